This is an optimization exercise on Yosys and OpenROAD, whose aim is a short achievable clock period and few clock cycles per item, not a production implementation.
RTL that was checked went through simulation tests only; none was proved equivalent to the original.
Runs are listed by start time; runs that overlapped did not see each other's results, and the first one shown may already differ from the original design.
The series may have gaps, and a smaller design here may also do less where the tests do not look.
For runs 2 and 5, only the layout was checked, not whether the RTL still works.
Power and IR drop assume default switching activity.

==> design/flow/design.v <==
package ecgr_pkg;
  localparam int SAMPLE_W    = 12;
  localparam int ALPHA_W     = 11;
  localparam int THRESH_W    = 12;
  localparam int REFR_W      = 16;
  localparam int NUMER_W     = 16;
  localparam int RATE_W      = 8;
  localparam int CFG_INDEX_W = 3;
  localparam int CFG_DATA_W  = 16;
  localparam logic [ALPHA_W-1:0]  ALPHA_RESET     = 11'd410;
  localparam logic [THRESH_W-1:0] THRESH_RESET    = 12'd2300;
  localparam logic [REFR_W-1:0]   REFR_RESET      = 16'd40;
  localparam logic [NUMER_W-1:0]  NUMER_RESET     = 16'd12000;
  localparam logic [RATE_W-1:0]   RATE_MIN_RESET  = 8'd30;
  localparam logic [RATE_W-1:0]   RATE_MAX_RESET  = 8'd220;
endpackage
module ecgr_div
#(
  parameter int BITS = 2
) (
  input  logic [15:0]     rem_in,
  input  logic [15:0]     divisor,
  input  logic [BITS-1:0] dvd_bits,
  output logic [15:0]     rem_out,
  output logic [BITS-1:0] q_bits
);
  always_comb begin
    logic [16:0] r2;
    logic [16:0] t;
    logic [15:0] r;
    r = rem_in;
    for (int i = BITS - 1; i >= 0; i--) begin
      r2 = {r, dvd_bits[i]};
      t  = r2 - {1'b0, divisor};
      if (!t[16]) begin
        r         = t[15:0];
        q_bits[i] = 1'b1;
      end else begin
        r         = r2[15:0];
        q_bits[i] = 1'b0;
      end
    end
    rem_out = r;
  end
endmodule
module ecgr_seq
#(
  parameter int W     = 22,
  parameter int DEPTH = 32
) (
  input  logic         clk,
  input  logic         rst,
  input  logic         in_valid,
  input  logic [W-1:0] in_data,
  input  logic         out_stall,
  output logic         out_valid,
  output logic [W-1:0] out_data
);
  localparam int AW = $clog2(DEPTH);
  logic [W-1:0] mem [DEPTH];
  logic [AW:0]  wr_ptr;
  logic [AW:0]  rd_ptr;
  logic         nonempty;
  logic         pop;
  assign nonempty = (wr_ptr != rd_ptr);
  assign pop      = !out_valid || !out_stall;
  always_ff @(posedge clk) begin
    if (in_valid) begin
      mem[wr_ptr[AW-1:0]] <= in_data;
    end
    if (pop && nonempty) begin
      out_data <= mem[rd_ptr[AW-1:0]];
    end
  end
  always_ff @(posedge clk) begin
    if (rst) begin
      wr_ptr    <= '0;
      rd_ptr    <= '0;
      out_valid <= 1'b0;
    end else begin
      if (in_valid) begin
        wr_ptr <= wr_ptr + 1'b1;
      end
      if (pop) begin
        out_valid <= nonempty;
        if (nonempty) begin
          rd_ptr <= rd_ptr + 1'b1;
        end
      end
    end
  end
endmodule
module ecgr_datapath
#(
  parameter int DIV_BITS = 2
) (
  input  logic        clk,
  input  logic        rst,
  input  logic [10:0] cfg_alpha,
  input  logic [11:0] cfg_thresh,
  input  logic [15:0] cfg_refr,
  input  logic [15:0] cfg_numer,
  input  logic [7:0]  cfg_rate_min,
  input  logic [7:0]  cfg_rate_max,
  input  logic        in_valid,
  input  logic [11:0] in_x,
  output logic        out_valid,
  output logic [21:0] out_data
);
  localparam int NDIV = 16 / DIV_BITS;
  logic [10:0] a_c;
  logic [10:0] b_c;
  logic [5:0]  bth_one, bth_two, bth_neg;
  logic [31:0] bth_k;
  always_ff @(posedge clk) begin
    logic [10:0] a;
    logic [10:0] b;
    logic [12:0] bx;
    logic [31:0] k;
    a = (cfg_alpha > 11'd1024) ? 11'd1024 : cfg_alpha;
    b = 11'd1024 - a;
    bx = {1'b0, b, 1'b0};
    k = '0;
    for (int i = 0; i < 6; i++) begin
      bth_one[i] <= bx[2*i+1] ^ bx[2*i];
      bth_two[i] <= (bx[2*i+2] & !bx[2*i+1] & !bx[2*i]) | (!bx[2*i+2] & bx[2*i+1] & bx[2*i]);
      bth_neg[i] <= bx[2*i+2] & !(bx[2*i+1] & bx[2*i]);
      if (bx[2*i+2] && !(bx[2*i+1] && bx[2*i])) begin
        k = k + (32'd1 << (2*i)) - (32'd1 << (23 + 2*i));
      end
    end
    a_c   <= a;
    b_c   <= b;
    bth_k <= k;
  end
  logic        v1;
  logic [31:0] xa1;
  always_ff @(posedge clk) begin
    xa1 <= {(22'(in_x) * 22'(a_c)), 10'd0} + bth_k;
    if (rst) v1 <= 1'b0;
    else     v1 <= in_valid;
  end
  logic        v2;
  logic [21:0] s;
  logic [31:0] acc;
  always_comb begin
    logic [22:0] f;
    acc = xa1;
    for (int i = 0; i < 6; i++) begin
      f = ({23{bth_one[i]}} & {1'b0, s}) | ({23{bth_two[i]}} & {s, 1'b0});
      f = f ^ {23{bth_neg[i]}};
      acc = acc + (32'(f) << (2*i));
    end
  end
  always_ff @(posedge clk) begin
    if (rst) begin
      v2 <= 1'b0;
      s  <= 22'd2048 << 10;
    end else begin
      v2 <= v1;
      if (v1) s <= acc[31:10];
    end
  end
  logic        v3;
  logic [11:0] filt3;
  logic        peak3;
  logic        rate3;
  logic [31:0] dvs3;
  logic [21:0] p1, p2;
  logic [31:0] dst;      
  logic        seen;
  logic [31:0] gap;
  logic        is_peak;
  assign gap     = dst + 1'b1;
  assign is_peak = (gap > 32'(cfg_refr)) && (p1 > p2) && (p1 > s) && (p1 > {cfg_thresh, 10'd0});
  always_ff @(posedge clk) begin
    if (rst) begin
      v3   <= 1'b0;
      p1   <= 22'd2048 << 10;
      p2   <= 22'd2048 << 10;
      dst  <= '0;
      seen <= 1'b0;
    end else begin
      v3 <= v2;
      if (v2) begin
        p1   <= s;
        p2   <= p1;
        dst  <= is_peak ? 32'd1 : gap;
        seen <= seen | is_peak;
      end
    end
  end
  always_ff @(posedge clk) begin
    filt3 <= s[21:10];
    peak3 <= is_peak;
    rate3 <= is_peak && seen && (dst != 32'd0);
    dvs3  <= dst;
  end
  logic        dv   [NDIV+1];
  logic [11:0] dfilt[NDIV+1];
  logic        dpeak[NDIV+1];
  logic        drate[NDIV+1];
  logic        dbig [NDIV+1];
  logic [15:0] ddvs [NDIV+1];
  logic [15:0] drem [NDIV+1];
  logic [15:0] dq   [NDIV+1];
  assign dv[0]    = v3;
  assign dfilt[0] = filt3;
  assign dpeak[0] = peak3;
  assign drate[0] = rate3;
  assign dbig[0]  = (dvs3[31:16] != 16'd0);
  assign ddvs[0]  = dvs3[15:0];
  assign drem[0]  = '0;
  assign dq[0]    = '0;
  for (genvar g = 0; g < NDIV; g++) begin : g_div
    logic [15:0]         rem_n;
    logic [DIV_BITS-1:0] qb;
    ecgr_div #(.BITS(DIV_BITS)) u_step (
      .rem_in  (drem[g]),
      .divisor (ddvs[g]),
      .dvd_bits(cfg_numer[15-g*DIV_BITS -: DIV_BITS]),
      .rem_out (rem_n),
      .q_bits  (qb)
    );
    always_ff @(posedge clk) begin
      if (rst) dv[g+1] <= 1'b0;
      else     dv[g+1] <= dv[g];
      dfilt[g+1] <= dfilt[g];
      dpeak[g+1] <= dpeak[g];
      drate[g+1] <= drate[g];
      dbig[g+1]  <= dbig[g];
      ddvs[g+1]  <= ddvs[g];
      drem[g+1]  <= rem_n;
      dq[g+1]    <= {dq[g][15-DIV_BITS:0], qb};
    end
  end
  logic        vh;
  logic [11:0] filth;
  logic        peakh;
  logic        updh;
  logic [9:0]  sumh;
  logic [2:0]  fillh;
  logic [7:0]  hist [4];
  logic [1:0]  ptr;
  logic [2:0]  fill;
  logic [9:0]  sum;
  logic [15:0] bpm;
  logic        upd;
  logic [9:0]  sum_n;
  logic [2:0]  fill_n;
  assign bpm    = dbig[NDIV] ? 16'd0 : dq[NDIV];
  assign upd    = drate[NDIV] && (bpm >= 16'(cfg_rate_min)) && (bpm <= 16'(cfg_rate_max));
  assign sum_n  = sum - 10'(hist[ptr]) + 10'(bpm[7:0]);
  assign fill_n = (fill == 3'd4) ? 3'd4 : fill + 1'b1;
  always_ff @(posedge clk) begin
    if (rst) begin
      vh   <= 1'b0;
      for (int i = 0; i < 4; i++) hist[i] <= '0;
      ptr  <= '0;
      fill <= '0;
      sum  <= '0;
    end else begin
      vh <= dv[NDIV];
      if (dv[NDIV] && upd) begin
        hist[ptr] <= bpm[7:0];
        ptr       <= ptr + 1'b1;
        fill      <= fill_n;
        sum       <= sum_n;
      end
    end
  end
  always_ff @(posedge clk) begin
    filth <= dfilt[NDIV];
    peakh <= dpeak[NDIV];
    updh  <= upd;
    sumh  <= sum_n;
    fillh <= fill_n;
  end
  logic [7:0]  held;
  logic [7:0]  avg;
  logic [20:0] third;
  always_comb begin
    third = 21'(sumh) * 21'd683;
    unique case (fillh)
      3'd1:    avg = sumh[7:0];
      3'd2:    avg = sumh[8:1];
      3'd3:    avg = third[18:11];
      default: avg = sumh[9:2];
    endcase
  end
  always_ff @(posedge clk) begin
    if (rst) begin
      held      <= '0;
      out_valid <= 1'b0;
    end else begin
      out_valid <= vh;
      if (vh && updh) held <= avg;
    end
  end
  always_ff @(posedge clk) begin
    out_data <= {filth, peakh, updh, (updh ? avg : held)};
  end
endmodule
module ecg_r_peak_heart_rate
#(
  parameter int AVG_DEPTH   = 4,
  parameter int FRAC_BITS   = 10,
  parameter int COUNT_WIDTH = 32
) (
  input  logic                   clk,
  input  logic                   rst,
  input  logic                   sample_valid,
  output logic                   sample_stall,
  input  logic [ecgr_pkg::SAMPLE_W-1:0]    adc_sample,
  output logic                   result_valid,
  input  logic                   result_stall,
  output logic [ecgr_pkg::SAMPLE_W-1:0]    filtered_sample,
  output logic                   peak_flag,
  output logic                   rate_updated,
  output logic [ecgr_pkg::RATE_W-1:0]      heart_rate,
  input  logic                   cfg_valid,
  output logic                   cfg_ready,
  input  logic [ecgr_pkg::CFG_INDEX_W-1:0] cfg_index,
  input  logic [ecgr_pkg::CFG_DATA_W-1:0]  cfg_data
);
  localparam int QDEPTH = 32;
  logic [10:0] cfg_alpha;
  logic [11:0] cfg_thresh;
  logic [15:0] cfg_refr;
  logic [15:0] cfg_numer;
  logic [7:0]  cfg_rate_min;
  logic [7:0]  cfg_rate_max;
  assign cfg_ready = 1'b1;
  always_ff @(posedge clk) begin
    if (rst) begin
      cfg_alpha    <= ecgr_pkg::ALPHA_RESET;
      cfg_thresh   <= ecgr_pkg::THRESH_RESET;
      cfg_refr     <= ecgr_pkg::REFR_RESET;
      cfg_numer    <= ecgr_pkg::NUMER_RESET;
      cfg_rate_min <= ecgr_pkg::RATE_MIN_RESET;
      cfg_rate_max <= ecgr_pkg::RATE_MAX_RESET;
    end else if (cfg_valid) begin
      case (cfg_index)
        3'd0: cfg_alpha    <= cfg_data[10:0];
        3'd1: cfg_thresh   <= cfg_data[11:0];
        3'd2: cfg_refr     <= cfg_data[15:0];
        3'd3: cfg_numer    <= cfg_data[15:0];
        3'd4: cfg_rate_min <= cfg_data[7:0];
        3'd5: cfg_rate_max <= cfg_data[7:0];
        default: begin
        end
      endcase
    end
  end
  logic        v0;
  logic [11:0] x0;
  logic        dlv;
  logic [5:0]  pending;    
  always_ff @(posedge clk) begin
    x0 <= adc_sample;
    if (rst) begin
      v0           <= 1'b0;
      dlv          <= 1'b0;
      pending      <= '0;
      sample_stall <= 1'b1;
    end else begin
      v0           <= sample_valid && !sample_stall;
      dlv          <= result_valid && !result_stall;
      pending      <= pending + 6'(v0) - 6'(dlv);
      sample_stall <= (7'(pending) + 7'(v0) + 7'd2) > 7'(QDEPTH);
    end
  end
  logic        dp_valid;
  logic [21:0] dp_data;
  logic [21:0] q_data;
  ecgr_datapath u_datapath (
    .clk         (clk),
    .rst         (rst),
    .cfg_alpha   (cfg_alpha),
    .cfg_thresh  (cfg_thresh),
    .cfg_refr    (cfg_refr),
    .cfg_numer   (cfg_numer),
    .cfg_rate_min(cfg_rate_min),
    .cfg_rate_max(cfg_rate_max),
    .in_valid    (v0),
    .in_x        (x0),
    .out_valid   (dp_valid),
    .out_data    (dp_data)
  );
  ecgr_seq #(.W(22), .DEPTH(QDEPTH)) u_queue (
    .clk      (clk),
    .rst      (rst),
    .in_valid (dp_valid),
    .in_data  (dp_data),
    .out_stall(result_stall),
    .out_valid(result_valid),
    .out_data (q_data)
  );
  assign filtered_sample = q_data[21:10];
  assign peak_flag       = q_data[9];
  assign rate_updated    = q_data[8];
  assign heart_rate      = q_data[7:0];
endmodule
==> design/flow/run.sh <==
#!/bin/bash
# synth_recipe.tcl (not shown) runs the flow's synth.tcl, then flattens the netlist and writes it again
# the make line also repeats each setting of config.mk as NAME=value (left out here)
make -C /OpenROAD-flow-scripts/flow DESIGN_CONFIG=/design/flow/config.mk WORK_HOME=/design/flow/orfs CLKGATE_MAP_FILE= SYNTH_SCRIPT=/design/flow/synth_recipe.tcl finish
==> design/flow/config.mk <==
export PLATFORM = sky130hd
export DESIGN_NAME = ecg_r_peak_heart_rate
export DESIGN_NICKNAME = ecg_r_peak_heart_rate
export VERILOG_FILES = /design/flow/design.v
export SDC_FILE = /design/flow/constraint.sdc
export NUM_CORES = 4
export LEC_CHECK = 0
export CAP_MARGIN = 20
export CORE_MARGIN = 2
export CORE_UTILIZATION = 40
export SLEW_MARGIN = 20
==> design/flow/constraint.sdc <==
create_clock -name core_clock -period 10.0 [get_ports {clk}]
set_input_delay 2.0000 -clock core_clock [delete_from_list [all_inputs] [get_ports {clk}]]
set_output_delay 2.0000 -clock core_clock [all_outputs]
set_load 0.01 [all_outputs]
==> results by group, run 1 <==
Worst setup path
  • Worst EP required: 10.70 ns
  • Kind of critical path: reg2reg
  • Top cell by count, worst path: fa_1
  • Worst-path maximum fanout: 12
  • CP peak stage delay: 0.62 ns
  • Slowest-stage cell, CP: dfxtp_1
  • Critical path arrival: 7.98 ns
  • CP Capture Type: flip-flop
  • CP startpoint kind: flip-flop
  • Worst R2R Path Depth: 27

Detailed routing
  • Detailed Routing Iterations Pass 1: 6
  • Vias/cell: 5.25
  • Routed len/inst: 19.3 um
  • Final ANT Viol Nets: 0
  • First DRT Iteration DRCs: 3328
  • Remaining DRCs: 0
  • Final WL: 180 mm
  • Routed vias: 48.9k

Floorplanning
  • Core ar.: 195000 um^2
  • Initial Utilization: 40.3%
  • Boundary Pins: 61
  • Die footprint: 200000 um^2
  • Die width: 448 um
  • Rows: 162
  • Die Ht: 448 um

Global routing
  • First-pass GRT wire length: 286 mm
  • Number of global-route vias before repair: 50.4k
  • Largest net degree at the start of global routing: 104
  • Initial antenna violation count: 8
  • Global route total overflow: 0
  • Gr usage total: 18.2%

Clock network
  • Clock Tree Root: clkbuf_16
  • Clock sink count: 1572
  • CTS Buffer Depth: 3
  • Post-CTS Setup Inserts: 0
  • Clock latency on the worst-skew pair: 0.83 ns
  • CTS tree: done
  • Htree depth: 4
  • CTS resizes: 0
  • Post-CTS Hold Fix Bufs: 0
  • Reg clk slew, reported paths: 0.06 ns
  • TritonCTS buffer count: 165

Power
  • Total Power: 0.0326 W
  • Comb power frac: 55.8%
  • PD cells: 370 nW/um^2
  • Sw Ratio: 39.7%
  • Clock share of power: 19.1%
  • P_int: 0.0197 W
  • Leakage power: 33.1 nW
  • Net Switching: 0.0129 W
  • Peak VDD IR: 0.427 mV
  • Register share of total power: 25.1%

Synthesis
  • Synthesized area: 78800 um^2
  • Seq/Total Area, Yosys: 49.6%
  • EDFF count, synth: 758
  • Main flop type after synthesis: dfxtp_1
  • Yosys reg bits: 1572
  • Mapped Cells: 6494
  • Ys async rst share: 0%
  • Avg Cell Area, Syn: 12.1 um^2
  • Synth cell types: 97
  • Warnings, synthesis: 20

Flow run
  • # Max-Cap Violations: 0

STA
  • Final TNS setup: 0 ns
  • Slew headroom: 26.0%
  • RSZ-0062 raised after global routing: false
  • Actual slew at the worst max-slew pin: 1.11 ns
  • Final worst path period need: 7.29 ns
  • Worst Skew: 0.0520 ns
  • Peak Freq: 137 MHz
  • Final Max Slew Viols: 0
  • Final hold vios: 0
  • Endpoints failing setup: 0
  • Tcrit/Tclk final: 72.9%

Worst hold path
  • Worst min path class: reg2reg
  • Hold path depth: 0

Cells and area
  • Most frequent cells in the layout: 805 x dfxtp_1, 758 x edfxtp_1, 582 x inv_1
  • Nets: 7372
  • Area growth from synthesis to layout: 11.9%
  • Commonest non-fill, non-tap cell in the layout: dfxtp_1
  • Share of layout cells above drive strength 1: 12.1%

Placement
  • Input/output buffers: 59
  • DP Wirelength: 121 mm
  • RD Place Congestion: 0.849

Outcome
  • Status: no timing/DRC/antenna violations
sequential cells by signal (all words and copies together), names as in the netlist, 12 cells and up, named ones only:
signal / count
cfg_refr: 16
u_datapath.dvs3: 32
u_datapath.s: 22
u_datapath.bth_k: 12
u_queue.out_data: 22
u_datapath.xa1: 27
cfg_thresh: 12
cfg_numer: 16
u_queue.mem: 704
u_datapath.dst: 32
u_datapath.p1: 22
u_datapath.filth: 12
x0: 12
u_datapath.dfilt: 96
u_datapath.filt3: 12
u_datapath.out_data: 22
u_datapath.ddvs: 112
u_datapath.dq: 72
u_datapath.hist: 32
u_datapath.drem: 112
u_datapath.p2: 22
worst max-delay path, delay by kind of cell, from the launching register on:
| family | cells | cell delay [ns] |
|---|---|---|
| AND/OR/NAND/NOR | 3 | 0.37 |
| flip-flops | 1 | 0.62 |
| buffers and inverters | 1 | 0.04 |
| AO/OA/AOI/OAI | 15 | 2.88 |
| XOR/XNOR | 1 | 0.14 |
| adder cells (fa/ha/maj) | 7 | 3.10 |
power by group through the flow:
stage	clock network, W	logic (W)	registers (W)
after floorplan	0	0.0146	0.00804
after global placement	0	0.0178	0.00831
after detailed placement	0	0.0181	0.00833
after CTS	0.00638	0.0183	0.00819
after global routing	0.00662	0.0207	0.00827
final	0.00623	0.0182	0.00818
metal layers:
| layer | track usage, % | up-vias | part of all wire, % |
|---|---|---|---|
| met5 | 0 | - | 0 |
| met4 | 4.95 | 0 | 2.3 |
| met3 | 2.57 | 256 | 4.3 |
| met2 | 30.0 | 1037 | 47 |
| met1 | 24.9 | 24300 | 46 |
| li1 | - | 23300 | - |
path summary, 6_finish.rpt:
path	startpoint	end	slack (ns)
min	u_datapath.dq[2][2]	u_datapath.dq[3][4]	0.31
min reg2reg	u_datapath.dq[2][2]	u_datapath.dq[3][4]	0.31
max reg2reg	u_datapath.a_c[3]	u_datapath.xa1[31]	2.71
max	u_datapath.a_c[3]	u_datapath.xa1[31]	2.71
through the flow:
| step | cells | cell area [um^2] | hold WS, ns | setup slack (ns) | util [%] |
|---|---|---|---|---|---|
| after CTS | 9316 | 88100 | 0.303 | 2.72 | 45.1 |
| after detailed placement | 9010 | 82400 | 0.312 | 2.72 | 42.2 |
| after global routing | 9320 | 88100 | 0.317 | 2.17 | 45.1 |
| final | 9320 | 88100 | 0.311 | 2.71 | 45.1 |
| after global placement | 9010 | 82400 | 0.310 | 2.73 | 42.2 |
| after floorplan | 6500 | 78800 | 0.310 | 3.28 | - |
cells by family (layout without fill, tap and decap cells):
| family | Yosys count | in the layout | share of synthesized area, % |
|---|---|---|---|
| AO/OA/AOI/OAI | 1042 | 1042 | 8.82 |
| XOR/XNOR | 431 | 431 | 4.86 |
| adder cells (fa/ha/maj) | 782 | 782 | 14.7 |
| buffers and inverters | 840 | 1033 | 4.04 |
| flip-flops | 1572 | 1572 | 49.6 |
| multiplexers | 462 | 462 | 9.74 |
| other | 2 | 11 | 0.00954 |
| AND/OR/NAND/NOR | 1363 | 1363 | 8.29 |
cells in the mapped netlist (15+ instances only):
master | number | area (um^2)
a211oi_1 | 36 | 270
a21o_1 | 92 | 691
a21oi_1 | 265 | 1330
a22o_1 | 29 | 254
a22oi_1 | 132 | 991
a31oi_1 | 22 | 138
and2_1 | 84 | 526
and3_1 | 25 | 156
buf_1 | 58 | 218
clkbuf_1 | 182 | 683
dfxtp_1 | 814 | 16300
edfxtp_1 | 758 | 22800
fa_1 | 234 | 4680
ha_1 | 548 | 6860
inv_1 | 583 | 2190
mux2_2 | 134 | 1510
mux2i_1 | 95 | 951
mux4_2 | 228 | 5130
nand2_1 | 428 | 1610
nand2b_1 | 73 | 457
nand3_1 | 94 | 470
nand4_1 | 45 | 282
nor2_1 | 325 | 1220
nor2b_1 | 70 | 438
nor3_1 | 92 | 460
nor4_1 | 26 | 163
o211ai_1 | 42 | 315
o21a_1 | 60 | 450
o21ai_0 | 174 | 871
o21bai_1 | 23 | 173
o31a_1 | 16 | 140
o31ai_1 | 23 | 173
or2_2 | 15 | 93.8
or3_1 | 37 | 231
xnor2_1 | 290 | 2540
xor2_1 | 136 | 1190
cell type report:
cell class | instances | area (um^2)
multi-input cells | 4088 | 36700
fillers | 17600 | 107000
repair buffers | 140 | 1220
clock inverters | 81 | 961
diodes | 3 | 7.51
flip-flops and latches | 1572 | 39100
clock buffers | 225 | 4670
well taps | 2624 | 3280
inverters | 587 | 2200
Testbench counts, summed over its fixed seeds: cycles 69,122, items 68,482.
==> run 2: changes to the inputs <==
--- a/design/flow/design.v
+++ b/design/flow/design.v
@@ -92,7 +92,7 @@
 endmodule
 module ecgr_datapath
 #(
-  parameter int DIV_BITS = 2
+  parameter int DIV_BITS = 1
 ) (
   input  logic        clk,
   input  logic        rst,
@@ -111,12 +111,12 @@
   logic [10:0] a_c;
   logic [10:0] b_c;
   logic [5:0]  bth_one, bth_two, bth_neg;
-  logic [31:0] bth_k;
+  logic [32:0] bth_k;
   always_ff @(posedge clk) begin
     logic [10:0] a;
     logic [10:0] b;
     logic [12:0] bx;
-    logic [31:0] k;
+    logic [32:0] k;
     a = (cfg_alpha > 11'd1024) ? 11'd1024 : cfg_alpha;
     b = 11'd1024 - a;
     bx = {1'b0, b, 1'b0};
@@ -126,39 +126,103 @@
       bth_two[i] <= (bx[2*i+2] & !bx[2*i+1] & !bx[2*i]) | (!bx[2*i+2] & bx[2*i+1] & bx[2*i]);
       bth_neg[i] <= bx[2*i+2] & !(bx[2*i+1] & bx[2*i]);
       if (bx[2*i+2] && !(bx[2*i+1] && bx[2*i])) begin
-        k = k + (32'd1 << (2*i)) - (32'd1 << (23 + 2*i));
+        k = k + (33'd1 << (2*i));
       end
     end
     a_c   <= a;
     b_c   <= b;
     bth_k <= k;
   end
-  logic        v1;
-  logic [31:0] xa1;
+  logic        vm;
+  logic [21:0] xam;
   always_ff @(posedge clk) begin
-    xa1 <= {(22'(in_x) * 22'(a_c)), 10'd0} + bth_k;
-    if (rst) v1 <= 1'b0;
-    else     v1 <= in_valid;
+    xam <= 22'(in_x) * 22'(a_c);
+    if (rst) vm <= 1'b0;
+    else     vm <= in_valid;
   end
-  logic        v2;
-  logic [21:0] s;
-  logic [31:0] acc;
+  logic        vx;
+  logic [32:0] xa_x;     
+  logic [32:0] xab_x;    
+  logic [10:0] b_x;
+  logic [5:0]  one_x, two_x, neg_x;
+  always_ff @(posedge clk) begin
+    if (vm && !rst) begin
+      xa_x  <= 33'({xam, 10'd0}) + bth_k;
+      xab_x <= 33'({xam, 10'd0}) + bth_k + 33'(b_c);
+      b_x   <= b_c;
+      one_x <= bth_one;
+      two_x <= bth_two;
+      neg_x <= bth_neg;
+    end else begin
+      xa_x  <= '0;
+      xab_x <= 33'd1024;
+      b_x   <= 11'd1024;
+      one_x <= 6'b100000;
+      two_x <= '0;
+      neg_x <= '0;
+    end
+    if (rst) vx <= 1'b0;
+    else     vx <= vm;
+  end
+  logic        vl;
+  logic [22:0] ls;
+  logic        lca, lcl;
+  logic [32:0] r1, r2;
+  logic [10:0] low;
+  logic [11:0] blk_a;
+  logic [11:0] blk_b;
+  function automatic void csa(input logic [32:0] x, input logic [32:0] y, input logic [32:0] z,
+                              output logic [32:0] sum, output logic [32:0] cry);
+    sum = x ^ y ^ z;
+    cry = ((x & y) | (x & z) | (y & z)) << 1;
+  endfunction
   always_comb begin
-    logic [22:0] f;
-    acc = xa1;
+    logic [32:0] rows [8];
+    logic [32:0] nxt  [8];
+    logic [32:0] ext;
+    logic [32:0] f;
+    ext = {{10{ls[22]}}, ls};
     for (int i = 0; i < 6; i++) begin
-      f = ({23{bth_one[i]}} & {1'b0, s}) | ({23{bth_two[i]}} & {s, 1'b0});
-      f = f ^ {23{bth_neg[i]}};
-      acc = acc + (32'(f) << (2*i));
+      f = ({33{one_x[i]}} & ext) | ({33{two_x[i]}} & {ext[31:0], 1'b0});
+      f = f ^ {33{neg_x[i]}};
+      rows[i] = f << (2*i);
     end
+    rows[6] = lca ? (33'(b_x) << 11) : 33'd0;
+    rows[7] = lcl ? xab_x : xa_x;
+    csa(rows[0], rows[1], rows[2], nxt[0], nxt[1]);
+    csa(rows[3], rows[4], rows[5], nxt[2], nxt[3]);
+    csa(nxt[0], nxt[1], nxt[2], rows[0], rows[1]);
+    csa(nxt[3], rows[6], rows[7], rows[2], rows[3]);
+    csa(rows[0], rows[1], rows[2], nxt[0], nxt[1]);
+    csa(nxt[0], nxt[1], rows[3], rows[0], rows[1]);
+    r1    = rows[0];
+    r2    = rows[1];
+    low   = {1'b0, r1[9:0]} + {1'b0, r2[9:0]};
+    blk_a = {1'b0, r1[20:10]} + {1'b0, r2[20:10]};
+    blk_b = r1[32:21] + r2[32:21];
   end
   always_ff @(posedge clk) begin
     if (rst) begin
+      vl  <= 1'b0;
+      ls  <= 23'd2048 << 10;
+      lca <= 1'b0;
+      lcl <= 1'b0;
+    end else begin
+      vl  <= vx;
+      ls  <= {blk_b, blk_a[10:0]};
+      lca <= blk_a[11];
+      lcl <= low[10];
+    end
+  end
+  logic        v2;
+  logic [21:0] s;
+  always_ff @(posedge clk) begin
+    if (rst) begin
       v2 <= 1'b0;
       s  <= 22'd2048 << 10;
     end else begin
-      v2 <= v1;
-      if (v1) s <= acc[31:10];
+      v2 <= vl;
+      s  <= ls[21:0] + {10'd0, lca, 11'd0} + 22'(lcl);
     end
   end
   logic        v3;
--- a/design/flow/config.mk
+++ b/design/flow/config.mk
@@ -5,7 +5,9 @@
 export SDC_FILE = /design/flow/constraint.sdc
 export NUM_CORES = 4
 export LEC_CHECK = 0
+export ABC_CLOCK_PERIOD_IN_PS = 3500
 export CAP_MARGIN = 20
 export CORE_MARGIN = 2
 export CORE_UTILIZATION = 40
+export SETUP_SLACK_MARGIN = 5
 export SLEW_MARGIN = 20
==> results by group, run 2 <==
Power
  • Leakage power: 39.4 nW
  • Net Switching: 0.00889 W
  • PD cells: 267 nW/um^2
  • P_int: 0.0191 W
  • Comb power frac: 33.6%
  • Clock share of power: 29.1%
  • Peak VDD IR: 0.489 mV
  • Sw Ratio: 31.7%
  • Register share of total power: 37.4%

Synthesis
  • Synth cell types: 80
  • Post-synth top area share: 29.6%
  • Leading post-synthesis cells by instance count: 1367 x dfxtp_1, 773 x inv_1, 758 x edfxtp_1
  • Mapped Cells: 7405
  • EDFF count, synth: 758
  • Synth top area cells: dfxtp_1 30%, edfxtp_1 25%, ha_1 7.5%, fa_1 5.8%, mux4_2 5.6%
  • Avg Cell Area, Syn: 12.5 um^2
  • Seq/Total Area, Yosys: 54.2%
  • Synthesized area: 92400 um^2
  • Yosys reg bits: 2125
  • Ys async rst share: 0%
  • Dominant cell type by area after synthesis: dfxtp_1
  • Most frequent cell after synthesis: dfxtp_1
  • Main flop type after synthesis: dfxtp_1
  • Warnings, synthesis: 24

Global routing
  • Global route total overflow: 0
  • Largest net degree at the start of global routing: 172
  • Number of global-route vias before repair: 55.8k
  • First-pass GRT wire length: 307 mm
  • Gr usage total: 16.3%
  • Initial antenna violation count: 1

STA
  • Slew headroom: 26.4%
  • Final setup margin: 5.13 ns
  • Final Max Slew Viols: 0
  • Final TNS setup: 0 ns
  • Tcrit/Tclk final: 48.7%
  • Actual slew at the worst max-slew pin: 1.10 ns
  • Final worst path period need: 4.87 ns
  • Endpoints failing setup: 0
  • Peak Freq: 205 MHz
  • Worst Skew: 0.0820 ns
  • Final hold vios: 0
  • RSZ-0062 raised after global routing: true

Detailed routing
  • Final WL: 193 mm
  • Routed len/inst: 17.9 um
  • Remaining DRCs: 0
  • Final ANT Viol Nets: 0
  • Detailed Routing Iterations Pass 1: 6
  • Routed vias: 54.3k
  • First DRT Iteration DRCs: 3138
  • Vias/cell: 5.06

Cells and area
  • Nets: 8375
  • Commonest non-fill, non-tap cell in the layout: dfxtp_1
  • Finished Layout Cells: 10.7k
  • Area growth from synthesis to layout: 13.5%
  • # fillers: 20.7k
  • Share of layout cells above drive strength 1: 14.3%
  • Most frequent cells in the layout: 1302 x dfxtp_1, 769 x inv_1, 758 x edfxtp_1
  • Max reg flops: 704

Placement
  • Pre-CTS WS: 4.28 ns
  • Input/output buffers: 59
  • RD Place Congestion: 0.847
  • Dpl cells: 10.3k
  • DP Wirelength: 126 mm

Floorplanning
  • Die width: 485 um
  • Die Ht: 485 um
  • Boundary Pins: 61
  • Die footprint: 235000 um^2
  • Rows: 176
  • Initial Utilization: 40.2%
  • Core ar.: 230000 um^2

Clock network
  • CTS tree: done
  • Reg clk slew, reported paths: 0.06 ns
  • Clock sink count: 2125
  • Clock Tree Root: clkbuf_16
  • Post-CTS Hold Fix Bufs: 0
  • TritonCTS buffer count: 216
  • Htree depth: 4
  • CTS Buffer Depth: 3
  • Clock latency on the worst-skew pair: 0.86 ns

Worst hold path
  • Min-delay src: u_datapath.filt3[11]
  • Worst Hold End: u_datapath.dfilt[1][11]
  • Worst min path class: reg2reg
  • Hold path depth: 0

Worst setup path
  • Critical path's top delay family: adder cells
  • Kind of critical path: reg2reg
  • CP Capture Type: flip-flop
  • Critical-path cell list: buf_6, a22oi_2, xor2_2, fa_1, fa_1, fa_1, fa_1, inv_1, ha_2, fa_2, a21o_1, a21oi_2, o21bai_1, a21oi_2, o21bai_1, a21oi_2, o21ai_2, xnor2_1, nor2_1
  • Worst R2R Path Depth: 19
  • Buf/Inv on CP: 2
  • Top cell by count, worst path: fa_1
  • CP peak stage delay: 0.59 ns
  • Reg2Reg Capture Point: u_datapath.ls[10]
  • Reg2reg start: u_datapath.b_x[0]
  • Worst EP required: 10.70 ns
  • Worst R2R Setup Slack: 5.13 ns
  • CP startpoint kind: flip-flop
  • Slowest-stage cell, CP: fa_1
  • Worst-path maximum fanout: 25
  • Critical path arrival: 5.57 ns

Flow run
  • # Max-Cap Violations: 0

Outcome
  • Status: no timing/DRC/antenna violations
==> run 2: changes by cell type in the layout (fill, tap and decap cells not counted), sizes merged, moves of 42 or more <==
cell    delta
mux2      +97
xnor2     +66
nand2     -73
clkbuf    +59
inv      +184
dfxtp    +553
nor2b     +42
nor2      +74
and2      +54
==> run 2: final cells by class <==
cell class	count	area, um^2	share of cell area, %
diodes	4	10.0	0.00954
clock buffers	279	6000	5.72
clock inverters	128	1410	1.34
inverters	774	2910	2.77
multi-input cells	4254	39000	37.2
flip-flops and latches	2125	50300	48.0
well taps	3026	3790	3.61
repair buffers	146	1480	1.41
==> run 2: cell families (layout without fill, tap and decap cells) <==
logic type               count (synthesis)  after routing  share of synthesized area, %
multiplexers                           571            571                          9.62
flip-flops                            2125           2125                          54.2
AND/OR/NAND/NOR                       1432           1432                          7.47
other                                    2             12                       0.00812
buffers and inverters                 1032           1327                          4.23
AO/OA/AOI/OAI                          939            939                          6.58
adder cells (fa/ha/maj)                822            822                          13.3
XOR/XNOR                               482            482                          4.58
==> run 2: how the worst max path moves through the flow <==
| stage | start | end | slack (ns) | depth (start not counted) |
|---|---|---|---|---|
| global route | u_datapath.one_x[4] | u_datapath.ls[22] | 4.87 | 19 |
| CTS | u_datapath.one_x[4] | u_datapath.ls[10] | 4.98 | 20 |
| global placement | u_datapath.neg_x[1] | u_datapath.ls[21] | 4.20 | 21 |
| finish | u_datapath.b_x[0] | u_datapath.ls[10] | 5.13 | 19 |
| detailed placement | u_datapath.neg_x[1] | u_datapath.ls[21] | 4.28 | 21 |
| floorplan | u_datapath.ls[20] | u_datapath.ls[21] | 5.00 | 22 |
==> run 2: power by group through the flow <==
stage	combinational, W	sequential (W)	clock [W]
after floorplan	0.00736	0.0104	0
after global placement	0.00892	0.0106	0
after detailed placement	0.00910	0.0106	0
after CTS	0.00925	0.0105	0.00838
after global routing	0.0107	0.0106	0.00873
final	0.00941	0.0105	0.00815
==> run 2: stage by stage <==
stage / util (%) / hold slack (ns) / power, W / cell area [um^2]
6_report: 45.6 / 0.257 / 0.0280 / 105000
5_1_grt: 45.6 / 0.250 / 0.0300 / 105000
4_1_cts: 45.4 / 0.238 / 0.0281 / 104000
3_5_place_dp: 42.0 / 0.312 / 0.0198 / 96600
3_3_place_gp: 42.0 / 0.310 / 0.0195 / 96600
2_1_floorplan: - / 0.310 / 0.0177 / 92500
==> run 2: repair_timing <==
action | CTS | global route
setup endpoints to repair | 28 | 48
gates resized for setup | 97 | 80
pin swaps | 4 | 27
setup buffers | 2 | 13
cloned | 1 | 3
==> run 2: per-layer routing <==
metal	GRT usage, %	share of wire [%]
met1	21.4	44
met2	28.1	49
met3	2.29	4.4
met4	4.69	2.2
met5	0	0
==> run 3: changes to the inputs <==
--- a/design/flow/design.v
+++ b/design/flow/design.v
@@ -14,33 +14,34 @@
   localparam logic [RATE_W-1:0]   RATE_MIN_RESET  = 8'd30;
   localparam logic [RATE_W-1:0]   RATE_MAX_RESET  = 8'd220;
 endpackage
-module ecgr_div
-#(
-  parameter int BITS = 2
-) (
-  input  logic [15:0]     rem_in,
-  input  logic [15:0]     divisor,
-  input  logic [BITS-1:0] dvd_bits,
-  output logic [15:0]     rem_out,
-  output logic [BITS-1:0] q_bits
+module ecgr_div (
+  input  logic [15:0] rem_in,
+  input  logic [15:0] divisor,
+  input  logic [17:0] divisor3,
+  input  logic [1:0]  dvd_bits,
+  output logic [15:0] rem_out,
+  output logic [1:0]  q_bits
 );
+  logic [17:0] r4;
+  logic [18:0] t1, t2, t3;
+  assign r4 = {rem_in, dvd_bits};
+  assign t1 = {1'b0, r4} - {3'b0, divisor};
+  assign t2 = {1'b0, r4} - {2'b0, divisor, 1'b0};
+  assign t3 = {1'b0, r4} - {1'b0, divisor3};
   always_comb begin
-    logic [16:0] r2;
-    logic [16:0] t;
-    logic [15:0] r;
-    r = rem_in;
-    for (int i = BITS - 1; i >= 0; i--) begin
-      r2 = {r, dvd_bits[i]};
-      t  = r2 - {1'b0, divisor};
-      if (!t[16]) begin
-        r         = t[15:0];
-        q_bits[i] = 1'b1;
-      end else begin
-        r         = r2[15:0];
-        q_bits[i] = 1'b0;
-      end
+    if (!t3[18]) begin
+      rem_out = t3[15:0];
+      q_bits  = 2'd3;
+    end else if (!t2[18]) begin
+      rem_out = t2[15:0];
+      q_bits  = 2'd2;
+    end else if (!t1[18]) begin
+      rem_out = t1[15:0];
+      q_bits  = 2'd1;
+    end else begin
+      rem_out = r4[15:0];
+      q_bits  = 2'd0;
     end
-    rem_out = r;
   end
 endmodule
 module ecgr_seq
@@ -90,10 +91,7 @@
     end
   end
 endmodule
-module ecgr_datapath
-#(
-  parameter int DIV_BITS = 1
-) (
+module ecgr_datapath (
   input  logic        clk,
   input  logic        rst,
   input  logic [10:0] cfg_alpha,
@@ -107,78 +105,128 @@
   output logic        out_valid,
   output logic [21:0] out_data
 );
-  localparam int NDIV = 16 / DIV_BITS;
+  localparam int NDIV = 8;
+  function automatic void csa33(input logic [32:0] x, input logic [32:0] y, input logic [32:0] z,
+                                output logic [32:0] sum, output logic [32:0] cry);
+    sum = x ^ y ^ z;
+    cry = ((x & y) | (x & z) | (y & z)) << 1;
+  endfunction
+  function automatic void csa22(input logic [21:0] x, input logic [21:0] y, input logic [21:0] z,
+                                output logic [21:0] sum, output logic [21:0] cry);
+    sum = x ^ y ^ z;
+    cry = ((x & y) | (x & z) | (y & z)) << 1;
+  endfunction
   logic [10:0] a_c;
   logic [10:0] b_c;
+  logic [5:0]  ath_one, ath_two, ath_neg;
   logic [5:0]  bth_one, bth_two, bth_neg;
-  logic [32:0] bth_k;
+  logic [21:0] ka;
+  logic [32:0] kb;
+  function automatic logic [17:0] booth(input logic [10:0] v);
+    logic [12:0] vx;
+    logic [17:0] r;
+    vx = {1'b0, v, 1'b0};
+    for (int i = 0; i < 6; i++) begin
+      r[i]      = vx[2*i+1] ^ vx[2*i];
+      r[6 + i]  = (vx[2*i+2] & !vx[2*i+1] & !vx[2*i]) | (!vx[2*i+2] & vx[2*i+1] & vx[2*i]);
+      r[12 + i] = vx[2*i+2] & !(vx[2*i+1] & vx[2*i]);
+    end
+    booth = r;
+  endfunction
   always_ff @(posedge clk) begin
     logic [10:0] a;
-    logic [10:0] b;
-    logic [12:0] bx;
-    logic [32:0] k;
-    a = (cfg_alpha > 11'd1024) ? 11'd1024 : cfg_alpha;
-    b = 11'd1024 - a;
-    bx = {1'b0, b, 1'b0};
-    k = '0;
+    logic [17:0] ea, eb;
+    logic [21:0] k1;
+    logic [32:0] k2;
+    a  = (cfg_alpha > 11'd1024) ? 11'd1024 : cfg_alpha;
+    ea = booth(a);
+    eb = booth(11'd1024 - a);
+    k1 = '0;
+    k2 = '0;
     for (int i = 0; i < 6; i++) begin
-      bth_one[i] <= bx[2*i+1] ^ bx[2*i];
-      bth_two[i] <= (bx[2*i+2] & !bx[2*i+1] & !bx[2*i]) | (!bx[2*i+2] & bx[2*i+1] & bx[2*i]);
-      bth_neg[i] <= bx[2*i+2] & !(bx[2*i+1] & bx[2*i]);
-      if (bx[2*i+2] && !(bx[2*i+1] && bx[2*i])) begin
-        k = k + (33'd1 << (2*i));
-      end
+      if (ea[12 + i]) k1 = k1 + (22'd1 << (2*i));
+      if (eb[12 + i]) k2 = k2 + (33'd1 << (2*i));
     end
-    a_c   <= a;
-    b_c   <= b;
-    bth_k <= k;
+    a_c     <= a;
+    b_c     <= 11'd1024 - a;
+    ath_one <= ea[5:0];
+    ath_two <= ea[11:6];
+    ath_neg <= ea[17:12];
+    bth_one <= eb[5:0];
+    bth_two <= eb[11:6];
+    bth_neg <= eb[17:12];
+    ka      <= k1;
+    kb      <= k2;
+  end
+  logic [32:0] kv [4];
+  always_ff @(posedge clk) begin
+    kv[0] <= kb;
+    kv[1] <= kb + 33'(b_c);
+    kv[2] <= kb + (33'(b_c) << 6);
+    kv[3] <= kb + 33'(b_c) + (33'(b_c) << 6);
   end
   logic        vm;
-  logic [21:0] xam;
+  logic [21:0] mr1, mr2;
   always_ff @(posedge clk) begin
-    xam <= 22'(in_x) * 22'(a_c);
+    logic [21:0] rows [6];
+    logic [21:0] t [4];
+    logic [12:0] f;
+    logic [21:0] o1, o2;
+    for (int i = 0; i < 6; i++) begin
+      f = ({13{ath_one[i]}} & {1'b0, in_x}) | ({13{ath_two[i]}} & {in_x, 1'b0});
+      rows[i] = (ath_neg[i] ? ~{9'd0, f} : {9'd0, f}) << (2*i);
+    end
+    csa22(rows[0], rows[1], rows[2], t[0], t[1]);
+    csa22(rows[3], rows[4], rows[5], t[2], t[3]);
+    csa22(t[0], t[1], t[2], rows[0], rows[1]);
+    csa22(rows[0], rows[1], t[3], o1, o2);
+    mr1 <= o1;
+    mr2 <= o2;
     if (rst) vm <= 1'b0;
     else     vm <= in_valid;
   end
+  logic        vm2;
+  logic [21:0] xa;
+  always_ff @(posedge clk) begin
+    xa <= mr1 + mr2 + ka;
+    if (rst) vm2 <= 1'b0;
+    else     vm2 <= vm;
+  end
   logic        vx;
-  logic [32:0] xa_x;     
-  logic [32:0] xab_x;    
+  logic [32:0] xav [4];
   logic [10:0] b_x;
   logic [5:0]  one_x, two_x, neg_x;
   always_ff @(posedge clk) begin
-    if (vm && !rst) begin
-      xa_x  <= 33'({xam, 10'd0}) + bth_k;
-      xab_x <= 33'({xam, 10'd0}) + bth_k + 33'(b_c);
+    if (vm2 && !rst) begin
+      for (int i = 0; i < 4; i++) xav[i] <= {1'b0, xa, 10'd0} + kv[i];
       b_x   <= b_c;
       one_x <= bth_one;
       two_x <= bth_two;
       neg_x <= bth_neg;
     end else begin
-      xa_x  <= '0;
-      xab_x <= 33'd1024;
-      b_x   <= 11'd1024;
-      one_x <= 6'b100000;
-      two_x <= '0;
-      neg_x <= '0;
+      xav[0] <= 33'd0;
+      xav[1] <= 33'd1024;
+      xav[2] <= 33'd1024 << 6;
+      xav[3] <= 33'd1024 + (33'd1024 << 6);
+      b_x    <= 11'd1024;
+      one_x  <= 6'b100000;
+      two_x  <= '0;
+      neg_x  <= '0;
     end
     if (rst) vx <= 1'b0;
-    else     vx <= vm;
+    else     vx <= vm2;
   end
   logic        vl;
   logic [22:0] ls;
-  logic        lca, lcl;
+  logic        c0, c6, c12, c17;
   logic [32:0] r1, r2;
-  logic [10:0] low;
-  logic [11:0] blk_a;
-  logic [11:0] blk_b;
-  function automatic void csa(input logic [32:0] x, input logic [32:0] y, input logic [32:0] z,
-                              output logic [32:0] sum, output logic [32:0] cry);
-    sum = x ^ y ^ z;
-    cry = ((x & y) | (x & z) | (y & z)) << 1;
-  endfunction
+  logic [10:0] blk0;
+  logic [6:0]  blk1, blk2;
+  logic [5:0]  blk3;
+  logic [5:0]  blk4;
   always_comb begin
-    logic [32:0] rows [8];
-    logic [32:0] nxt  [8];
+    logic [32:0] rows [9];
+    logic [32:0] t [6];
     logic [32:0] ext;
     logic [32:0] f;
     ext = {{10{ls[22]}}, ls};
@@ -187,78 +235,106 @@
       f = f ^ {33{neg_x[i]}};
       rows[i] = f << (2*i);
     end
-    rows[6] = lca ? (33'(b_x) << 11) : 33'd0;
-    rows[7] = lcl ? xab_x : xa_x;
-    csa(rows[0], rows[1], rows[2], nxt[0], nxt[1]);
-    csa(rows[3], rows[4], rows[5], nxt[2], nxt[3]);
-    csa(nxt[0], nxt[1], nxt[2], rows[0], rows[1]);
-    csa(nxt[3], rows[6], rows[7], rows[2], rows[3]);
-    csa(rows[0], rows[1], rows[2], nxt[0], nxt[1]);
-    csa(nxt[0], nxt[1], rows[3], rows[0], rows[1]);
-    r1    = rows[0];
-    r2    = rows[1];
-    low   = {1'b0, r1[9:0]} + {1'b0, r2[9:0]};
-    blk_a = {1'b0, r1[20:10]} + {1'b0, r2[20:10]};
-    blk_b = r1[32:21] + r2[32:21];
+    rows[6] = c12 ? (33'(b_x) << 12) : 33'd0;
+    rows[7] = c17 ? (33'(b_x) << 17) : 33'd0;
+    rows[8] = xav[{c6, c0}];
+    csa33(rows[0], rows[1], rows[2], t[0], t[1]);
+    csa33(rows[3], rows[4], rows[5], t[2], t[3]);
+    csa33(rows[6], rows[7], rows[8], t[4], t[5]);
+    csa33(t[0], t[1], t[2], rows[0], rows[1]);
+    csa33(t[3], t[4], t[5], rows[2], rows[3]);
+    csa33(rows[0], rows[1], rows[2], t[0], t[1]);
+    csa33(t[0], t[1], rows[3], r1, r2);
+    blk0 = {1'b0, r1[9:0]}  + {1'b0, r2[9:0]};
+    blk1 = {1'b0, r1[15:10]} + {1'b0, r2[15:10]};
+    blk2 = {1'b0, r1[21:16]} + {1'b0, r2[21:16]};
+    blk3 = {1'b0, r1[26:22]} + {1'b0, r2[26:22]};
+    blk4 = r1[32:27] + r2[32:27];
   end
   always_ff @(posedge clk) begin
     if (rst) begin
       vl  <= 1'b0;
       ls  <= 23'd2048 << 10;
-      lca <= 1'b0;
-      lcl <= 1'b0;
+      c0  <= 1'b0;
+      c6  <= 1'b0;
+      c12 <= 1'b0;
+      c17 <= 1'b0;
     end else begin
       vl  <= vx;
-      ls  <= {blk_b, blk_a[10:0]};
-      lca <= blk_a[11];
-      lcl <= low[10];
+      ls  <= {blk4, blk3[4:0], blk2[5:0], blk1[5:0]};
+      c0  <= blk0[10];
+      c6  <= blk1[6];
+      c12 <= blk2[6];
+      c17 <= blk3[5];
     end
   end
-  logic        v2;
+  logic        vr;
   logic [21:0] s;
   always_ff @(posedge clk) begin
     if (rst) begin
-      v2 <= 1'b0;
+      vr <= 1'b0;
       s  <= 22'd2048 << 10;
     end else begin
-      v2 <= vl;
-      s  <= ls[21:0] + {10'd0, lca, 11'd0} + 22'(lcl);
+      vr <= vl;
+      s  <= ls[21:0] + {4'd0, c17, 4'd0, c12, 5'd0, c6, 5'd0, c0};
     end
   end
-  logic        v3;
-  logic [11:0] filt3;
-  logic        peak3;
-  logic        rate3;
-  logic [31:0] dvs3;
+  logic        vp1;
+  logic [11:0] filt_p1;
+  logic        cmp_p1;
   logic [21:0] p1, p2;
-  logic [31:0] dst;      
+  always_ff @(posedge clk) begin
+    if (rst) begin
+      vp1 <= 1'b0;
+      p1  <= 22'd2048 << 10;
+      p2  <= 22'd2048 << 10;
+    end else begin
+      vp1 <= vr;
+      if (vr) begin
+        p1 <= s;
+        p2 <= p1;
+      end
+    end
+    filt_p1 <= s[21:10];
+    cmp_p1  <= (p1 > p2) && (p1 > s) && (p1 > {cfg_thresh, 10'd0});
+  end
+  logic        vp2;
+  logic [11:0] filt_p2;
+  logic        peak_p2;
+  logic        rate_p2;
+  logic        big_p2;
+  logic [15:0] dvs_p2;
+  logic [17:0] dvs3_p2;
+  logic [31:0] dst;
+  logic        gt;
   logic        seen;
-  logic [31:0] gap;
   logic        is_peak;
-  assign gap     = dst + 1'b1;
-  assign is_peak = (gap > 32'(cfg_refr)) && (p1 > p2) && (p1 > s) && (p1 > {cfg_thresh, 10'd0});
+  logic [31:0] dst1, dst2;
+  assign is_peak = cmp_p1 && gt;
+  assign dst1    = dst + 32'd1;
+  assign dst2    = dst + 32'd2;
   always_ff @(posedge clk) begin
     if (rst) begin
-      v3   <= 1'b0;
-      p1   <= 22'd2048 << 10;
-      p2   <= 22'd2048 << 10;
+      vp2  <= 1'b0;
       dst  <= '0;
+      gt   <= 1'b0;
       seen <= 1'b0;
     end else begin
-      v3 <= v2;
-      if (v2) begin
-        p1   <= s;
-        p2   <= p1;
-        dst  <= is_peak ? 32'd1 : gap;
+      vp2 <= vp1;
+      if (vp1) begin
+        dst  <= is_peak ? 32'd1 : dst1;
+        gt   <= is_peak ? (cfg_refr < 16'd2) : (dst2 > 32'(cfg_refr));
         seen <= seen | is_peak;
+      end else begin
+        gt   <= dst1 > 32'(cfg_refr);
       end
     end
-  end
-  always_ff @(posedge clk) begin
-    filt3 <= s[21:10];
-    peak3 <= is_peak;
-    rate3 <= is_peak && seen && (dst != 32'd0);
-    dvs3  <= dst;
+    filt_p2 <= filt_p1;
+    peak_p2 <= is_peak;
+    rate_p2 <= is_peak && seen && (dst != 32'd0);
+    big_p2  <= (dst[31:16] != 16'd0);
+    dvs_p2  <= dst[15:0];
+    dvs3_p2 <= 18'(dst[15:0]) + {1'b0, dst[15:0], 1'b0};
   end
   logic        dv   [NDIV+1];
   logic [11:0] dfilt[NDIV+1];
@@ -266,23 +342,26 @@
   logic        drate[NDIV+1];
   logic        dbig [NDIV+1];
   logic [15:0] ddvs [NDIV+1];
+  logic [17:0] ddvs3[NDIV+1];
   logic [15:0] drem [NDIV+1];
   logic [15:0] dq   [NDIV+1];
-  assign dv[0]    = v3;
-  assign dfilt[0] = filt3;
-  assign dpeak[0] = peak3;
-  assign drate[0] = rate3;
-  assign dbig[0]  = (dvs3[31:16] != 16'd0);
-  assign ddvs[0]  = dvs3[15:0];
+  assign dv[0]    = vp2;
+  assign dfilt[0] = filt_p2;
+  assign dpeak[0] = peak_p2;
+  assign drate[0] = rate_p2;
+  assign dbig[0]  = big_p2;
+  assign ddvs[0]  = dvs_p2;
+  assign ddvs3[0] = dvs3_p2;
   assign drem[0]  = '0;
   assign dq[0]    = '0;
   for (genvar g = 0; g < NDIV; g++) begin : g_div
-    logic [15:0]         rem_n;
-    logic [DIV_BITS-1:0] qb;
-    ecgr_div #(.BITS(DIV_BITS)) u_step (
+    logic [15:0] rem_n;
+    logic [1:0]  qb;
+    ecgr_div u_step (
       .rem_in  (drem[g]),
       .divisor (ddvs[g]),
-      .dvd_bits(cfg_numer[15-g*DIV_BITS -: DIV_BITS]),
+      .divisor3(ddvs3[g]),
+      .dvd_bits(cfg_numer[15-2*g -: 2]),
       .rem_out (rem_n),
       .q_bits  (qb)
     );
@@ -294,8 +373,9 @@
       drate[g+1] <= drate[g];
       dbig[g+1]  <= dbig[g];
       ddvs[g+1]  <= ddvs[g];
+      ddvs3[g+1] <= ddvs3[g];
       drem[g+1]  <= rem_n;
-      dq[g+1]    <= {dq[g][15-DIV_BITS:0], qb};
+      dq[g+1]    <= {dq[g][13:0], qb};
     end
   end
   logic        vh;
@@ -332,37 +412,42 @@
         sum       <= sum_n;
       end
     end
-  end
-  always_ff @(posedge clk) begin
     filth <= dfilt[NDIV];
     peakh <= dpeak[NDIV];
     updh  <= upd;
     sumh  <= sum_n;
     fillh <= fill_n;
   end
-  logic [7:0]  held;
-  logic [7:0]  avg;
-  logic [20:0] third;
-  always_comb begin
-    third = 21'(sumh) * 21'd683;
+  logic        va;
+  logic [11:0] filta;
+  logic        peaka;
+  logic        upda;
+  logic [7:0]  avga;
+  always_ff @(posedge clk) begin
+    logic [20:0] third;
+    third = 21'(sumh) * 21'd683;    
+    if (rst) va <= 1'b0;
+    else     va <= vh;
+    filta <= filth;
+    peaka <= peakh;
+    upda  <= updh;
     unique case (fillh)
-      3'd1:    avg = sumh[7:0];
-      3'd2:    avg = sumh[8:1];
-      3'd3:    avg = third[18:11];
-      default: avg = sumh[9:2];
+      3'd1:    avga <= sumh[7:0];
+      3'd2:    avga <= sumh[8:1];
+      3'd3:    avga <= third[18:11];
+      default: avga <= sumh[9:2];
     endcase
   end
+  logic [7:0] held;
   always_ff @(posedge clk) begin
     if (rst) begin
       held      <= '0;
       out_valid <= 1'b0;
     end else begin
-      out_valid <= vh;
-      if (vh && updh) held <= avg;
+      out_valid <= va;
+      if (va && upda) held <= avga;
     end
-  end
-  always_ff @(posedge clk) begin
-    out_data <= {filth, peakh, updh, (updh ? avg : held)};
+    out_data <= {filta, peaka, upda, (upda ? avga : held)};
   end
 endmodule
 module ecg_r_peak_heart_rate
--- a/design/flow/config.mk
+++ b/design/flow/config.mk
@@ -5,9 +5,8 @@
 export SDC_FILE = /design/flow/constraint.sdc
 export NUM_CORES = 4
 export LEC_CHECK = 0
-export ABC_CLOCK_PERIOD_IN_PS = 3500
 export CAP_MARGIN = 20
 export CORE_MARGIN = 2
-export CORE_UTILIZATION = 40
+export CORE_UTILIZATION = 50
 export SETUP_SLACK_MARGIN = 5
 export SLEW_MARGIN = 20
==> results by group, run 3 <==
Synthesis
  • Leading post-synthesis cells by instance count: 1225 x dfxtp_1, 770 x inv_1, 758 x edfxtp_1
  • Seq/Total Area, Yosys: 48.5%
  • Synthesized area: 97500 um^2
  • Synth cell types: 97
  • Post-synthesis simple-gate area fraction: 9.00%
  • Adder-cell share of the synthesized area: 14.6%
  • Synth top area cells: dfxtp_1 25%, edfxtp_1 23%, ha_1 9.4%, mux4_2 5.8%, fa_1 5.2%
  • Dominant cell type by area after synthesis: dfxtp_1
  • EDFF count, synth: 758
  • Post-synth top area share: 25.2%
  • Xor-xnor portion of the synthesized cell area: 5.41%
  • Yosys reg bits: 1983
  • Compound-Gate Fraction of Synth Area: 10.3%
  • Main combinational cell family by area after synthesis: adder cells
  • Most frequent cell after synthesis: dfxtp_1
  • Avg Cell Area, Syn: 11.5 um^2
  • Mux contribution to synthesized area: 7.79%
  • Ys async rst share: 0%
  • Mapped Cells: 8451
  • Warnings, synthesis: 34
  • Main flop type after synthesis: dfxtp_1

Detailed routing
  • First DRT Iteration DRCs: 4191
  • Routed len/inst: 20.7 um
  • Remaining DRCs: 0
  • Routed vias: 62.4k
  • Detailed Routing Iterations Pass 1: 7
  • Final ANT Viol Nets: 0
  • Vias/cell: 5.58
  • Final WL: 232 mm

Floorplanning
  • Die width: 446 um
  • Core ar.: 194000 um^2
  • Die Ht: 446 um
  • Initial Utilization: 50.1%
  • Die footprint: 198000 um^2
  • Rows: 162
  • Boundary Pins: 61

Clock network
  • Clock latency on the worst-skew pair: 0.89 ns
  • CTS Buffer Depth: 3
  • CTS tree: done
  • Reg clk slew, reported paths: 0.06 ns
  • Clock sink count: 1983
  • TritonCTS buffer count: 202
  • Htree depth: 4
  • Clock Tree Root: clkbuf_16

Worst setup path
  • Critical path arrival: 5.45 ns
  • Critical-path cell list: buf_4, o21ai_1, xor2_2, xnor2_2, xnor2_2, inv_1, fa_1, inv_1, fa_1, inv_1, fa_1, ha_1, a21o_1, a21oi_1, o21bai_1, a21oi_1, xnor2_1, nor2_1
  • Slowest-stage cell, CP: fa_1
  • Worst-path maximum fanout: 27
  • CP peak stage delay: 0.58 ns
  • Kind of critical path: reg2reg
  • Worst EP required: 10.69 ns
  • CP startpoint kind: flip-flop
  • CP Capture Type: flip-flop

Placement
  • RD Place Congestion: 0.876
  • DP Wirelength: 161 mm
  • Dpl cells: 10.8k
  • Input/output buffers: 59

Global routing
  • GR peak layer: met2
  • M2 GR Usage: 39.1%
  • Largest net degree at the start of global routing: 182
  • Number of global-route vias before repair: 63.6k
  • First-pass GRT wire length: 362 mm
  • Initial antenna violation count: 2
  • Global route total overflow: 0
  • Met1 Use GR: 31.9%
  • GRT met3 Usage: 2.86%
  • Gr usage total: 23.3%

Cells and area
  • Nets: 9484
  • Commonest non-fill, non-tap cell in the layout: dfxtp_1
  • # fillers: 16.2k
  • Area growth from synthesis to layout: 11.0%
  • Most frequent cells in the layout: 1199 x dfxtp_1, 768 x inv_1, 758 x edfxtp_1
  • Max reg flops: 704
  • Fin util: 55.6%
  • Finished Layout Cells: 11.2k
  • Share of layout cells above drive strength 1: 10.0%

STA
  • RSZ-0062 raised after global routing: false
  • Endpoints failing setup: 0
  • Tcrit/Tclk final: 47.5%
  • Peak Freq: 210 MHz
  • Final worst path period need: 4.75 ns
  • Actual slew at the worst max-slew pin: 1.14 ns
  • Final Max Slew Viols: 0
  • Final TNS setup: 0 ns
  • Slew headroom: 24.1%
  • Final hold vios: 0
  • Hold Worst Slack: 0.275 ns
  • Worst Skew: 0.0919 ns

Outcome
  • Status: no timing/DRC/antenna violations

Power
  • Peak VDD IR: 0.452 mV
  • Leakage power: 41.0 nW
  • Total Power: 0.0279 W
  • PD cells: 258 nW/um^2

Worst hold path
  • Worst min path class: reg2reg

Flow run
  • # Max-Cap Violations: 0
## run 3: changes by cell type in the layout (fill, tap and decap cells not counted), sizes merged, moves of 73 or more
cell,delta
o21ai,+90
mux2,-168
ha,+176
nor3,+74
nand2,+113
o21a,+73
dfxtp,-142
a21oi,+112
xor2,+77
## run 3: cells by family after synthesis
logic type / count (synthesis)
other cells: 2
compound gates: 1516
simple gates: 1821
fa+ha+maj: 988
xor+xnor: 602
mux: 435
flops: 1983
buf+inv: 1104
## run 3: metal layers
layer,vias up,wire (um)
li1,30000,-
met1,30800,106000
met2,1305,111000
met3,296,9600
met4,0,5320
met5,-,0
## run 3: final cells by class
class / count / area (um^2) / share of cell area [%]
Sequential cell: 1983 / 47300 / 43.8
Timing Repair Buffer: 142 / 1320 / 1.22
Tap cell: 2542 / 3180 / 2.94
Multi-Input combinational cell: 5364 / 46300 / 42.8
Antenna cell: 1 / 2.50 / 0.00231
Inverter: 772 / 2900 / 2.68
Clock buffer: 274 / 5670 / 5.24
Clock inverter: 103 / 1500 / 1.38
## run 3: power by group
group	total [W]	internal [W]	switching [W]	leakage, nW
Combinational	0.0105	0.00471	0.00580	20.7
Clock	0.00787	0.00460	0.00327	3.46
Sequential	0.00957	0.00895	0.000620	16.8
## run 3: what timing repair did
item / CTS / global route
setup buffers: 0 / 7
resized for setup: 3 / 29
hold buffers: 0 / 0
setup endpoints to repair: 5 / 16
pin swaps: 0 / 5
## run 3: metrics by stage
| stage | setup WS [ns] | cell area, um^2 |
|---|---|---|
| floorplan | 5.14 | 97500 |
| global placement | 4.64 | 101000 |
| detailed placement | 4.60 | 101000 |
| CTS | 4.94 | 108000 |
| global route | 4.96 | 108000 |
| finish | 5.25 | 108000 |
## run 3: critical path: cells and delay by family (launching register included)
family | cells | cell delay (ns)
adders and majority gates | 4 | 1.92
AOI/OAI and AO/OA | 5 | 0.96
and+or+nand+nor | 1 | 0.05
buffers and inverters | 4 | 0.50
DFF | 1 | 0.30
xor gates and xnor gates | 4 | 0.90
## run 3: path summary, 6_finish.rpt
kind | startpoint | depth (start not counted) | endpoint | slack, ns
worst max register to register | u_datapath.b_x[0] | 18 | u_datapath.ls[22] | 5.25
worst min register to register | u_datapath.dfilt[2][7] | 0 | u_datapath.dfilt[3][7] | 0.27
worst min-delay path | u_datapath.dfilt[2][7] | 0 | u_datapath.dfilt[3][7] | 0.27
worst max-delay path | u_datapath.b_x[0] | 18 | u_datapath.ls[22] | 5.25
Testbench counts for the RTL of run 3, summed over its fixed seeds: cycles 69,322, items 68,482.
==> run 4: changes to the inputs <==
==> design/flow/flow/run.sh (new file) <==
#!/bin/bash
# Layout flow: the standard synthesis unchanged, then the standard ORFS steps with a
# larger setup repair margin, so that repair_timing keeps improving paths well below the
# 10 ns constraint. The SDC (clock period, I/O delays, loads) is the design's, unchanged.
set -euo pipefail
MARGIN=${MARGIN:-6.5}
bash standard.sh synth > run_synth.log 2>&1
bash standard.sh SETUP_SLACK_MARGIN=$MARGIN finish > run_layout.log 2>&1
==> design/flow/standard.sh (new file) <==
#!/bin/bash
# synth_recipe.tcl (not shown) runs the flow's synth.tcl, then flattens the netlist and writes it again
# the make line also repeats each setting of config.mk as NAME=value (left out here)
make -C /OpenROAD-flow-scripts/flow DESIGN_CONFIG=/design/flow/config.mk WORK_HOME=/design/flow/orfs CLKGATE_MAP_FILE= SYNTH_SCRIPT=/design/flow/synth_recipe.tcl "${@:-finish}"
--- a/design/flow/config.mk
+++ b/design/flow/config.mk
@@ -8,5 +8,4 @@
 export CAP_MARGIN = 20
 export CORE_MARGIN = 2
 export CORE_UTILIZATION = 50
-export SETUP_SLACK_MARGIN = 5
 export SLEW_MARGIN = 20
removed: design/flow/run.sh
==> results by group, run 4 <==
Floorplanning
  • Boundary Pins: 61
  • Core ar.: 194000 um^2
  • Initial Utilization: 50.1%
  • Rows: 162
  • Die Ht: 446 um
  • Die footprint: 198000 um^2
  • Die width: 446 um

Worst setup path
  • Worst R2R Path Depth: 15
  • CP peak stage delay: 0.57 ns
  • Crit. Startpoint: u_datapath.c6
  • Critical-path cell list: buf_12, mux4_2, inv_2, fa_1, fa_1, fa_1, inv_2, fa_1, ha_1, a21o_1, a21o_1, a21o_1, a21oi_2, xor2_1, nor2_1
  • Buf/Inv on CP: 3
  • Kind of critical path: reg2reg
  • CP startpoint kind: flip-flop
  • CP Capture Type: flip-flop
  • Top cell by count, worst path: fa_1
  • Critical path's top delay family: adder cells
  • Slowest-stage cell, CP: fa_1
  • Critical path arrival: 5.08 ns
  • Worst-path maximum fanout: 4
  • Worst R2R Setup Slack: 5.64 ns
  • Worst path depth: 15
  • Reg2Reg Capture Point: u_datapath.ls[11]
  • Reg2reg start: u_datapath.c6
  • Worst EP required: 10.71 ns

Power
  • PD cells: 263 nW/um^2
  • Peak VDD IR: 0.573 mV
  • P_int: 0.0192 W
  • Net Switching: 0.0101 W
  • Leakage power: 42.1 nW
  • Register share of total power: 32.7%
  • Comb power frac: 39.4%
  • Sw Ratio: 34.5%
  • Clock share of power: 27.9%

Cells and area
  • Max reg flops: 704
  • Most frequent cells in the layout: 1151 x dfxtp_1, 758 x edfxtp_1, 747 x inv_1
  • # fillers: 15.8k
  • Commonest non-fill, non-tap cell in the layout: dfxtp_1
  • Area growth from synthesis to layout: 14.1%
  • Nets: 9582
  • Share of layout cells above drive strength 1: 14.6%

Worst hold path
  • Worst min path class: reg2reg
  • Min-delay src: u_datapath.dpeak[5]
  • Hold path depth: 0
  • Worst Hold End: u_datapath.dpeak[6]

Detailed routing
  • Final ANT Viol Nets: 0
  • Routed vias: 63.2k
  • Remaining DRCs: 0
  • Detailed Routing Iterations Pass 1: 6
  • Routed len/inst: 21.1 um
  • Vias/cell: 5.60
  • First DRT Iteration DRCs: 4491
  • Final WL: 238 mm

Global routing
  • First-pass GRT wire length: 369 mm
  • Initial antenna violation count: 4
  • Number of global-route vias before repair: 63.8k
  • Gr usage total: 23.9%
  • Global route total overflow: 0
  • Largest net degree at the start of global routing: 104

Synthesis
  • Seq/Total Area, Yosys: 48.5%
  • Synth cell types: 97
  • EDFF count, synth: 758
  • Post-synth top area share: 25.2%
  • Ys async rst share: 0%
  • Synth top area cells: dfxtp_1 25%, edfxtp_1 23%, ha_1 9.4%, mux4_2 5.8%, fa_1 5.2%
  • Avg Cell Area, Syn: 11.5 um^2
  • Yosys reg bits: 1983
  • Dominant cell type by area after synthesis: dfxtp_1
  • Main flop type after synthesis: dfxtp_1
  • Most frequent cell after synthesis: dfxtp_1
  • Mapped Cells: 8451
  • Synthesized area: 97500 um^2
  • Leading post-synthesis cells by instance count: 1225 x dfxtp_1, 770 x inv_1, 758 x edfxtp_1
  • Warnings, synthesis: 34

STA
  • Worst Skew: 0.0823 ns
  • Endpoints failing setup: 0
  • Tcrit/Tclk final: 43.6%
  • Actual slew at the worst max-slew pin: 1.14 ns
  • Slew headroom: 23.6%
  • Final TNS setup: 0 ns
  • Peak Freq: 229 MHz
  • Final worst path period need: 4.36 ns
  • Final Max Slew Viols: 0
  • Hold Worst Slack: 0.290 ns
  • Final hold vios: 0
  • RSZ-0062 raised after global routing: true

Clock network
  • Clock latency on the worst-skew pair: 0.87 ns
  • Htree depth: 4
  • Reg clk slew, reported paths: 0.07 ns
  • Clock sink count: 1983
  • Clock Tree Root: clkbuf_16
  • TritonCTS buffer count: 200
  • CTS tree: done
  • Post-CTS Hold Fix Bufs: 0
  • CTS Buffer Depth: 3

Flow run
  • # Max-Cap Violations: 0

Placement
  • DP Wirelength: 162 mm
  • Input/output buffers: 59
  • RD Place Congestion: 0.884

Outcome
  • Status: no timing/DRC/antenna violations
-- run 4: cell counts after synthesis --
No cell type changed its count.
-- run 4: worst max-delay path by stage --
stage | end | slack [ns]
after floorplan | u_datapath.ls[11] | 5.83
after global placement | u_datapath.ls[11] | 5.17
after detailed placement | u_datapath.ls[11] | 5.10
after CTS | u_datapath.ls[11] | 5.69
after global routing | u_datapath.ls[11] | 5.49
final | u_datapath.ls[11] | 5.64
-- run 4: stage by stage --
stage	total power [W]	area, um^2	utilization (%)	setup WS, ns	instances
2_1_floorplan	0.0177	98200	-	5.83	8451
3_3_place_gp	0.0200	101000	52.0	5.17	10800
3_5_place_dp	0.0203	101000	52.1	5.10	10800
4_1_cts	0.0290	110000	56.6	5.69	11200
5_1_grt	0.0312	111000	57.2	5.49	11300
6_report	0.0293	111000	57.2	5.64	11300
-- run 4: per-layer routing --
layer | vias up | routed length [um] | track usage, %
li1 | 30300 | - | -
met3 | 321 | 10600 | 3.02
met1 | 31100 | 107000 | 32.5
met2 | 1463 | 115000 | 40.0
met5 | - | 0 | 0
met4 | 0 | 5910 | 6.81
-- run 4: final cells by class --
cell class | count | area, um^2 | share of cell area [%]
Clock buffer | 280 | 6000 | 5.40
Inverter | 772 | 2900 | 2.61
Multi-Input combinational cell | 5367 | 47600 | 42.8
Sequential cell | 1983 | 47500 | 42.7
Clock inverter | 97 | 1470 | 1.33
Tap cell | 2542 | 3180 | 2.86
Antenna cell | 5 | 12.5 | 0.0113
Timing Repair Buffer | 239 | 2530 | 2.27
-- run 4: timing repair --
action,in CTS,in global routing
pin swaps,53,99
gates cloned,5,5
setup buffers,58,33
gates resized for setup,327,148
endpoints found under the setup margin,247,199
-- run 4: cell families after synthesis --
kind of cell	Yosys count	share of synthesized area (%)
xor+xnor	602	5.41
mux	435	7.79
fa+ha+maj	988	14.6
other cells	2	0.00771
compound gates	1516	10.3
flops	1983	48.5
buf+inv	1104	4.33
simple gates	1821	9.00
-- run 4: power groups by stage --
| stage | sequential [W] | combinational (W) | clock, W |
|---|---|---|---|
| 2_1_floorplan | 0.00942 | 0.00824 | 0 |
| 3_3_place_gp | 0.00973 | 0.0103 | 0 |
| 3_5_place_dp | 0.00974 | 0.0105 | 0 |
| 4_1_cts | 0.00957 | 0.0111 | 0.00834 |
| 5_1_grt | 0.00963 | 0.0129 | 0.00866 |
| 6_report | 0.00956 | 0.0115 | 0.00817 |
==> run 5: changes to the inputs <==
--- a/design/flow/design.v
+++ b/design/flow/design.v
@@ -158,12 +158,17 @@
     ka      <= k1;
     kb      <= k2;
   end
-  logic [32:0] kv [4];
+  logic [32:0] kbv [4];
+  logic [32:0] kb_d;
+  logic [32:0] kv [8];
   always_ff @(posedge clk) begin
-    kv[0] <= kb;
-    kv[1] <= kb + 33'(b_c);
-    kv[2] <= kb + (33'(b_c) << 6);
-    kv[3] <= kb + 33'(b_c) + (33'(b_c) << 6);
+    for (int i = 0; i < 4; i++) begin
+      kbv[i] <= (i[0] ? 33'(b_c) : 33'd0) + (i[1] ? (33'(b_c) << 5) : 33'd0);
+    end
+    kb_d <= kb;
+    for (int i = 0; i < 8; i++) begin
+      kv[i] <= kb_d + kbv[i % 4] + (i[2] ? (33'(b_c) << 10) : 33'd0);
+    end
   end
   logic        vm;
   logic [21:0] mr1, mr2;
@@ -193,21 +198,21 @@
     else     vm2 <= vm;
   end
   logic        vx;
-  logic [32:0] xav [4];
+  logic [32:0] xav [8];
   logic [10:0] b_x;
   logic [5:0]  one_x, two_x, neg_x;
   always_ff @(posedge clk) begin
     if (vm2 && !rst) begin
-      for (int i = 0; i < 4; i++) xav[i] <= {1'b0, xa, 10'd0} + kv[i];
+      for (int i = 0; i < 8; i++) xav[i] <= {1'b0, xa, 10'd0} + kv[i];
       b_x   <= b_c;
       one_x <= bth_one;
       two_x <= bth_two;
       neg_x <= bth_neg;
     end else begin
-      xav[0] <= 33'd0;
-      xav[1] <= 33'd1024;
-      xav[2] <= 33'd1024 << 6;
-      xav[3] <= 33'd1024 + (33'd1024 << 6);
+      for (int i = 0; i < 8; i++) begin
+        xav[i] <= (i[0] ? 33'd1024 : 33'd0) + (i[1] ? (33'd1024 << 5) : 33'd0) +
+                  (i[2] ? (33'd1024 << 10) : 33'd0);
+      end
       b_x    <= 11'd1024;
       one_x  <= 6'b100000;
       two_x  <= '0;
@@ -218,12 +223,12 @@
   end
   logic        vl;
   logic [22:0] ls;
-  logic        c0, c6, c12, c17;
+  logic        c0, c5, c10, c15, c19;
   logic [32:0] r1, r2;
   logic [10:0] blk0;
-  logic [6:0]  blk1, blk2;
-  logic [5:0]  blk3;
-  logic [5:0]  blk4;
+  logic [5:0]  blk1, blk2, blk3;
+  logic [4:0]  blk4;
+  logic [3:0]  blk5;
   always_comb begin
     logic [32:0] rows [9];
     logic [32:0] t [6];
@@ -235,9 +240,9 @@
       f = f ^ {33{neg_x[i]}};
       rows[i] = f << (2*i);
     end
-    rows[6] = c12 ? (33'(b_x) << 12) : 33'd0;
-    rows[7] = c17 ? (33'(b_x) << 17) : 33'd0;
-    rows[8] = xav[{c6, c0}];
+    rows[6] = c15 ? (33'(b_x) << 15) : 33'd0;
+    rows[7] = c19 ? (33'(b_x) << 19) : 33'd0;
+    rows[8] = xav[{c10, c5, c0}];
     csa33(rows[0], rows[1], rows[2], t[0], t[1]);
     csa33(rows[3], rows[4], rows[5], t[2], t[3]);
     csa33(rows[6], rows[7], rows[8], t[4], t[5]);
@@ -246,26 +251,29 @@
     csa33(rows[0], rows[1], rows[2], t[0], t[1]);
     csa33(t[0], t[1], rows[3], r1, r2);
     blk0 = {1'b0, r1[9:0]}  + {1'b0, r2[9:0]};
-    blk1 = {1'b0, r1[15:10]} + {1'b0, r2[15:10]};
-    blk2 = {1'b0, r1[21:16]} + {1'b0, r2[21:16]};
-    blk3 = {1'b0, r1[26:22]} + {1'b0, r2[26:22]};
-    blk4 = r1[32:27] + r2[32:27];
+    blk1 = {1'b0, r1[14:10]} + {1'b0, r2[14:10]};
+    blk2 = {1'b0, r1[19:15]} + {1'b0, r2[19:15]};
+    blk3 = {1'b0, r1[24:20]} + {1'b0, r2[24:20]};
+    blk4 = {1'b0, r1[28:25]} + {1'b0, r2[28:25]};
+    blk5 = r1[32:29] + r2[32:29];
   end
   always_ff @(posedge clk) begin
     if (rst) begin
       vl  <= 1'b0;
       ls  <= 23'd2048 << 10;
       c0  <= 1'b0;
-      c6  <= 1'b0;
-      c12 <= 1'b0;
-      c17 <= 1'b0;
+      c5  <= 1'b0;
+      c10 <= 1'b0;
+      c15 <= 1'b0;
+      c19 <= 1'b0;
     end else begin
       vl  <= vx;
-      ls  <= {blk4, blk3[4:0], blk2[5:0], blk1[5:0]};
+      ls  <= {blk5, blk4[3:0], blk3[4:0], blk2[4:0], blk1[4:0]};
       c0  <= blk0[10];
-      c6  <= blk1[6];
-      c12 <= blk2[6];
-      c17 <= blk3[5];
+      c5  <= blk1[5];
+      c10 <= blk2[5];
+      c15 <= blk3[5];
+      c19 <= blk4[4];
     end
   end
   logic        vr;
@@ -276,13 +284,14 @@
       s  <= 22'd2048 << 10;
     end else begin
       vr <= vl;
-      s  <= ls[21:0] + {4'd0, c17, 4'd0, c12, 5'd0, c6, 5'd0, c0};
+      s  <= ls[21:0] + {2'd0, c19, 3'd0, c15, 4'd0, c10, 4'd0, c5, 4'd0, c0};
     end
   end
   logic        vp1;
   logic [11:0] filt_p1;
-  logic        cmp_p1;
   logic [21:0] p1, p2;
+  logic [5:0]  part_p1;    
+  logic        thr_hi_p1, thr_eq_p1, thr_lo_p1;
   always_ff @(posedge clk) begin
     if (rst) begin
       vp1 <= 1'b0;
@@ -295,8 +304,27 @@
         p2 <= p1;
       end
     end
-    filt_p1 <= s[21:10];
-    cmp_p1  <= (p1 > p2) && (p1 > s) && (p1 > {cfg_thresh, 10'd0});
+    filt_p1    <= s[21:10];
+    part_p1[0] <= p1[10:0] > p2[10:0];
+    part_p1[1] <= p1[21:11] == p2[21:11];
+    part_p1[2] <= p1[21:11] > p2[21:11];
+    part_p1[3] <= p1[10:0] > s[10:0];
+    part_p1[4] <= p1[21:11] == s[21:11];
+    part_p1[5] <= p1[21:11] > s[21:11];
+    thr_lo_p1  <= p1[9:0] != 10'd0;
+    thr_eq_p1  <= p1[21:10] == cfg_thresh;
+    thr_hi_p1  <= p1[21:10] > cfg_thresh;
+  end
+  logic        vp1b;
+  logic [11:0] filt_p1b;
+  logic        cmp_p1;
+  always_ff @(posedge clk) begin
+    if (rst) vp1b <= 1'b0;
+    else     vp1b <= vp1;
+    filt_p1b <= filt_p1;
+    cmp_p1   <= (part_p1[2] || (part_p1[1] && part_p1[0])) &&
+                (part_p1[5] || (part_p1[4] && part_p1[3])) &&
+                (thr_hi_p1 || (thr_eq_p1 && thr_lo_p1));
   end
   logic        vp2;
   logic [11:0] filt_p2;
@@ -320,8 +348,8 @@
       gt   <= 1'b0;
       seen <= 1'b0;
     end else begin
-      vp2 <= vp1;
-      if (vp1) begin
+      vp2 <= vp1b;
+      if (vp1b) begin
         dst  <= is_peak ? 32'd1 : dst1;
         gt   <= is_peak ? (cfg_refr < 16'd2) : (dst2 > 32'(cfg_refr));
         seen <= seen | is_peak;
@@ -329,7 +357,7 @@
         gt   <= dst1 > 32'(cfg_refr);
       end
     end
-    filt_p2 <= filt_p1;
+    filt_p2 <= filt_p1b;
     peak_p2 <= is_peak;
     rate_p2 <= is_peak && seen && (dst != 32'd0);
     big_p2  <= (dst[31:16] != 16'd0);
@@ -378,6 +406,21 @@
       dq[g+1]    <= {dq[g][13:0], qb};
     end
   end
+  logic        vg;
+  logic [11:0] filtg;
+  logic        peakg;
+  logic        updg;
+  logic [7:0]  bpmg;
+  always_ff @(posedge clk) begin
+    logic [15:0] q;
+    q = dbig[NDIV] ? 16'd0 : dq[NDIV];
+    if (rst) vg <= 1'b0;
+    else     vg <= dv[NDIV];
+    filtg <= dfilt[NDIV];
+    peakg <= dpeak[NDIV];
+    updg  <= drate[NDIV] && (q >= 16'(cfg_rate_min)) && (q <= 16'(cfg_rate_max));
+    bpmg  <= q[7:0];
+  end
   logic        vh;
   logic [11:0] filth;
   logic        peakh;
@@ -388,13 +431,9 @@
   logic [1:0]  ptr;
   logic [2:0]  fill;
   logic [9:0]  sum;
-  logic [15:0] bpm;
-  logic        upd;
   logic [9:0]  sum_n;
   logic [2:0]  fill_n;
-  assign bpm    = dbig[NDIV] ? 16'd0 : dq[NDIV];
-  assign upd    = drate[NDIV] && (bpm >= 16'(cfg_rate_min)) && (bpm <= 16'(cfg_rate_max));
-  assign sum_n  = sum - 10'(hist[ptr]) + 10'(bpm[7:0]);
+  assign sum_n  = sum - 10'(hist[ptr]) + 10'(bpmg);
   assign fill_n = (fill == 3'd4) ? 3'd4 : fill + 1'b1;
   always_ff @(posedge clk) begin
     if (rst) begin
@@ -404,17 +443,17 @@
       fill <= '0;
       sum  <= '0;
     end else begin
-      vh <= dv[NDIV];
-      if (dv[NDIV] && upd) begin
-        hist[ptr] <= bpm[7:0];
+      vh <= vg;
+      if (vg && updg) begin
+        hist[ptr] <= bpmg;
         ptr       <= ptr + 1'b1;
         fill      <= fill_n;
         sum       <= sum_n;
       end
     end
-    filth <= dfilt[NDIV];
-    peakh <= dpeak[NDIV];
-    updh  <= upd;
+    filth <= filtg;
+    peakh <= peakg;
+    updh  <= updg;
     sumh  <= sum_n;
     fillh <= fill_n;
   end
==> design/flow/flow/run.sh (replaced) <==
#!/bin/bash
# Layout flow: the standard synthesis and ORFS steps, with two changes:
#  - the full- and half-adder cells are added to the don't-use list, so adders and the
#    filter loop's carry-save tree are mapped to ordinary gates that ABC can restructure
#    and the resizer can size (the adder cells are slow and are never resized);
#  - a larger setup repair margin, so that repair_timing keeps improving paths well below
#    the 10 ns constraint.
# The SDC (clock period, I/O delays, loads) is the design's, unchanged.
set -euo pipefail
MARGIN=${MARGIN:-6.5}
PLAT_DU=$(sed -n '/^export DONT_USE_CELLS += /,/^$/p' "$FLOW_HOME/platforms/sky130hd/config.mk" \
  | sed 's/export DONT_USE_CELLS += //; s/\\//g' | tr -s ' \n' ' ')
DU="$PLAT_DU sky130_fd_sc_hd__fa_1 sky130_fd_sc_hd__fa_2 sky130_fd_sc_hd__fa_4 sky130_fd_sc_hd__ha_1 sky130_fd_sc_hd__ha_2 sky130_fd_sc_hd__ha_4"
echo "DONT_USE_CELLS=$DU" > run_dont_use.txt
bash standard.sh "DONT_USE_CELLS=$DU" synth > run_synth.log 2>&1
bash standard.sh "DONT_USE_CELLS=$DU" SETUP_SLACK_MARGIN=$MARGIN finish > run_layout.log 2>&1
==> results by group, run 5 <==
Synthesis
  • Xor-xnor portion of the synthesized cell area: 13.5%
  • Yosys reg bits: 2187
  • Dominant cell type by area after synthesis: dfxtp_1
  • Warnings, synthesis: 36
  • Leading post-synthesis cells by instance count: 1429 x dfxtp_1, 1071 x xnor2_1, 815 x nor2_1
  • Main combinational cell family by area after synthesis: XOR/XNOR gates
  • Ys async rst share: 0%
  • EDFF count, synth: 758
  • Synthesized area: 103000 um^2
  • Synth cell types: 106
  • Post-synthesis simple-gate area fraction: 11.8%
  • Seq/Total Area, Yosys: 49.7%
  • Compound-Gate Fraction of Synth Area: 10.8%
  • Adder-cell share of the synthesized area: 3.96%
  • Synth top area cells: dfxtp_1 28%, edfxtp_1 22%, xnor2_1 9.1%, mux4_2 5.2%, maj3_1 3.6%
  • Post-synth top area share: 27.7%
  • Most frequent cell after synthesis: dfxtp_1
  • Mapped Cells: 9703
  • Avg Cell Area, Syn: 10.7 um^2
  • Mux contribution to synthesized area: 6.75%
  • Main flop type after synthesis: dfxtp_1

Worst setup path
  • CP startpoint kind: flip-flop
  • Worst EP required: 10.78 ns
  • CP Capture Type: flip-flop
  • Worst R2R Setup Slack: 5.96 ns
  • Worst R2R Path Depth: 14
  • Worst-path maximum fanout: 2
  • Crit path capture: u_datapath.dq[8][0]
  • Crit. Startpoint: cfg_numer[1]
  • Reg2Reg Capture Point: u_datapath.dq[8][0]
  • Reg2reg start: cfg_numer[1]
  • Critical path arrival: 4.82 ns
  • Kind of critical path: reg2reg

Global routing
  • Initial antenna violation count: 17
  • Global route total overflow: 0
  • First-pass GRT wire length: 425 mm
  • Gr usage total: 25.8%
  • Largest net degree at the start of global routing: 165
  • Number of global-route vias before repair: 71.9k

Cells and area
  • Share of layout cells above drive strength 1: 24.5%
  • Most frequent cells in the layout: 1281 x dfxtp_1, 989 x xnor2_1, 758 x edfxtp_1
  • Nets: 10.2k
  • # fillers: 16.3k
  • Fin util: 61.5%
  • Commonest non-fill, non-tap cell in the layout: dfxtp_1
  • Area growth from synthesis to layout: 21.9%
  • Max reg flops: 704

Power
  • Peak VDD IR: 0.208 mV
  • Leakage power: 44.7 nW
  • PD cells: 199 nW/um^2
  • Net Switching: 0.00742 W
  • Clock share of power: 34.6%
  • P_int: 0.0177 W
  • Comb power frac: 24.9%
  • Register share of total power: 40.5%
  • Sw Ratio: 29.5%

Floorplanning
  • Die Ht: 459 um
  • Boundary Pins: 61
  • Initial Utilization: 50.4%
  • Rows: 166
  • Die footprint: 211000 um^2
  • Die width: 459 um
  • Core ar.: 205000 um^2

STA
  • Final TNS setup: 0 ns
  • Final worst path period need: 4.04 ns
  • Actual slew at the worst max-slew pin: 1.25 ns
  • Final hold vios: 0
  • RSZ-0062 raised after global routing: true
  • Tcrit/Tclk final: 40.4%
  • Final Max Slew Viols: 0
  • Slew headroom: 16.9%
  • Peak Freq: 247 MHz
  • Endpoints failing setup: 0
  • Worst Skew: 0.0534 ns

Clock network
  • Clock sink count: 2187
  • Post-CTS Hold Fix Bufs: 0
  • TritonCTS buffer count: 217
  • Clock latency on the worst-skew pair: 0.87 ns
  • CTS Buffer Depth: 3
  • Htree depth: 4
  • CTS tree: done
  • Reg clk slew, reported paths: 0.06 ns
  • Clock Tree Root: clkbuf_16

Flow run
  • # Max-Cap Violations: 0

Detailed routing
  • Final WL: 284 mm
  • Routed vias: 74.8k
  • Detailed Routing Iterations Pass 1: 6
  • Remaining DRCs: 0
  • First DRT Iteration DRCs: 6410
  • Final ANT Viol Nets: 0
  • Routed len/inst: 21.8 um
  • Vias/cell: 5.74

Worst hold path
  • Worst min path class: reg2reg

Outcome
  • Status: no timing/DRC/antenna violations

Placement
  • Input/output buffers: 59
  • DP Wirelength: 172 mm
  • RD Place Congestion: 0.890
==> run 5: changes by cell type after synthesis, moves of 107 or more <==
cell      delta
ha_1       -731
xnor2_1    +669
inv_1      -410
maj3_1     +365
nor2_1     +346
nand2_1    +304
fa_1       -252
dfxtp_1    +204
xor2_1     +164
clkbuf_1   +109
o21ai_0    +107
==> run 5: stage by stage <==
step / instance area (um^2) / worst slack (ns) / hold slack, ns / instances / total power, W
after floorplan: 105000 / 6.27 / 0.310 / 9718 / 0.0140
after global placement: 107000 / 4.67 / 0.309 / 12000 / 0.0152
after detailed placement: 107000 / 4.56 / 0.312 / 12000 / 0.0153
after CTS: 122000 / 5.93 / 0.294 / 12800 / 0.0247
after global routing: 126000 / 5.83 / 0.306 / 13000 / 0.0261
final: 126000 / 5.96 / 0.303 / 13000 / 0.0251
==> run 5: worst min-delay path by stage <==
stage / startpoint / to / slack [ns] / cells after the start
floorplan: u_datapath.big_p2 / u_datapath.dbig[1] / 0.31 / 0
global placement: u_datapath.filt_p1[8] / u_datapath.filt_p1b[8] / 0.31 / 0
detailed placement: u_datapath.dbig[3] / u_datapath.dbig[4] / 0.31 / 0
CTS: u_datapath.dq[1][1] / u_datapath.dq[2][3] / 0.29 / 0
global route: u_datapath.dq[1][1] / u_datapath.dq[2][3] / 0.31 / 0
finish: u_datapath.dq[1][1] / u_datapath.dq[2][3] / 0.30 / 0
==> run 5: kinds of logic after synthesis <==
kind of cell             after synthesis
flip-flops                          2187
AND/OR/NAND/NOR                     2614
XOR/XNOR                            1495
multiplexers                         392
AO/OA/AOI/OAI                       1691
buffers and inverters                917
other                                  2
adder cells (fa/ha/maj)              405
==> run 5: timing repair <==
item,4_1_cts,5_1_grt
setup endpoints to repair,437,312
setup buffers,360,189
resized for setup,989,571
cloned,37,7
pin swaps,361,395
hold endpoints to repair,0,0
==> run 5: final cells by class <==
cell class | instances | area, um^2 | area share [%]
antenna | 6 | 15.0 | 0.0119
clock buffer | 298 | 6400 | 5.08
clock inverter | 113 | 1450 | 1.15
inverter | 370 | 1450 | 1.15
multi-input combinational | 6626 | 54100 | 42.9
sequential | 2187 | 51800 | 41.1
tap | 2688 | 3360 | 2.67
timing repair buffer | 749 | 7610 | 6.03
==> run 5: critical path: stages (launching register included) <==
cell	delay, ns
dfxtp_4	0.37
inv_2	0.04
maj3_2	0.29
maj3_2	0.30
maj3_2	0.31
maj3_2	0.30
maj3_2	0.31
maj3_2	0.30
maj3_2	0.30
maj3_2	0.34
a221oi_4	0.21
o32ai_2	0.14
maj3_2	0.32
maj3_2	0.33
o21ai_2	0.10
==> run 5: layer usage <==
layer / track usage (%) / part of all wire (%)
met1: 34.6 / 43
met2: 43.3 / 48
met3: 2.99 / 5.3
met4: 8.87 / 3.5
met5: 0 / 0.013
==> run 5: power groups by stage <==
| stage | Sequential, W | Clock (W) | Combinational [W] |
|---|---|---|---|
| 2_1_floorplan | 0.00997 | 0 | 0.00407 |
| 3_3_place_gp | 0.0104 | 0 | 0.00485 |
| 3_5_place_dp | 0.0104 | 0 | 0.00491 |
| 4_1_cts | 0.0102 | 0.00883 | 0.00568 |
| 5_1_grt | 0.0102 | 0.00919 | 0.00671 |
| 6_report | 0.0102 | 0.00869 | 0.00626 |
==> run 6: changes to the inputs <==
--- a/design/flow/design.v
+++ b/design/flow/design.v
@@ -17,30 +17,26 @@
 module ecgr_div (
   input  logic [15:0] rem_in,
   input  logic [15:0] divisor,
-  input  logic [17:0] divisor3,
-  input  logic [1:0]  dvd_bits,
+  input  logic        dvd_bit,
   output logic [15:0] rem_out,
-  output logic [1:0]  q_bits
+  output logic        q_bit
 );
-  logic [17:0] r4;
-  logic [18:0] t1, t2, t3;
-  assign r4 = {rem_in, dvd_bits};
-  assign t1 = {1'b0, r4} - {3'b0, divisor};
-  assign t2 = {1'b0, r4} - {2'b0, divisor, 1'b0};
-  assign t3 = {1'b0, r4} - {1'b0, divisor3};
+  logic [16:0] r2;
+  logic [9:0]  lo;       
+  logic [8:0]  hi0;      
+  logic [8:0]  hi1;      
+  logic        neg;
+  assign r2  = {rem_in, dvd_bit};
+  assign lo  = {1'b0, r2[8:0]} - {1'b0, divisor[8:0]};
+  assign hi0 = {1'b0, r2[16:9]} - {2'b0, divisor[15:9]};
+  assign hi1 = {1'b0, r2[16:9]} + {2'b11, ~divisor[15:9]};
+  assign neg = lo[9] ? hi1[8] : hi0[8];
   always_comb begin
-    if (!t3[18]) begin
-      rem_out = t3[15:0];
-      q_bits  = 2'd3;
-    end else if (!t2[18]) begin
-      rem_out = t2[15:0];
-      q_bits  = 2'd2;
-    end else if (!t1[18]) begin
-      rem_out = t1[15:0];
-      q_bits  = 2'd1;
+    q_bit = !neg;
+    if (neg) begin
+      rem_out = r2[15:0];
     end else begin
-      rem_out = r4[15:0];
-      q_bits  = 2'd0;
+      rem_out = {(lo[9] ? hi1[6:0] : hi0[6:0]), lo[8:0]};
     end
   end
 endmodule
@@ -57,37 +53,44 @@
   output logic         out_valid,
   output logic [W-1:0] out_data
 );
-  localparam int AW = $clog2(DEPTH);
-  logic [W-1:0] mem [DEPTH];
-  logic [AW:0]  wr_ptr;
-  logic [AW:0]  rd_ptr;
-  logic         nonempty;
-  logic         pop;
-  assign nonempty = (wr_ptr != rd_ptr);
-  assign pop      = !out_valid || !out_stall;
-  always_ff @(posedge clk) begin
-    if (in_valid) begin
-      mem[wr_ptr[AW-1:0]] <= in_data;
+  localparam int CW = $clog2(DEPTH + 1);
+  logic [W-1:0]  ent [1:DEPTH-1];    
+  logic [W-1:0]  hd_n;               
+  logic [CW-1:0] count;              
+  logic          deliver;
+  logic [W-1:0]  head_next;
+  logic [CW-1:0] count_n;
+  assign deliver = out_valid && !out_stall;
+  assign count_n = count + CW'(in_valid) - CW'(deliver);
+  always_comb begin
+    if (deliver) begin
+      head_next = (count == CW'(1)) ? in_data : ent[1];
+    end else begin
+      head_next = (count == '0) ? in_data : ~hd_n;
     end
-    if (pop && nonempty) begin
-      out_data <= mem[rd_ptr[AW-1:0]];
+  end
+  always_ff @(posedge clk) begin
+    out_data <= head_next;
+    hd_n     <= ~head_next;
+    for (int i = 1; i < DEPTH; i++) begin
+      if (deliver) begin
+        if (in_valid && count == CW'(i + 1)) begin
+          ent[i] <= in_data;
+        end else if (i + 1 < DEPTH) begin
+          ent[i] <= ent[i + 1];
+        end
+      end else if (in_valid && count == CW'(i)) begin
+        ent[i] <= in_data;
+      end
     end
   end
   always_ff @(posedge clk) begin
     if (rst) begin
-      wr_ptr    <= '0;
-      rd_ptr    <= '0;
+      count     <= '0;
       out_valid <= 1'b0;
     end else begin
-      if (in_valid) begin
-        wr_ptr <= wr_ptr + 1'b1;
-      end
-      if (pop) begin
-        out_valid <= nonempty;
-        if (nonempty) begin
-          rd_ptr <= rd_ptr + 1'b1;
-        end
-      end
+      count     <= count_n;
+      out_valid <= (count_n != '0);
     end
   end
 endmodule
@@ -105,7 +108,7 @@
   output logic        out_valid,
   output logic [21:0] out_data
 );
-  localparam int NDIV = 8;
+  localparam int NDIV = 8;    
   function automatic void csa33(input logic [32:0] x, input logic [32:0] y, input logic [32:0] z,
                                 output logic [32:0] sum, output logic [32:0] cry);
     sum = x ^ y ^ z;
@@ -197,33 +200,70 @@
     if (rst) vm2 <= 1'b0;
     else     vm2 <= vm;
   end
+  logic        vx1;
+  logic [12:0] xlo [8];    
+  logic [10:0] xhi_a;
+  logic [10:0] xhi_b [8];
+  logic [9:0]  xk [8];
+  logic [10:0] b_x1;
+  logic [5:0]  one_x1, two_x1, neg_x1;
+  always_ff @(posedge clk) begin
+    if (vm2 && !rst) begin
+      for (int i = 0; i < 8; i++) begin
+        xlo[i]   <= {1'b0, xa[11:0]} + {1'b0, kv[i][21:10]};
+        xhi_b[i] <= kv[i][32:22];
+        xk[i]    <= kv[i][9:0];
+      end
+      xhi_a  <= {1'b0, xa[21:12]};
+      b_x1   <= b_c;
+      one_x1 <= bth_one;
+      two_x1 <= bth_two;
+      neg_x1 <= bth_neg;
+    end else begin
+      for (int i = 0; i < 8; i++) begin
+        logic [32:0] v;
+        v = (i[0] ? 33'd1024 : 33'd0) + (i[1] ? (33'd1024 << 5) : 33'd0) +
+            (i[2] ? (33'd1024 << 10) : 33'd0);
+        xlo[i]   <= {1'b0, v[21:10]};
+        xhi_b[i] <= v[32:22];
+        xk[i]    <= v[9:0];
+      end
+      xhi_a  <= '0;
+      b_x1   <= 11'd1024;
+      one_x1 <= 6'b100000;
+      two_x1 <= '0;
+      neg_x1 <= '0;
+    end
+    if (rst) vx1 <= 1'b0;
+    else     vx1 <= vm2;
+  end
   logic        vx;
   logic [32:0] xav [8];
   logic [10:0] b_x;
   logic [5:0]  one_x, two_x, neg_x;
   always_ff @(posedge clk) begin
-    if (vm2 && !rst) begin
-      for (int i = 0; i < 8; i++) xav[i] <= {1'b0, xa, 10'd0} + kv[i];
-      b_x   <= b_c;
-      one_x <= bth_one;
-      two_x <= bth_two;
-      neg_x <= bth_neg;
+    if (rst) begin
+      for (int i = 0; i < 8; i++) xav[i] <= 33'd2048 << 20;
+      b_x   <= 11'd0;
+      one_x <= '0;
+      two_x <= '0;
+      neg_x <= '0;
+      vx    <= 1'b0;
     end else begin
       for (int i = 0; i < 8; i++) begin
-        xav[i] <= (i[0] ? 33'd1024 : 33'd0) + (i[1] ? (33'd1024 << 5) : 33'd0) +
-                  (i[2] ? (33'd1024 << 10) : 33'd0);
+        xav[i] <= {xhi_a + xhi_b[i] + 11'(xlo[i][12]), xlo[i][11:0], xk[i]};
       end
-      b_x    <= 11'd1024;
-      one_x  <= 6'b100000;
-      two_x  <= '0;
-      neg_x  <= '0;
+      b_x   <= b_x1;
+      one_x <= one_x1;
+      two_x <= two_x1;
+      neg_x <= neg_x1;
+      vx    <= vx1;
     end
-    if (rst) vx <= 1'b0;
-    else     vx <= vm2;
   end
   logic        vl;
   logic [22:0] ls;
   logic        c0, c5, c10, c15, c19;
+  logic        c0n, c5n, c10n;    
   logic [32:0] r1, r2;
   logic [10:0] blk0;
   logic [5:0]  blk1, blk2, blk3;
@@ -242,7 +282,8 @@
     end
     rows[6] = c15 ? (33'(b_x) << 15) : 33'd0;
     rows[7] = c19 ? (33'(b_x) << 19) : 33'd0;
-    rows[8] = xav[{c10, c5, c0}];
+    rows[8][16:0]  = xav[{c10, c5, c0}][16:0];
+    rows[8][32:17] = xav[~{c10n, c5n, c0n}][32:17];
     csa33(rows[0], rows[1], rows[2], t[0], t[1]);
     csa33(rows[3], rows[4], rows[5], t[2], t[3]);
     csa33(rows[6], rows[7], rows[8], t[4], t[5]);
@@ -258,23 +299,17 @@
     blk5 = r1[32:29] + r2[32:29];
   end
   always_ff @(posedge clk) begin
-    if (rst) begin
-      vl  <= 1'b0;
-      ls  <= 23'd2048 << 10;
-      c0  <= 1'b0;
-      c5  <= 1'b0;
-      c10 <= 1'b0;
-      c15 <= 1'b0;
-      c19 <= 1'b0;
-    end else begin
-      vl  <= vx;
-      ls  <= {blk5, blk4[3:0], blk3[4:0], blk2[4:0], blk1[4:0]};
-      c0  <= blk0[10];
-      c5  <= blk1[5];
-      c10 <= blk2[5];
-      c15 <= blk3[5];
-      c19 <= blk4[4];
-    end
+    if (rst) vl <= 1'b0;
+    else     vl <= vx;
+    ls  <= {blk5, blk4[3:0], blk3[4:0], blk2[4:0], blk1[4:0]};
+    c0  <= blk0[10];
+    c5  <= blk1[5];
+    c10 <= blk2[5];
+    c15 <= blk3[5];
+    c19 <= blk4[4];
+    c0n  <= !blk0[10];
+    c5n  <= !blk1[5];
+    c10n <= !blk2[5];
   end
   logic        vr;
   logic [21:0] s;
@@ -332,7 +367,6 @@
   logic        rate_p2;
   logic        big_p2;
   logic [15:0] dvs_p2;
-  logic [17:0] dvs3_p2;
   logic [31:0] dst;
   logic        gt;
   logic        seen;
@@ -362,36 +396,37 @@
     rate_p2 <= is_peak && seen && (dst != 32'd0);
     big_p2  <= (dst[31:16] != 16'd0);
     dvs_p2  <= dst[15:0];
-    dvs3_p2 <= 18'(dst[15:0]) + {1'b0, dst[15:0], 1'b0};
   end
   logic        dv   [NDIV+1];
   logic [11:0] dfilt[NDIV+1];
   logic        dpeak[NDIV+1];
   logic        drate[NDIV+1];
   logic        dbig [NDIV+1];
+  logic        dovf [NDIV+1];
   logic [15:0] ddvs [NDIV+1];
-  logic [17:0] ddvs3[NDIV+1];
   logic [15:0] drem [NDIV+1];
-  logic [15:0] dq   [NDIV+1];
-  assign dv[0]    = vp2;
-  assign dfilt[0] = filt_p2;
-  assign dpeak[0] = peak_p2;
-  assign drate[0] = rate_p2;
-  assign dbig[0]  = big_p2;
-  assign ddvs[0]  = dvs_p2;
-  assign ddvs3[0] = dvs3_p2;
-  assign drem[0]  = '0;
-  assign dq[0]    = '0;
+  logic [7:0]  dq   [NDIV+1];
+  always_ff @(posedge clk) begin
+    if (rst) dv[0] <= 1'b0;
+    else     dv[0] <= vp2;
+    dfilt[0] <= filt_p2;
+    dpeak[0] <= peak_p2;
+    drate[0] <= rate_p2;
+    dbig[0]  <= big_p2;
+    dovf[0]  <= (dvs_p2[15:8] == 8'd0) && (cfg_numer[15:8] >= dvs_p2[7:0]);
+    ddvs[0]  <= dvs_p2;
+    drem[0]  <= {8'd0, cfg_numer[15:8]};
+    dq[0]    <= '0;
+  end
   for (genvar g = 0; g < NDIV; g++) begin : g_div
     logic [15:0] rem_n;
-    logic [1:0]  qb;
+    logic        qb;
     ecgr_div u_step (
       .rem_in  (drem[g]),
       .divisor (ddvs[g]),
-      .divisor3(ddvs3[g]),
-      .dvd_bits(cfg_numer[15-2*g -: 2]),
+      .dvd_bit (cfg_numer[7-g]),
       .rem_out (rem_n),
-      .q_bits  (qb)
+      .q_bit   (qb)
     );
     always_ff @(posedge clk) begin
       if (rst) dv[g+1] <= 1'b0;
@@ -400,10 +435,10 @@
       dpeak[g+1] <= dpeak[g];
       drate[g+1] <= drate[g];
       dbig[g+1]  <= dbig[g];
+      dovf[g+1]  <= dovf[g];
       ddvs[g+1]  <= ddvs[g];
-      ddvs3[g+1] <= ddvs3[g];
       drem[g+1]  <= rem_n;
-      dq[g+1]    <= {dq[g][13:0], qb};
+      dq[g+1]    <= {dq[g][6:0], qb};
     end
   end
   logic        vg;
@@ -412,14 +447,15 @@
   logic        updg;
   logic [7:0]  bpmg;
   always_ff @(posedge clk) begin
-    logic [15:0] q;
-    q = dbig[NDIV] ? 16'd0 : dq[NDIV];
+    logic [7:0] q;
+    q = dbig[NDIV] ? 8'd0 : dq[NDIV];
     if (rst) vg <= 1'b0;
     else     vg <= dv[NDIV];
     filtg <= dfilt[NDIV];
     peakg <= dpeak[NDIV];
-    updg  <= drate[NDIV] && (q >= 16'(cfg_rate_min)) && (q <= 16'(cfg_rate_max));
-    bpmg  <= q[7:0];
+    updg  <= drate[NDIV] && (dbig[NDIV] || !dovf[NDIV]) && (q >= cfg_rate_min) &&
+             (q <= cfg_rate_max);
+    bpmg  <= q;
   end
   logic        vh;
   logic [11:0] filth;
@@ -427,7 +463,7 @@
   logic        updh;
   logic [9:0]  sumh;
   logic [2:0]  fillh;
-  logic [7:0]  hist [4];
+  logic [3:0][7:0] hist;
   logic [1:0]  ptr;
   logic [2:0]  fill;
   logic [9:0]  sum;
@@ -457,24 +493,43 @@
     sumh  <= sum_n;
     fillh <= fill_n;
   end
+  logic        va1;
+  logic [11:0] filta1;
+  logic        peaka1;
+  logic        upda1;
+  logic [2:0]  filla1;
+  logic [9:0]  suma1;
+  logic [6:0]  ua1;
+  logic [8:0]  ha1;
+  always_ff @(posedge clk) begin
+    if (rst) va1 <= 1'b0;
+    else     va1 <= vh;
+    filta1 <= filth;
+    peaka1 <= peakh;
+    upda1  <= updh;
+    filla1 <= fillh;
+    suma1  <= sumh;
+    ua1    <= {1'b0, sumh[9:5], 1'b0} + {2'b0, sumh[4:0]};
+    ha1    <= {sumh[9:5], 3'b0} + {3'b0, sumh[9:5], 1'b0};
+  end
   logic        va;
   logic [11:0] filta;
   logic        peaka;
   logic        upda;
   logic [7:0]  avga;
   always_ff @(posedge clk) begin
-    logic [20:0] third;
-    third = 21'(sumh) * 21'd683;    
+    logic [8:0] third;
+    third = ha1 + 9'(ua1 / 7'd3);
     if (rst) va <= 1'b0;
-    else     va <= vh;
-    filta <= filth;
-    peaka <= peakh;
-    upda  <= updh;
-    unique case (fillh)
-      3'd1:    avga <= sumh[7:0];
-      3'd2:    avga <= sumh[8:1];
-      3'd3:    avga <= third[18:11];
-      default: avga <= sumh[9:2];
+    else     va <= va1;
+    filta <= filta1;
+    peaka <= peaka1;
+    upda  <= upda1;
+    unique case (filla1)
+      3'd1:    avga <= suma1[7:0];
+      3'd2:    avga <= suma1[8:1];
+      3'd3:    avga <= third[7:0];
+      default: avga <= suma1[9:2];
     endcase
   end
   logic [7:0] held;
@@ -558,12 +613,16 @@
       sample_stall <= (7'(pending) + 7'(v0) + 7'd2) > 7'(QDEPTH);
     end
   end
+  logic        rst_d;
   logic        dp_valid;
   logic [21:0] dp_data;
   logic [21:0] q_data;
+  always_ff @(posedge clk) begin
+    rst_d <= rst;
+  end
   ecgr_datapath u_datapath (
     .clk         (clk),
-    .rst         (rst),
+    .rst         (rst_d),
     .cfg_alpha   (cfg_alpha),
     .cfg_thresh  (cfg_thresh),
     .cfg_refr    (cfg_refr),
@@ -578,7 +637,7 @@
   ecgr_seq #(.W(22), .DEPTH(QDEPTH)) u_queue (
     .clk      (clk),
     .rst      (rst),
-    .in_valid (dp_valid),
+    .in_valid (dp_valid && !rst_d),
     .in_data  (dp_data),
     .out_stall(result_stall),
     .out_valid(result_valid),
--- a/design/flow/config.mk
+++ b/design/flow/config.mk
@@ -5,6 +5,7 @@
 export SDC_FILE = /design/flow/constraint.sdc
 export NUM_CORES = 4
 export LEC_CHECK = 0
+export ABC_AREA = 1
 export CAP_MARGIN = 20
 export CORE_MARGIN = 2
 export CORE_UTILIZATION = 50
==> results by group, run 6 <==
Worst setup path
  • Worst R2R Setup Slack: 6.72 ns
  • CP peak stage delay: 0.48 ns
  • Kind of critical path: in2reg
  • Top cell by count, worst path: nand2_1
  • Slowest-stage cell, CP: clkdlybuf4s50_1
  • Worst EP required: 10.67 ns
  • Critical-path cell list: clkdlybuf4s50_1, inv_1, nor2_1, nand2_1, nor2_4, clkinvlp_4, nand2_1, nand3_1
  • Critical path arrival: 4.11 ns
  • Reg2reg start: u_datapath.kbv[3][1]
  • Worst R2R Path Depth: 22
  • CP Capture Type: flip-flop
  • Worst-path maximum fanout: 12
  • CP startpoint kind: input pin
  • Reg2Reg Capture Point: u_datapath.kv[7][20]

Global routing
  • Global route total overflow: 0
  • First-pass GRT wire length: 437 mm
  • Number of global-route vias before repair: 83.2k
  • Initial antenna violation count: 9
  • Largest net degree at the start of global routing: 263
  • Gr usage total: 25.7%

STA
  • Final TNS setup: 0 ns
  • Final worst path period need: 3.43 ns
  • Peak Freq: 291 MHz
  • Hold Worst Slack: 0.300 ns
  • RSZ-0062 raised after global routing: true
  • Actual slew at the worst max-slew pin: 1.05 ns
  • Final setup margin: 6.57 ns
  • Slew headroom: 29.7%
  • Endpoints failing setup: 0
  • Final Max Slew Viols: 0
  • Tcrit/Tclk final: 34.3%
  • Final hold vios: 0
  • Worst Skew: 0.0627 ns

Synthesis
  • Most frequent cell after synthesis: nand2_1
  • EDFF count, synth: 44
  • Main flop type after synthesis: dfxtp_1
  • Mapped Cells: 14.7k
  • Yosys reg bits: 2264
  • Avg Cell Area, Syn: 6.94 um^2
  • Synth cell types: 82
  • Post-synth top area share: 43.6%
  • Warnings, synthesis: 43
  • Dominant cell type by area after synthesis: dfxtp_1
  • Synth top area cells: dfxtp_1 44%, nand2_1 15%, o21ai_0 6.5%, nor2_1 6.3%, inv_1 5.8%
  • Seq/Total Area, Yosys: 44.9%
  • Synthesized area: 102000 um^2
  • Leading post-synthesis cells by instance count: 4194 x nand2_1, 2220 x dfxtp_1, 1701 x nor2_1
  • Ys async rst share: 0%

Cells and area
  • Most frequent cells in the layout: 4172 x nand2_1, 2189 x dfxtp_1, 1688 x nor2_1
  • Area growth from synthesis to layout: 11.2%
  • Share of layout cells above drive strength 1: 6.31%
  • Commonest non-fill, non-tap cell in the layout: nand2_1
  • # fillers: 19.4k
  • Design area: 113000 um^2
  • Max reg flops: 682
  • Nets: 14.5k

Outcome
  • Status: no timing/DRC/antenna violations

Power
  • P_int: 0.0186 W
  • Comb power frac: 23.0%
  • Leakage power: 52.0 nW
  • Net Switching: 0.00844 W
  • Peak VDD IR: 0.190 mV
  • PD cells: 238 nW/um^2
  • Clock share of power: 33.4%
  • Register share of total power: 43.6%
  • Sw Ratio: 31.3%

Placement
  • RD Place Congestion: 0.901
  • DP Area: 104000 um^2
  • Pre-CTS WS: 4.53 ns
  • Input/output buffers: 59
  • DP Wirelength: 192 mm

Floorplanning
  • Rows: 165
  • Die Ht: 455 um
  • Boundary Pins: 61
  • Core ar.: 202000 um^2
  • Initial Utilization: 50.4%
  • Die footprint: 207000 um^2
  • Die width: 455 um

Worst hold path
  • Min-delay src: u_datapath.dfilt[4][11]
  • Worst min path class: reg2reg
  • Hold path depth: 0
  • Worst Hold End: u_datapath.dfilt[5][11]

Detailed routing
  • Final WL: 278 mm
  • Vias/cell: 5.16
  • Detailed Routing Iterations Pass 1: 6
  • First DRT Iteration DRCs: 6779
  • Routed vias: 89.7k
  • Routed len/inst: 16.0 um
  • Final ANT Viol Nets: 0
  • Remaining DRCs: 0

Clock network
  • CTS tree: done
  • CTS Buffer Depth: 3
  • Clock sink count: 2264
  • Clock latency on the worst-skew pair: 0.88 ns
  • Clock Tree Root: clkbuf_16
  • Reg clk slew, reported paths: 0.06 ns
  • Htree depth: 4
  • TritonCTS buffer count: 230

Flow run
  • # Max-Cap Violations: 0
[run 6: changes by cell type after synthesis, sizes merged, moves of 517 or more]
| cell | previous run | this run |
|---|---|---|
| dfxtp | 1429 | 2220 |
| edfxtp | 758 | 44 |
| inv | 361 | 1625 |
| nand2 | 773 | 4232 |
| nand3 | 155 | 672 |
| nor2 | 816 | 1738 |
| o21ai | 385 | 1352 |
| xnor2 | 1074 | 118 |
[run 6: logic make-up (layout without fill, tap and decap cells)]
logic type,after synthesis,in the layout,synth area share [%]
other,2,13,0.00737
multiplexers,105,105,1.04
AO/OA/AOI/OAI,2528,2529,13.2
adder cells (fa/ha/maj),3,3,0.0295
flip-flops,2264,2264,44.9
buffers and inverters,2258,2275,8.61
AND/OR/NAND/NOR,7029,7029,27.9
XOR/XNOR,496,496,4.27
[run 6: power groups by stage]
stage | logic (W) | clock network (W) | registers, W
2_1_floorplan | 0.00487 | 0 | 0.0116
3_5_place_dp | 0.00612 | 0 | 0.0120
3_3_place_gp | 0.00596 | 0 | 0.0119
5_1_grt | 0.00718 | 0.00958 | 0.0119
6_report | 0.00620 | 0.00903 | 0.0118
4_1_cts | 0.00617 | 0.00922 | 0.0118
[run 6: worst max path at each step]
stage          slack [ns]           startpoint  cells past startpoint                  to
3_5_place_dp         4.53         result_stall                      6  u_queue.ent[1][14]
3_3_place_gp         4.55         result_stall                      6   u_queue.ent[1][1]
2_1_floorplan        6.50         result_stall                     11   u_queue.out_valid
4_1_cts              6.46            cfg_valid                      8        cfg_refr[12]
5_1_grt              6.45  u_datapath.one_x[0]                     25      u_datapath.c19
6_report             6.57            cfg_valid                      8        cfg_numer[9]
[run 6: metrics by stage]
| stage | cells | total power (W) | util, % |
|---|---|---|---|
| floorplan | 14700 | 0.0165 | - |
| global placement | 16900 | 0.0179 | 51.4 |
| detailed placement | 16900 | 0.0181 | 51.4 |
| CTS | 17300 | 0.0272 | 55.6 |
| global route | 17400 | 0.0287 | 56.0 |
| finish | 17400 | 0.0270 | 56.0 |
[run 6: critical path: cells and delay by family]
family        cells  cell delay (ns)
simple gates      5             1.20
buf+inv           3             0.90
[run 6: cell type report]
cell class	count	area (um^2)	area share, %
clock inverter	102	1290	1.14
timing repair buffer	195	1900	1.68
tap	2672	3340	2.95
timing repair inverter	13	123	0.108
inverter	1637	6260	5.53
antenna	3	7.51	0.00663
sequential	2264	45800	40.4
multi-input combinational	10200	47700	42.1
clock buffer	328	6880	6.07
[run 6: layer usage]
metal | vias to the layer above | GRT usage (%) | part of all wire, %
met5 | - | 0 | 0.0072
met4 | 4 | 8.14 | 2.8
met3 | 477 | 3.00 | 5.0
met2 | 2108 | 43.0 | 46
met1 | 41000 | 34.7 | 46
li1 | 46000 | - | -
[run 6: what timing repair did]
action                     in CTS  in global routing
gates resized for setup       112                119
setup buffers                   4                 30
pin swaps                       1                  5
hold buffers                    0                  0
cloned                         12                  8
setup endpoints to repair     545                208
Testbench counts for the RTL of run 6, summed over its fixed seeds: cycles 69,482, items 68,482.
==> run 7: changes to the inputs <==
--- a/design/flow/flow/run.sh
+++ b/design/flow/flow/run.sh
@@ -7,7 +7,7 @@
 #    the 10 ns constraint.
 # The SDC (clock period, I/O delays, loads) is the design's, unchanged.
 set -euo pipefail
-MARGIN=${MARGIN:-6.5}
+MARGIN=${MARGIN:-7}
 PLAT_DU=$(sed -n '/^export DONT_USE_CELLS += /,/^$/p' "$FLOW_HOME/platforms/sky130hd/config.mk" \
   | sed 's/export DONT_USE_CELLS += //; s/\\//g' | tr -s ' \n' ' ')
 DU="$PLAT_DU sky130_fd_sc_hd__fa_1 sky130_fd_sc_hd__fa_2 sky130_fd_sc_hd__fa_4 sky130_fd_sc_hd__ha_1 sky130_fd_sc_hd__ha_2 sky130_fd_sc_hd__ha_4"
--- a/design/flow/config.mk
+++ b/design/flow/config.mk
@@ -8,5 +8,5 @@
 export ABC_AREA = 1
 export CAP_MARGIN = 20
 export CORE_MARGIN = 2
-export CORE_UTILIZATION = 50
+export CORE_UTILIZATION = 60
 export SLEW_MARGIN = 20
==> results by group, run 7 <==
Outcome
  • Status: no timing/DRC/antenna violations

Power
  • Clock share of power: 32.7%
  • Total Power: 0.0274 W
  • Net Switching: 0.00869 W
  • Leakage power: 54.3 nW
  • Comb power frac: 24.2%
  • Register share of total power: 43.1%
  • P_int: 0.0187 W
  • Peak VDD IR: 0.200 mV
  • PD cells: 231 nW/um^2
  • Sw Ratio: 31.7%

Clock network
  • TritonCTS buffer count: 220
  • Clock sink count: 2264
  • Clock Tree Root: clkbuf_16
  • CTS Buffer Depth: 3
  • Clock latency on the worst-skew pair: 0.86 ns
  • Htree depth: 4
  • CTS tree: done
  • Reg clk slew, reported paths: 0.06 ns
  • Post-CTS Hold Fix Bufs: 0

Worst setup path
  • Critical path's top delay family: flip-flops
  • CP startpoint kind: flip-flop
  • CP peak stage delay: 0.39 ns
  • CP Capture Type: output port
  • Worst R2R Path Depth: 27
  • Buf/Inv on CP: 1
  • Critical path arrival: 1.37 ns
  • Kind of critical path: reg2out
  • Worst path depth: 1
  • Slowest-stage cell, CP: dfxtp_4
  • Worst-path maximum fanout: 2
  • Critical-path cell list: buf_6
  • Worst EP required: 8.00 ns

Placement
  • DP Wirelength: 192 mm
  • RD Place Congestion: 0.956
  • DP Area: 104000 um^2
  • Input/output buffers: 59

Worst hold path
  • Worst min path class: reg2reg
  • Hold path depth: 0

Cells and area
  • Design area: 119000 um^2
  • # fillers: 14.0k
  • Most frequent cells in the layout: 3905 x nand2_1, 2117 x dfxtp_1, 1630 x nor2_1
  • Area growth from synthesis to layout: 16.3%
  • Nets: 14.8k
  • Share of layout cells above drive strength 1: 12.3%
  • Max reg flops: 682
  • Commonest non-fill, non-tap cell in the layout: nand2_1

Synthesis
  • Warnings, synthesis: 43
  • Ys async rst share: 0%
  • Yosys reg bits: 2264
  • Avg Cell Area, Syn: 6.94 um^2
  • Most frequent cell after synthesis: nand2_1
  • EDFF count, synth: 44
  • Mapped Cells: 14.7k
  • Post-synth top area share: 43.6%
  • Main flop type after synthesis: dfxtp_1
  • Dominant cell type by area after synthesis: dfxtp_1
  • Synth top area cells: dfxtp_1 44%, nand2_1 15%, o21ai_0 6.5%, nor2_1 6.3%, inv_1 5.8%
  • Seq/Total Area, Yosys: 44.9%
  • Synthesized area: 102000 um^2
  • Synth cell types: 82
  • Leading post-synthesis cells by instance count: 4194 x nand2_1, 2220 x dfxtp_1, 1701 x nor2_1

Detailed routing
  • Routed vias: 94.0k
  • Detailed Routing Iterations Pass 1: 7
  • Routed len/inst: 17.1 um
  • First DRT Iteration DRCs: 8426
  • Final ANT Viol Nets: 0
  • Remaining DRCs: 0
  • Final WL: 294 mm
  • Vias/cell: 5.47

STA
  • Endpoints failing setup: 0
  • RSZ-0062 raised after global routing: true
  • Peak Freq: 297 MHz
  • Final Max Slew Viols: 0
  • Final TNS setup: 0 ns
  • Slew headroom: 33.5%
  • Worst Skew: 0.0424 ns
  • Tcrit/Tclk final: 33.7%
  • Actual slew at the worst max-slew pin: 0.992 ns
  • Final worst path period need: 3.37 ns
  • Final hold vios: 0

Global routing
  • Gr usage total: 31.7%
  • Initial antenna violation count: 10
  • Largest net degree at the start of global routing: 132
  • First-pass GRT wire length: 446 mm
  • Number of global-route vias before repair: 85.4k
  • Global route total overflow: 0

Floorplanning
  • Die footprint: 173000 um^2
  • Initial Utilization: 60.3%
  • Die width: 416 um
  • Core ar.: 169000 um^2
  • Boundary Pins: 61
  • Rows: 151
  • Die Ht: 416 um

Flow run
  • # Max-Cap Violations: 0
## run 7: cell counts after synthesis
No cell type changed its count.
## run 7: cell families after synthesis
family	after synthesis	share of synthesized area, %
AOI/OAI and AO/OA	2528	13.2
xor gates and xnor gates	496	4.27
adders and majority gates	3	0.0295
buffers and inverters	2258	8.61
DFF	2264	44.9
muxes	105	1.04
other	2	0.00737
and+or+nand+nor	7029	27.9
## run 7: path summary, 6_finish.rpt
kind / slack, ns / endpoint / from
min: 0.31 / u_datapath.dq[8][3] / u_datapath.dq[7][2]
max: 6.63 / result_valid / u_queue.out_valid
min reg2reg: 0.31 / u_datapath.dq[8][3] / u_datapath.dq[7][2]
max reg2reg: 6.84 / u_datapath.ls[18] / u_datapath.c0n
## run 7: per-layer routing
layer  global-route usage, %  vias up  wire, um  share of wire, %
met5                       0        -        27            0.0092
met4                    11.8        4     11100               3.8
met3                    4.46      686     23200               7.9
met2                    52.0     3351    133000                45
met1                    42.5    43400    126000                43
li1                        -    46600         -                 -
## run 7: area by class of cell
class                           instances  area [um^2]  share of cell area [%]
Multi-Input combinational cell      10200        50500                    42.6
Sequential cell                      2264        46000                    38.8
Clock buffer                          311         6480                    5.47
Inverter                             1637         6420                    5.41
Timing Repair Buffer                  461         4670                    3.94
Tap cell                             2218         2780                    2.34
Clock inverter                        103         1520                    1.29
Timing Repair inverter                 19          168                   0.141
Antenna cell                            4         10.0                 0.00844
## run 7: power by group through the flow
stage / registers (W) / logic, W / clock network (W)
after floorplan: 0.0116 / 0.00491 / 0
after global routing: 0.0120 / 0.00758 / 0.00943
final: 0.0118 / 0.00664 / 0.00896
after CTS: 0.0118 / 0.00633 / 0.00905
after detailed placement: 0.0120 / 0.00615 / 0
after global placement: 0.0119 / 0.00596 / 0
## run 7: through the flow
stage | hold WS (ns) | setup slack (ns) | instances | util, %
after floorplan | 0.310 | 6.52 | 14700 | -
after global placement | 0.310 | 4.55 | 16400 | 61.2
after detailed placement | 0.312 | 4.49 | 16400 | 61.2
after CTS | 0.306 | 6.58 | 17000 | 67.1
after global routing | 0.318 | 6.60 | 17200 | 70.1
final | 0.314 | 6.63 | 17200 | 70.1
## run 7: timing repair
item,CTS,global route
pin swaps,24,222
hold endpoints to repair,0,0
resized for setup,390,879
setup endpoints to repair,882,308
cloned,22,19
setup buffers,78,214
==> run 8: changes to the inputs <==
--- a/design/flow/flow/run.sh
+++ b/design/flow/flow/run.sh
@@ -7,7 +7,7 @@
 #    the 10 ns constraint.
 # The SDC (clock period, I/O delays, loads) is the design's, unchanged.
 set -euo pipefail
-MARGIN=${MARGIN:-7}
+MARGIN=${MARGIN:-7.5}
 PLAT_DU=$(sed -n '/^export DONT_USE_CELLS += /,/^$/p' "$FLOW_HOME/platforms/sky130hd/config.mk" \
   | sed 's/export DONT_USE_CELLS += //; s/\\//g' | tr -s ' \n' ' ')
 DU="$PLAT_DU sky130_fd_sc_hd__fa_1 sky130_fd_sc_hd__fa_2 sky130_fd_sc_hd__fa_4 sky130_fd_sc_hd__ha_1 sky130_fd_sc_hd__ha_2 sky130_fd_sc_hd__ha_4"
--- a/design/flow/config.mk
+++ b/design/flow/config.mk
@@ -8,5 +8,5 @@
 export ABC_AREA = 1
 export CAP_MARGIN = 20
 export CORE_MARGIN = 2
-export CORE_UTILIZATION = 60
+export CORE_UTILIZATION = 70
 export SLEW_MARGIN = 20
==> results by group, run 8 <==
Synthesis
  • Mapped Cells: 14.7k
  • Most frequent cell after synthesis: nand2_1
  • Post-synth top area share: 43.6%
  • Yosys reg bits: 2264
  • Xor-xnor portion of the synthesized cell area: 4.27%
  • Synth top area cells: dfxtp_1 44%, nand2_1 15%, o21ai_0 6.5%, nor2_1 6.3%, inv_1 5.8%
  • Warnings, synthesis: 43
  • Synth cell types: 82
  • Mux contribution to synthesized area: 1.04%
  • Post-synthesis simple-gate area fraction: 27.9%
  • Leading post-synthesis cells by instance count: 4194 x nand2_1, 2220 x dfxtp_1, 1701 x nor2_1
  • Adder-cell share of the synthesized area: 0.0295%
  • Main combinational cell family by area after synthesis: simple AND/OR/NAND/NOR gates
  • Seq/Total Area, Yosys: 44.9%
  • Ys async rst share: 0%
  • EDFF count, synth: 44
  • Main flop type after synthesis: dfxtp_1
  • Dominant cell type by area after synthesis: dfxtp_1
  • Compound-Gate Fraction of Synth Area: 13.2%
  • Synthesized area: 102000 um^2
  • Avg Cell Area, Syn: 6.94 um^2

Global routing
  • Gr usage total: 79.7%
  • Global route total overflow: 1040
  • Largest net degree at the start of global routing: 110

Floorplanning
  • Die width: 386 um
  • Initial Utilization: 70.3%
  • Die Ht: 386 um
  • Rows: 140
  • Boundary Pins: 61

STA
  • Worst ep type: output port
  • Worst endpoint, post-GRT repair: result_valid

Clock network
  • CTS Buffer Depth: 3
  • Post-CTS Hold Fix Bufs: 0
  • Clock sink count: 2264
  • Htree depth: 4
  • TritonCTS buffer count: 215
  • Clock Tree Root: clkbuf_16

Placement
  • Dpl cells: 16.1k
  • RD Place Congestion: 0.936
  • Input/output buffers: 59
  • DP Wirelength: 189 mm

Outcome
  • Error msg: [ERROR GRT-0232] Routing congestion too high. Check the congestion heatmap in the GUI.
  • Status: stopped before the end
  • Last flow stage reached: global routing (5_1_grt)
==> run 8: cell counts after synthesis <==
No cell type changed its count.
==> run 8: routing by layer <==
metal / overflow / GRT usage (%)
met4: 353 / 79.6
met2: 585 / 96.0
met3: 41 / 65.9
met5: 6 / 39.9
met1: 55 / 78.2
==> run 8: what timing repair did <==
item / in CTS
endpoints found under the setup margin: 1340
resized for setup: 1673
gates cloned: 57
pin swaps: 427
setup buffers: 623
==> run 8: worst max-delay path by stage <==
stage	end	start	cells past startpoint	slack [ns]
2_1_floorplan	u_queue.ent[1][0]	result_stall	7	6.52
3_3_place_gp	u_queue.ent[15][5]	result_stall	7	4.53
3_5_place_dp	u_queue.ent[17][4]	result_stall	7	4.38
4_1_cts	result_valid	u_queue.out_valid	1	6.59
==> run 8: kinds of logic after synthesis <==
family	count (synthesis)
XOR/XNOR	496
other	2
adder cells (fa/ha/maj)	3
multiplexers	105
buffers and inverters	2258
AO/OA/AOI/OAI	2528
AND/OR/NAND/NOR	7029
flip-flops	2264
==> run 8: metrics by stage <==
step | worst slack [ns] | cell area [um^2] | util (%)
4_1_cts | 6.59 | 122000 | 84.2
2_1_floorplan | 6.52 | 103000 | -
3_5_place_dp | 4.38 | 103000 | 71.2
3_3_place_gp | 4.53 | 103000 | 71.2
==> run 8: power by group through the flow <==
stage	Sequential (W)	Clock (W)	Combinational, W
2_1_floorplan	0.0116	0	0.00493
3_3_place_gp	0.0119	0	0.00584
3_5_place_dp	0.0120	0	0.00616
4_1_cts	0.0118	0.00870	0.00719

## separate check: timing with driven ports
No port has a modelled driver above. Below, the same layouts with a new extraction and two added sets of constraints. Step 1: set_driving_cell puts a clkbuf_16 on clk and a buf_2 on each other input, an assumption about the parent block. Step 2, shift: input delay + t, output delay - t, t = (earliest + latest rising clock arrival at the registers) / 2. This alone moves slack from input paths to output paths. Three values: ideal ports, drivers, drivers and shift; two values: the first two.
run	t, ns	slack for setup (ns)	clock arrival spread, ns	slew at the worst register clock pin (ns)
run 1	0.895	2.715 / 2.715 / 2.715	0.062 / 0.062	0.06 / 0.06
run 2	0.921	5.130 / 5.130 / 5.130	0.102 / 0.102	0.07 / 0.07
run 3	0.923	5.248 / 5.248 / 5.248	0.100 / 0.100	0.07 / 0.07
run 4	0.914	5.637 / 5.637 / 5.637	0.084 / 0.084	0.07 / 0.07
run 5	0.930	5.958 / 5.958 / 5.609	0.063 / 0.063	0.08 / 0.08
run 6	0.938	6.565 / 6.484 / 5.693	0.065 / 0.065	0.07 / 0.07
run 7	0.935	6.632 / 6.548 / 6.152	0.067 / 0.067	0.07 / 0.07
After both steps every run listed still meets setup and hold. For run 6, which loses most, drivers alone change the setup slack by -0.081 ns; drivers and shift together by -0.872 ns.
